Context: an optimization exercise on an open-source flow, tuned for small area. The choices shown serve that exercise and are no tape-out recipe. In this exercise RTL edits were held to simulation tests only and were not proved equivalent to the original. Runs are listed by start time; runs that overlapped did not see each other's results, and the first one shown may already differ from the original design. Some runs may be left out. An edit can pass the tests and still lose a function that they never use. Power is estimated from default activity; no workload was simulated.

## flow/run.sh

```bash
#!/bin/bash
# synth_recipe.tcl (not shown) runs the flow's synth.tcl, then flattens the netlist and writes it again
# the make line also repeats each setting of config.mk as NAME=value (left out here)
make -C /OpenROAD-flow-scripts/flow DESIGN_CONFIG=/design/flow/config.mk WORK_HOME=/design/flow/orfs CLKGATE_MAP_FILE= SYNTH_SCRIPT=/design/flow/synth_recipe.tcl finish
```

## flow/design.v

```verilog
package syncPkg;
    localparam int dacWidth = 16;
    localparam int scaleShift = 8;
    localparam int unlockCount = 20;
    typedef logic signed [dacWidth-1:0] dacValue_t;
    typedef logic signed [dacWidth+scaleShift-1:0] dacScaled_t;
    typedef logic signed [23:0] phaseError_t;
    typedef enum logic [2:0] {
        initialize,
        awaitHwPps,
        awaitLateHwPps,
        computeAction,
        awaitMultiply,
        awaitAccumulate,
        applyDelta,
        awaitDacIdle
    } pllState_t;
endpackage
package csrPkg;
    typedef struct packed {
        logic pllEnable;
        logic pllDisable;
        logic dacLoad;
        logic [12:0] reserved;
        logic signed [15:0] dacValue;
    } csrCommand_t;
    typedef struct packed {
        logic locked;
        logic enabled;
        logic hwPpsValid;
        logic primaryValid;
        logic secondaryValid;
        logic [2:0] pllState;
        logic signed [23:0] phaseError;
    } syncStatus_t;
endpackage
`timescale 1ns/100ps
module ppsQualifier #(
    parameter int clkRate = 100_000_000,
    parameter int debounceTicks = 200,
    parameter int toleranceTicks = 20_000
) (
    input  logic clk,
    input  logic rstN,
    input  logic ppsAsync,
    output logic ppsStrobe,
    output logic ppsValid
);
    localparam int fastReload = clkRate - toleranceTicks - 1;
    localparam int slowReload = clkRate + toleranceTicks;
    localparam int intervalWidth = $clog2(slowReload + 1);
    localparam int debounceWidth = $clog2(debounceTicks + 1);
    logic ppsMeta;
    logic ppsSync;
    logic ppsDelayed;
    logic [debounceWidth-1:0] debounceCount;
    logic [intervalWidth-1:0] tooFastCount;
    logic [intervalWidth-1:0] tooSlowCount;
    logic risingEdge;
    logic debounceDone;
    logic tooFast;
    logic tooSlow;
    assign risingEdge = ppsSync && !ppsDelayed;
    assign debounceDone = (debounceCount == '0);
    assign tooFast = (tooFastCount != '0);
    assign tooSlow = (tooSlowCount == '0);
    always_ff @(posedge clk or negedge rstN) begin
        if (!rstN) begin
            ppsMeta <= 1'b0;
            ppsSync <= 1'b0;
            ppsDelayed <= 1'b0;
            debounceCount <= debounceWidth'(debounceTicks);
            tooFastCount <= '0;
            tooSlowCount <= '0;
            ppsStrobe <= 1'b0;
            ppsValid <= 1'b0;
        end else begin
            ppsMeta <= ppsAsync;
            ppsSync <= ppsMeta;
            ppsDelayed <= ppsSync;
            ppsStrobe <= 1'b0;
            if (ppsSync) begin
                debounceCount <= debounceWidth'(debounceTicks);
            end else if (!debounceDone) begin
                debounceCount <= debounceCount - 1'b1;
            end
            if (risingEdge && debounceDone) begin
                if (!tooFast && !tooSlow) begin
                    ppsStrobe <= 1'b1;
                    ppsValid <= 1'b1;
                end else begin
                    ppsValid <= 1'b0;
                end
                tooFastCount <= intervalWidth'(fastReload);
                tooSlowCount <= intervalWidth'(slowReload);
            end else begin
                if (tooFast) begin
                    tooFastCount <= tooFastCount - 1'b1;
                end
                if (tooSlow) begin
                    ppsValid <= 1'b0;
                end else begin
                    tooSlowCount <= tooSlowCount - 1'b1;
                end
            end
        end
    end
endmodule
`timescale 1ns/100ps
module localPpsGen #(
    parameter int clkRate = 100_000_000
) (
    input  logic clk,
    input  logic rstN,
    input  logic hwStrobe,
    input  logic followHw,
    output logic ppsStrobe
);
    localparam int freeReload = clkRate - 1;
    localparam int followReload = clkRate - 2;
    localparam int countWidth = $clog2(clkRate);
    logic [countWidth-1:0] count;
    logic fire;
    assign fire = followHw ? hwStrobe : (count == '0);
    always_ff @(posedge clk or negedge rstN) begin
        if (!rstN) begin
            count <= countWidth'(freeReload);
            ppsStrobe <= 1'b0;
        end else begin
            ppsStrobe <= fire;
            if (fire) begin
                count <= followHw ? countWidth'(followReload) : countWidth'(freeReload);
            end else if (count != '0) begin
                count <= count - 1'b1;
            end
        end
    end
endmodule
`timescale 1ns/100ps
module csrRegs (
    input  logic clk,
    input  logic rstN,
    input  logic csrStrobe,
    input  csrPkg::csrCommand_t command,
    output logic pllEnable,
    output logic dacLoad,
    output syncPkg::dacValue_t dacLoadValue
);
    always_ff @(posedge clk or negedge rstN) begin
        if (!rstN) begin
            pllEnable <= 1'b0;
            dacLoad <= 1'b0;
        end else begin
            dacLoad <= csrStrobe && command.dacLoad;
            if (csrStrobe) begin
                if (command.pllDisable) begin
                    pllEnable <= 1'b0;
                end else if (command.pllEnable) begin
                    pllEnable <= 1'b1;
                end
            end
        end
    end
    always_ff @(posedge clk) begin
        if (csrStrobe && command.dacLoad) begin
            dacLoadValue <= command.dacValue;
        end
    end
endmodule
`timescale 1ns/100ps
import syncPkg::*;
module pllController #(
    parameter int detectRange = 3_000,
    parameter int dacCountsPerHz = 35
) (
    input  logic clk,
    input  logic rstN,
    input  logic pllEnable,
    input  logic dacLoad,
    input  logic hwPpsValid,
    input  logic hwStrobe,
    input  logic ppsStrobe,
    input  logic dacBusy,
    input  syncPkg::dacValue_t dacLoadValue,
    output logic followHw,
    output logic locked,
    output logic dacStrobe,
    output syncPkg::dacValue_t dacValue,
    output syncPkg::phaseError_t phaseError,
    output syncPkg::pllState_t pllState
);
    localparam int gateWidth = $clog2(detectRange + 1);
    localparam int unlockWidth = $clog2(unlockCount + 1);
    localparam int wideWidth = 24 + $clog2(dacCountsPerHz + 1) + 2;
    localparam int fastKpShift = scaleShift - 1;
    localparam int fastKiShift = scaleShift - 2;
    localparam int slowKpShift = scaleShift - 4;
    localparam int slowKiShift = scaleShift - 8;
    localparam logic signed [wideWidth-1:0] countsPerHz = wideWidth'(dacCountsPerHz);
    localparam logic signed [wideWidth-1:0] scaledMax =
        (2 ** (dacWidth - 1) - 1) * (2 ** scaleShift);
    localparam logic signed [wideWidth-1:0] scaledMin =
        -(2 ** (dacWidth - 1)) * (2 ** scaleShift);
    logic [gateWidth-1:0] earlyCount;
    logic [gateWidth-1:0] lateCount;
    logic [unlockWidth-1:0] unlockCounter;
    logic earlyOverflow;
    logic lateOverflow;
    syncPkg::phaseError_t phaseErrorOld;
    syncPkg::phaseError_t errorStep;
    syncPkg::phaseError_t hzDelta;
    logic signed [wideWidth-1:0] dacDelta;
    logic signed [wideWidth-1:0] nextScaled;
    syncPkg::dacScaled_t dacScaled;
    assign earlyOverflow = (earlyCount == gateWidth'(detectRange));
    assign lateOverflow = (lateCount == gateWidth'(detectRange));
    assign errorStep = phaseError - phaseErrorOld;
    assign locked = (unlockCounter == '0);
    assign followHw = (pllState == initialize);
    assign dacValue = dacScaled[scaleShift +: dacWidth];
    always_ff @(posedge clk) begin
        if (pllState == computeAction) begin
            if (locked) begin
                hzDelta <= (errorStep <<< slowKpShift) + (phaseError <<< slowKiShift);
            end else begin
                hzDelta <= (errorStep <<< fastKpShift) + (phaseError <<< fastKiShift);
            end
        end
        if (pllState == awaitMultiply) begin
            dacDelta <= hzDelta * countsPerHz;
        end
        if (pllState == awaitAccumulate) begin
            nextScaled <= dacDelta + dacScaled;
        end
    end
    always_ff @(posedge clk or negedge rstN) begin
        if (!rstN) begin
            pllState <= initialize;
            phaseError <= '0;
            phaseErrorOld <= '0;
            earlyCount <= gateWidth'(detectRange);
            lateCount <= '0;
            unlockCounter <= unlockWidth'(unlockCount);
            dacScaled <= '0;
            dacStrobe <= 1'b0;
        end else begin
            dacStrobe <= 1'b0;
            case (pllState)
                initialize: begin
                    phaseError <= '0;
                    phaseErrorOld <= '0;
                    earlyCount <= gateWidth'(detectRange);
                    unlockCounter <= unlockWidth'(unlockCount);
                    if (pllEnable && hwPpsValid && hwStrobe) begin
                        pllState <= awaitHwPps;
                    end else if (dacLoad) begin
                        dacScaled <= {dacLoadValue, {scaleShift{1'b0}}};
                        dacStrobe <= 1'b1;
                    end
                end
                awaitHwPps: begin
                    lateCount <= gateWidth'(1);
                    if (ppsStrobe) begin
                        earlyCount <= gateWidth'(1);
                    end else if (!earlyOverflow) begin
                        earlyCount <= earlyCount + 1'b1;
                    end
                    if (!pllEnable || !hwPpsValid) begin
                        pllState <= initialize;
                    end else if (hwStrobe) begin
                        if (ppsStrobe) begin
                            phaseError <= '0;
                            pllState <= computeAction;
                        end else if (!earlyOverflow) begin
                            phaseError <= -(24'(earlyCount));
                            pllState <= computeAction;
                        end else begin
                            pllState <= awaitLateHwPps;
                        end
                    end
                end
                awaitLateHwPps: begin
                    lateCount <= lateCount + 1'b1;
                    if (!pllEnable || !hwPpsValid) begin
                        pllState <= initialize;
                    end else if (ppsStrobe) begin
                        phaseError <= 24'(lateCount);
                        pllState <= computeAction;
                    end else if (lateOverflow) begin
                        pllState <= initialize;
                    end
                end
                computeAction: begin
                    phaseErrorOld <= phaseError;
                    earlyCount <= gateWidth'(detectRange);
                    pllState <= awaitMultiply;
                end
                awaitMultiply: begin
                    pllState <= awaitAccumulate;
                end
                awaitAccumulate: begin
                    pllState <= applyDelta;
                end
                applyDelta: begin
                    if (nextScaled > scaledMax) begin
                        dacScaled <= 24'(scaledMax);
                    end else if (nextScaled < scaledMin) begin
                        dacScaled <= 24'(scaledMin);
                    end else begin
                        dacScaled <= 24'(nextScaled);
                    end
                    if (!locked) begin
                        unlockCounter <= unlockCounter - 1'b1;
                    end
                    dacStrobe <= 1'b1;
                    pllState <= awaitDacIdle;
                end
                awaitDacIdle: begin
                    if (!dacStrobe && !dacBusy) begin
                        pllState <= awaitHwPps;
                    end
                end
                default: begin
                    pllState <= initialize;
                end
            endcase
        end
    end
endmodule
`timescale 1ns/100ps
import syncPkg::*;
module dacSpiWriter #(
    parameter int spiHalfTicks = 2
) (
    input  logic clk,
    input  logic rstN,
    input  logic dacStrobe,
    input  logic offsetBinary,
    input  syncPkg::dacValue_t dacValue,
    output logic SPI_CLK,
    output logic SPI_SYNCn,
    output logic SPI_SDI,
    output logic dacBusy
);
    localparam int frameWidth = 24;
    localparam int halfWidth = $clog2(spiHalfTicks + 2);
    localparam int bitWidth = $clog2(frameWidth + 1);
    typedef enum logic [1:0] {
        spiIdle,
        spiTransfer,
        spiFinish
    } spiState_t;
    spiState_t spiState;
    logic [halfWidth-1:0] halfCount;
    logic [bitWidth-1:0] bitCount;
    logic [frameWidth-1:0] shiftReg;
    syncPkg::dacValue_t sendValue;
    logic halfDone;
    assign sendValue = dacValue ^ {offsetBinary, {(dacWidth - 1){1'b0}}};
    assign halfDone = (halfCount == '0);
    assign SPI_SDI = shiftReg[frameWidth-1];
    always_ff @(posedge clk or negedge rstN) begin
        if (!rstN) begin
            spiState <= spiIdle;
            halfCount <= halfWidth'(spiHalfTicks);
            bitCount <= '0;
            shiftReg <= '0;
            SPI_CLK <= 1'b1;
            SPI_SYNCn <= 1'b1;
            dacBusy <= 1'b0;
        end else begin
            if ((spiState == spiIdle) || halfDone) begin
                halfCount <= halfWidth'(spiHalfTicks);
            end else begin
                halfCount <= halfCount - 1'b1;
            end
            case (spiState)
                spiIdle: begin
                    bitCount <= bitWidth'(frameWidth);
                    if (dacStrobe) begin
                        dacBusy <= 1'b1;
                        SPI_SYNCn <= 1'b0;
                        shiftReg <= {{(frameWidth - dacWidth){1'b0}}, sendValue};
                        spiState <= spiTransfer;
                    end
                end
                spiTransfer: begin
                    if (halfDone) begin
                        if (SPI_CLK) begin
                            if (bitCount == '0) begin
                                SPI_SYNCn <= 1'b1;
                                spiState <= spiFinish;
                            end else begin
                                SPI_CLK <= 1'b0;
                                bitCount <= bitCount - 1'b1;
                            end
                        end else begin
                            SPI_CLK <= 1'b1;
                            shiftReg <= shiftReg << 1;
                        end
                    end
                end
                spiFinish: begin
                    if (halfDone) begin
                        dacBusy <= 1'b0;
                        spiState <= spiIdle;
                    end
                end
                default: begin
                    spiState <= spiIdle;
                end
            endcase
        end
    end
endmodule
`timescale 1ns/100ps
import syncPkg::*;
module clockSyncTop #(
    parameter int clkRate = 50_000,
    parameter int debounceTicks = 200,
    parameter int toleranceTicks = 1_000,
    parameter int detectRange = 3_000,
    parameter int dacCountsPerHz = 35,
    parameter int spiHalfTicks = 2
) (
    input  logic clk,
    input  logic rstN,
    input  logic csrStrobe,
    input  logic ppsPrimary,
    input  logic ppsSecondary,
    input  logic offsetBinary,
    input  csrPkg::csrCommand_t command,
    output csrPkg::syncStatus_t status,
    output syncPkg::dacValue_t dacReadback,
    output logic ppsStrobe,
    output logic SPI_CLK,
    output logic SPI_SYNCn,
    output logic SPI_SDI
);
    logic primaryStrobe;
    logic primaryValid;
    logic secondaryStrobe;
    logic secondaryValid;
    logic hwStrobe;
    logic hwPpsValid;
    logic pllEnable;
    logic dacLoad;
    syncPkg::dacValue_t dacLoadValue;
    logic followHw;
    logic locked;
    logic dacStrobe;
    logic dacBusy;
    syncPkg::dacValue_t dacValue;
    syncPkg::phaseError_t phaseError;
    syncPkg::pllState_t pllState;
    ppsQualifier #(
        .clkRate(clkRate),
        .debounceTicks(debounceTicks),
        .toleranceTicks(toleranceTicks)
    ) u_primaryQualifier (
        .clk(clk),
        .rstN(rstN),
        .ppsAsync(ppsPrimary),
        .ppsStrobe(primaryStrobe),
        .ppsValid(primaryValid)
    );
    ppsQualifier #(
        .clkRate(clkRate),
        .debounceTicks(debounceTicks),
        .toleranceTicks(toleranceTicks)
    ) u_secondaryQualifier (
        .clk(clk),
        .rstN(rstN),
        .ppsAsync(ppsSecondary),
        .ppsStrobe(secondaryStrobe),
        .ppsValid(secondaryValid)
    );
    assign hwStrobe = primaryValid ? primaryStrobe : secondaryStrobe;
    always_ff @(posedge clk or negedge rstN) begin
        if (!rstN) begin
            hwPpsValid <= 1'b0;
        end else begin
            hwPpsValid <= primaryValid || secondaryValid;
        end
    end
    localPpsGen #(
        .clkRate(clkRate)
    ) u_localPpsGen (
        .clk(clk),
        .rstN(rstN),
        .hwStrobe(hwStrobe),
        .followHw(followHw),
        .ppsStrobe(ppsStrobe)
    );
    csrRegs u_csrRegs (
        .clk(clk),
        .rstN(rstN),
        .csrStrobe(csrStrobe),
        .command(command),
        .pllEnable(pllEnable),
        .dacLoad(dacLoad),
        .dacLoadValue(dacLoadValue)
    );
    pllController #(
        .detectRange(detectRange),
        .dacCountsPerHz(dacCountsPerHz)
    ) u_pllController (
        .clk(clk),
        .rstN(rstN),
        .pllEnable(pllEnable),
        .dacLoad(dacLoad),
        .hwPpsValid(hwPpsValid),
        .hwStrobe(hwStrobe),
        .ppsStrobe(ppsStrobe),
        .dacBusy(dacBusy),
        .dacLoadValue(dacLoadValue),
        .followHw(followHw),
        .locked(locked),
        .dacStrobe(dacStrobe),
        .dacValue(dacValue),
        .phaseError(phaseError),
        .pllState(pllState)
    );
    dacSpiWriter #(
        .spiHalfTicks(spiHalfTicks)
    ) u_dacSpiWriter (
        .clk(clk),
        .rstN(rstN),
        .dacStrobe(dacStrobe),
        .offsetBinary(offsetBinary),
        .dacValue(dacValue),
        .SPI_CLK(SPI_CLK),
        .SPI_SYNCn(SPI_SYNCn),
        .SPI_SDI(SPI_SDI),
        .dacBusy(dacBusy)
    );
    assign dacReadback = dacValue;
    always_comb begin
        status.locked = locked;
        status.enabled = pllEnable;
        status.hwPpsValid = hwPpsValid;
        status.primaryValid = primaryValid;
        status.secondaryValid = secondaryValid;
        status.pllState = pllState;
        status.phaseError = phaseError;
    end
endmodule
```

## flow/constraint.sdc

```tcl
create_clock -name core_clock -period 10.0 [get_ports {clk}]
set_input_delay 2.0000 -clock core_clock [delete_from_list [all_inputs] [get_ports {clk}]]
set_output_delay 2.0000 -clock core_clock [all_outputs]
set_load 0.01 [all_outputs]
```

## flow/config.mk

```make
export PLATFORM = sky130hd
export DESIGN_NAME = clockSyncTop
export DESIGN_NICKNAME = clockSyncTop
export VERILOG_FILES = /design/flow/design.v
export SDC_FILE = /design/flow/constraint.sdc
export NUM_CORES = 4
export LEC_CHECK = 0
export CAP_MARGIN = 20
export CORE_MARGIN = 2
export CORE_UTILIZATION = 40
export PLACE_DENSITY = 0.6
export SLEW_MARGIN = 20
```

==> metrics.csv, run 1 <==
stage,metric,value,unit
detailed_routing,drtPass1Iterations,5,
clock_tree,clk_pin_slew,60,ps
floorplan,die_h,236,µm
critical_path,cp-startpoint,u_pllController.unlockCounter[0],
timing,rsz0062_at_grt,no,
grt,antenna_found_initial,0,
logic_synthesis,synthFlopType,dfrtp_1,
pwr,p_leak,10.7,nW
critical_path,arrival,2880,ps
logic_synthesis,synth_cell_types,79,
cells_and_area,multi_input_area,11200,µm²
cells_and_area,stdcell_count,2995,
logic_synthesis,synth_edf_count,103,
critical_path,reg2reg_setup_slack,5160,ps
clock_tree,cts_tree,done,
timing,max_slew_margin,30.2,%
cells_and_area,fin_nets,2516,
cells_and_area,drive_above_1_share,5.83,%
grt,grt_max_degree,113,
pwr,peakVddDrop,0.0938,mV
clock_tree,cts_hold_buffers,0,
grt,grt_pass1_wl,76.0,mm
detailed_routing,wl,44.9,mm
critical_path,crit_path_end_kind,output pin,
logic_synthesis,syn_area,21500,µm²
logic_synthesis,synth_warnings,6,
logic_synthesis,yosysTopAreaCellShare,25.1,%
placement,io_buffers,76,
cells_and_area,finalInstanceArea,24200,µm²
clock_tree,cts.path.max_buffers,3,
cells_and_area,area_delta_synth_final,12.2,%
pwr,power,0.00394,W
critical_path,endpoint,status[31],
detailed_routing,antenna_left,0,
placement,dp.cells,2923,
detailed_routing,drt_iter0_drc,833,
floorplan,io_pins,90,
logic_synthesis,ys_ff_latch,346,
timing,period_needed,4880,ps
floorplan,die_area,55700,µm²
placement,gp_congestion,0.826,
timing,maxSlewViolCount,0,
critical_path,r2r_cells,19,
detailed_routing,routedWlPerCell,15.0,µm
critical_path,cp.required,8000,ps
logic_synthesis,synth.area.top_cells,"dfrtp_1 25%, edfxtp_1 14%, ha_1 11%",
critical_path,start_kind,flip-flop,
timing,max_freq,205,MHz
clock_tree,post_cts_resized,0,
floorplan,core_area,53500,µm²
cells_and_area,antennaDiodeCount,0,
clock_tree,h-tree-depth,2,
grt,grt_pass1_vias,15755,
grt,grt_usage,16.3,%
worst_hold_path,hp-start,u_secondaryQualifier.ppsMeta,
run_status,status,no timing/DRC/antenna violations,
detailed_routing,num_vias,15818,
clock_tree,cts_root_buf,clkbuf_16,
clock_tree,cts.sinks,346,
cells_and_area,final_util,45.2,%
floorplan,num_rows,85,
cells_and_area,fillers,4948,
detailed_routing,viasPerCell,5.28,
clock_tree,clk_latency,560,ps
timing,fin_skew,14.8,ps
detailed_routing,drcViolationCount,0,
floorplan,initial_utilization,40.3,%
logic_synthesis,syn_avg_cell_area,9.69,µm²
floorplan,dieWidth,236,µm
logic_synthesis,synth_nets,2470,
flow_run,maxCapViolCount,0,
timing,worst_pin_slew,1050,ps
timing,fin_crit_sh,48.8,%
timing,hold_viol_final,0,
grt,grt.overflow.total,0,
placement,placed_cell_area,22900,µm²
critical_path,r2r-end,u_pllController.hzDelta[23],
worst_hold_path,min_path_type,reg -> reg,
clock_tree,numCtsBuffers,39,
critical_path,cp_max_fo,26,
logic_synthesis,ys_seq_area_share,42.8,%
logic_synthesis,yosys.area.top_type,dfrtp_1,
critical_path,crit_type,reg -> out,
logic_synthesis,synthCells,2223,
critical_path,reg2reg_from,u_pllController.phaseError[0],
logic_synthesis,ys_async_sr_fraction,70.2,%
timing,finalSetupViolations,0,
clock_tree,post-cts-setup-buffers,0,
placement,hpwlAfterDp,33.0,mm
timing,tns,0,ps
cells_and_area,ff_latch_area,9210,µm²
pwr,powerDensity,163,nW/µm²
-- cell usage after synthesis (13+ instances only) --
cell type	instances
a211oi_1	17
a21o_1	48
a21oi_1	121
a221oi_1	13
a22o_1	19
a31oi_1	16
and2_1	14
and3_1	19
buf_4	25
clkbuf_1	52
dfrtp_1	216
dfstp_2	27
edfxtp_1	103
fa_1	28
ha_1	181
inv_1	189
mux2i_1	34
nand2_1	192
nand2b_1	23
nand3_1	46
nand4_1	21
nor2_1	169
nor2b_1	15
nor3_1	71
nor4_1	31
o211ai_1	17
o21a_1	17
o21ai_0	171
or3_1	26
xnor2_1	112
xor2_1	54
-- sequential cells by signal, summed over array words and instances (netlist names), 2 cells and up --
name,count
u_primaryQualifier.tooSlowCount,16
u_pllController.hzDelta,24
u_secondaryQualifier.tooFastCount,16
u_pllController.pllState,3
u_pllController.nextScaled,32
u_secondaryQualifier.debounceCount,8
u_primaryQualifier.debounceCount,8
u_dacSpiWriter.spiState,2
u_pllController.phaseErrorOld,20
u_pllController.earlyCount,12
u_pllController.unlockCounter,5
u_primaryQualifier.tooFastCount,16
u_pllController.lateCount,12
u_dacSpiWriter.bitCount,5
u_dacSpiWriter.halfCount,2
u_csrRegs.dacLoadValue,16
u_secondaryQualifier.tooSlowCount,16
u_dacSpiWriter.shiftReg,24
u_localPpsGen.count,16
u_pllController.dacDelta,31
u_pllController.dacScaled,24
u_pllController.phaseError,20
-- cell families (layout without fill, tap and decap cells) --
kind of cell	Yosys count	in the layout	synth area share, %
simple gates	682	682	15.5
buf+inv	273	349	5.25
fa+ha+maj	209	209	13.1
xor+xnor	167	167	6.86
flops	346	346	42.8
compound gates	512	512	14.9
mux	34	34	1.58
-- stage by stage --
step	setup slack, ps	hold slack [ps]
floorplan	5780	331
global route	4790	347
detailed placement	5190	337
finish	5120	345
CTS	5060	351
global placement	5290	336
-- final cells by class --
class / count / share of cell area, %
inverter: 190 / 2.95
tap: 696 / 3.60
clock buffer: 53 / 4.60
clock inverter: 18 / 0.694
multi-input combinational: 1604 / 46.5
timing repair buffer: 88 / 3.57
sequential: 346 / 38.1
-- report_power, final --
group	total (W)	switching (W)	internal, W
Clock	0.00143	0.000596	0.000836
Sequential	0.00189	0.000199	0.00169
Combinational	0.000621	0.000321	0.000299
Total	0.00394	0.00112	0.00282
-- critical path: stages (launching register included) --
cell	delay, ps
dfrtp_1	400
inv_1	70
ha_1	150
nand2_1	70
or2_2	470
inv_1	500
clkdlybuf4s50_1	650
-- routing by layer --
metal  track usage, %  part of all wire (%)
met1             21.5                    48
met2             27.1                    46
met3             2.82                   4.1
met4             5.25                   2.2
met5                0                     0
-- worst min-delay path by stage --
stage | to | slack (ps) | cells after the start
after CTS | u_secondaryQualifier.ppsSync | 350 | 0
after detailed placement | u_primaryQualifier.ppsSync | 340 | 0
after global routing | u_secondaryQualifier.ppsSync | 350 | 0
after global placement | u_secondaryQualifier.ppsSync | 340 | 0
final | u_secondaryQualifier.ppsSync | 350 | 0
after floorplan | u_primaryQualifier.ppsSync | 330 | 0
-- cell usage in the layout (no fill, tap or decap), types with 7 or more instances in the layout --
cell type and n:
nand4_1 21, nor3b_1 7, a31oi_1 15, o22a_1 8, or3_1 26, nand2_1 192
and3_1 19, mux2i_1 34, a41oi_1 7, nor2_1 166, a22o_1 19, o211ai_1 17
a21o_1 48, fa_1 28, inv_1 189, o31ai_1 8, nor3_1 70, nand2b_1 23
edfxtp_1 103, nand3b_1 7, o21ai_0 169, o21bai_1 10, clkbuf_16 41, clkdlybuf4s50_1 75
dfstp_2 27, dfrtp_1 216, xnor2_1 112, nor2b_1 15, ha_1 181, nor4_1 31
o21a_1 17, a221oi_1 13, a21oi_1 121, xor2_1 54, buf_4 11, a211oi_1 17
clkbuf_1 8, or4_1 7, nand3_1 46, and2_1 14
==> inputs of run 2 (changes only) <==
--- a/flow/design.v
+++ b/flow/design.v
@@ -48,60 +48,50 @@
 );
     localparam int fastReload = clkRate - toleranceTicks - 1;
     localparam int slowReload = clkRate + toleranceTicks;
+    localparam int fastGap = slowReload - fastReload;
     localparam int intervalWidth = $clog2(slowReload + 1);
     localparam int debounceWidth = $clog2(debounceTicks + 1);
     logic ppsMeta;
     logic ppsSync;
     logic ppsDelayed;
     logic [debounceWidth-1:0] debounceCount;
-    logic [intervalWidth-1:0] tooFastCount;
-    logic [intervalWidth-1:0] tooSlowCount;
+    logic [intervalWidth-1:0] slowCount;
     logic risingEdge;
     logic debounceDone;
     logic tooFast;
     logic tooSlow;
+    logic accept;
     assign risingEdge = ppsSync && !ppsDelayed;
     assign debounceDone = (debounceCount == '0);
-    assign tooFast = (tooFastCount != '0);
-    assign tooSlow = (tooSlowCount == '0);
+    assign tooFast = (slowCount > intervalWidth'(fastGap));
+    assign tooSlow = (slowCount == '0);
+    assign accept = risingEdge && debounceDone;
     always_ff @(posedge clk or negedge rstN) begin
         if (!rstN) begin
             ppsMeta <= 1'b0;
             ppsSync <= 1'b0;
             ppsDelayed <= 1'b0;
             debounceCount <= debounceWidth'(debounceTicks);
-            tooFastCount <= '0;
-            tooSlowCount <= '0;
+            slowCount <= '0;
             ppsStrobe <= 1'b0;
             ppsValid <= 1'b0;
         end else begin
             ppsMeta <= ppsAsync;
             ppsSync <= ppsMeta;
             ppsDelayed <= ppsSync;
-            ppsStrobe <= 1'b0;
+            ppsStrobe <= accept && !tooFast && !tooSlow;
             if (ppsSync) begin
                 debounceCount <= debounceWidth'(debounceTicks);
             end else if (!debounceDone) begin
                 debounceCount <= debounceCount - 1'b1;
             end
-            if (risingEdge && debounceDone) begin
-                if (!tooFast && !tooSlow) begin
-                    ppsStrobe <= 1'b1;
-                    ppsValid <= 1'b1;
-                end else begin
-                    ppsValid <= 1'b0;
-                end
-                tooFastCount <= intervalWidth'(fastReload);
-                tooSlowCount <= intervalWidth'(slowReload);
+            if (accept) begin
+                ppsValid <= !tooFast && !tooSlow;
+                slowCount <= intervalWidth'(slowReload);
+            end else if (tooSlow) begin
+                ppsValid <= 1'b0;
             end else begin
-                if (tooFast) begin
-                    tooFastCount <= tooFastCount - 1'b1;
-                end
-                if (tooSlow) begin
-                    ppsValid <= 1'b0;
-                end else begin
-                    tooSlowCount <= tooSlowCount - 1'b1;
-                end
+                slowCount <= slowCount - 1'b1;
             end
         end
     end
@@ -191,7 +181,11 @@
 );
     localparam int gateWidth = $clog2(detectRange + 1);
     localparam int unlockWidth = $clog2(unlockCount + 1);
-    localparam int wideWidth = 24 + $clog2(dacCountsPerHz + 1) + 2;
+    localparam int errWidth = gateWidth + 1;
+    localparam int stepWidth = errWidth + 1;
+    localparam int baseWidth = stepWidth + 5;
+    localparam int mulWidth = baseWidth + 6;
+    localparam int wideWidth = stepWidth + 1 + 6 + 6 + 1;
     localparam int fastKpShift = scaleShift - 1;
     localparam int fastKiShift = scaleShift - 2;
     localparam int slowKpShift = scaleShift - 4;
@@ -201,45 +195,65 @@
         (2 ** (dacWidth - 1) - 1) * (2 ** scaleShift);
     localparam logic signed [wideWidth-1:0] scaledMin =
         -(2 ** (dacWidth - 1)) * (2 ** scaleShift);
-    logic [gateWidth-1:0] earlyCount;
-    logic [gateWidth-1:0] lateCount;
+    logic [gateWidth-1:0] gateCount;
     logic [unlockWidth-1:0] unlockCounter;
-    logic earlyOverflow;
-    logic lateOverflow;
-    syncPkg::phaseError_t phaseErrorOld;
-    syncPkg::phaseError_t errorStep;
-    syncPkg::phaseError_t hzDelta;
+    logic gateOverflow;
+    logic signed [errWidth-1:0] phaseErr;
+    logic signed [errWidth-1:0] phaseErrOld;
+    logic signed [stepWidth-1:0] errorStep;
+    logic signed [baseWidth-1:0] hzBase;
+    logic signed [mulWidth-1:0] hz35;
     logic signed [wideWidth-1:0] dacDelta;
     logic signed [wideWidth-1:0] nextScaled;
     syncPkg::dacScaled_t dacScaled;
-    assign earlyOverflow = (earlyCount == gateWidth'(detectRange));
-    assign lateOverflow = (lateCount == gateWidth'(detectRange));
-    assign errorStep = phaseError - phaseErrorOld;
+    logic running;
+    assign gateOverflow = (gateCount == gateWidth'(detectRange));
     assign locked = (unlockCounter == '0);
     assign followHw = (pllState == initialize);
     assign dacValue = dacScaled[scaleShift +: dacWidth];
-    always_ff @(posedge clk) begin
-        if (pllState == computeAction) begin
-            if (locked) begin
-                hzDelta <= (errorStep <<< slowKpShift) + (phaseError <<< slowKiShift);
-            end else begin
-                hzDelta <= (errorStep <<< fastKpShift) + (phaseError <<< fastKiShift);
-            end
+    assign phaseError = 24'(phaseErr);
+    assign running = pllEnable && hwPpsValid;
+    assign errorStep = stepWidth'(phaseErr) - stepWidth'(phaseErrOld);
+    always_comb begin
+        if (locked) begin
+            hzBase = (baseWidth'(errorStep) <<< (slowKpShift - slowKiShift)) + baseWidth'(phaseErr);
+        end else begin
+            hzBase = (baseWidth'(errorStep) <<< (fastKpShift - fastKiShift)) + baseWidth'(phaseErr);
         end
-        if (pllState == awaitMultiply) begin
-            dacDelta <= hzDelta * countsPerHz;
+        hz35 = (mulWidth'(hzBase) <<< 5) + (mulWidth'(hzBase) <<< 1) + mulWidth'(hzBase);
+        if (locked) begin
+            dacDelta = wideWidth'(hz35) <<< slowKiShift;
+        end else begin
+            dacDelta = wideWidth'(hz35) <<< fastKiShift;
         end
-        if (pllState == awaitAccumulate) begin
-            nextScaled <= dacDelta + dacScaled;
+        nextScaled = dacDelta + wideWidth'(dacScaled);
+    end
+    always_ff @(posedge clk) begin
+        case (pllState)
+            awaitHwPps: begin
+                if (ppsStrobe || (gateOverflow && hwStrobe)) begin
+                    gateCount <= gateWidth'(1);
+                end else if (!gateOverflow) begin
+                    gateCount <= gateCount + 1'b1;
+                end
+            end
+            awaitLateHwPps: begin
+                gateCount <= gateCount + 1'b1;
+            end
+            default: begin
+                gateCount <= gateWidth'(detectRange);
+            end
+        endcase
+        if (pllState == initialize) begin
+            phaseErrOld <= '0;
+        end else if (pllState == applyDelta) begin
+            phaseErrOld <= phaseErr;
         end
     end
     always_ff @(posedge clk or negedge rstN) begin
         if (!rstN) begin
             pllState <= initialize;
-            phaseError <= '0;
-            phaseErrorOld <= '0;
-            earlyCount <= gateWidth'(detectRange);
-            lateCount <= '0;
+            phaseErr <= '0;
             unlockCounter <= unlockWidth'(unlockCount);
             dacScaled <= '0;
             dacStrobe <= 1'b0;
@@ -247,11 +261,9 @@
             dacStrobe <= 1'b0;
             case (pllState)
                 initialize: begin
-                    phaseError <= '0;
-                    phaseErrorOld <= '0;
-                    earlyCount <= gateWidth'(detectRange);
+                    phaseErr <= '0;
                     unlockCounter <= unlockWidth'(unlockCount);
-                    if (pllEnable && hwPpsValid && hwStrobe) begin
+                    if (running && hwStrobe) begin
                         pllState <= awaitHwPps;
                     end else if (dacLoad) begin
                         dacScaled <= {dacLoadValue, {scaleShift{1'b0}}};
@@ -259,20 +271,14 @@
                     end
                 end
                 awaitHwPps: begin
-                    lateCount <= gateWidth'(1);
-                    if (ppsStrobe) begin
-                        earlyCount <= gateWidth'(1);
-                    end else if (!earlyOverflow) begin
-                        earlyCount <= earlyCount + 1'b1;
-                    end
-                    if (!pllEnable || !hwPpsValid) begin
+                    if (!running) begin
                         pllState <= initialize;
                     end else if (hwStrobe) begin
                         if (ppsStrobe) begin
-                            phaseError <= '0;
+                            phaseErr <= '0;
                             pllState <= computeAction;
-                        end else if (!earlyOverflow) begin
-                            phaseError <= -(24'(earlyCount));
+                        end else if (!gateOverflow) begin
+                            phaseErr <= -(errWidth'(gateCount));
                             pllState <= computeAction;
                         end else begin
                             pllState <= awaitLateHwPps;
@@ -280,19 +286,16 @@
                     end
                 end
                 awaitLateHwPps: begin
-                    lateCount <= lateCount + 1'b1;
-                    if (!pllEnable || !hwPpsValid) begin
+                    if (!running) begin
                         pllState <= initialize;
                     end else if (ppsStrobe) begin
-                        phaseError <= 24'(lateCount);
+                        phaseErr <= errWidth'(gateCount);
                         pllState <= computeAction;
-                    end else if (lateOverflow) begin
+                    end else if (gateOverflow) begin
                         pllState <= initialize;
                     end
                 end
                 computeAction: begin
-                    phaseErrorOld <= phaseError;
-                    earlyCount <= gateWidth'(detectRange);
                     pllState <= awaitMultiply;
                 end
                 awaitMultiply: begin
@@ -343,73 +346,63 @@
     output logic dacBusy
 );
     localparam int frameWidth = 24;
+    localparam int padWidth = frameWidth - dacWidth;
     localparam int halfWidth = $clog2(spiHalfTicks + 2);
     localparam int bitWidth = $clog2(frameWidth + 1);
-    typedef enum logic [1:0] {
-        spiIdle,
-        spiTransfer,
-        spiFinish
-    } spiState_t;
-    spiState_t spiState;
+    logic transfer;
     logic [halfWidth-1:0] halfCount;
     logic [bitWidth-1:0] bitCount;
-    logic [frameWidth-1:0] shiftReg;
-    syncPkg::dacValue_t sendValue;
+    syncPkg::dacValue_t shiftReg;
     logic halfDone;
-    assign sendValue = dacValue ^ {offsetBinary, {(dacWidth - 1){1'b0}}};
+    logic dataPhase;
     assign halfDone = (halfCount == '0);
-    assign SPI_SDI = shiftReg[frameWidth-1];
+    assign transfer = !SPI_SYNCn;
+    assign dataPhase = SPI_CLK ? (bitCount <= bitWidth'(dacWidth))
+                               : (bitCount < bitWidth'(dacWidth));
+    assign SPI_SDI = transfer && dataPhase && shiftReg[dacWidth-1];
+    always_ff @(posedge clk) begin
+        if (!dacBusy || halfDone) begin
+            halfCount <= halfWidth'(spiHalfTicks);
+        end else begin
+            halfCount <= halfCount - 1'b1;
+        end
+        if (!dacBusy) begin
+            bitCount <= bitWidth'(frameWidth);
+            shiftReg <= dacValue ^ {offsetBinary, {(dacWidth - 1){1'b0}}};
+        end else if (transfer && halfDone) begin
+            if (SPI_CLK) begin
+                bitCount <= bitCount - 1'b1;
+            end else if (bitCount < bitWidth'(dacWidth)) begin
+                shiftReg <= shiftReg << 1;
+            end
+        end
+    end
     always_ff @(posedge clk or negedge rstN) begin
         if (!rstN) begin
-            spiState <= spiIdle;
-            halfCount <= halfWidth'(spiHalfTicks);
-            bitCount <= '0;
-            shiftReg <= '0;
             SPI_CLK <= 1'b1;
             SPI_SYNCn <= 1'b1;
             dacBusy <= 1'b0;
         end else begin
-            if ((spiState == spiIdle) || halfDone) begin
-                halfCount <= halfWidth'(spiHalfTicks);
-            end else begin
-                halfCount <= halfCount - 1'b1;
-            end
-            case (spiState)
-                spiIdle: begin
-                    bitCount <= bitWidth'(frameWidth);
-                    if (dacStrobe) begin
-                        dacBusy <= 1'b1;
-                        SPI_SYNCn <= 1'b0;
-                        shiftReg <= {{(frameWidth - dacWidth){1'b0}}, sendValue};
-                        spiState <= spiTransfer;
-                    end
-                end
-                spiTransfer: begin
-                    if (halfDone) begin
-                        if (SPI_CLK) begin
-                            if (bitCount == '0) begin
-                                SPI_SYNCn <= 1'b1;
-                                spiState <= spiFinish;
-                            end else begin
-                                SPI_CLK <= 1'b0;
-                                bitCount <= bitCount - 1'b1;
-                            end
+            if (!dacBusy) begin
+                if (dacStrobe) begin
+                    dacBusy <= 1'b1;
+                    SPI_SYNCn <= 1'b0;
+                end
+            end else if (transfer) begin
+                if (halfDone) begin
+                    if (SPI_CLK) begin
+                        if (bitCount == '0) begin
+                            SPI_SYNCn <= 1'b1;
                         end else begin
-                            SPI_CLK <= 1'b1;
-                            shiftReg <= shiftReg << 1;
+                            SPI_CLK <= 1'b0;
                         end
+                    end else begin
+                        SPI_CLK <= 1'b1;
                     end
                 end
-                spiFinish: begin
-                    if (halfDone) begin
-                        dacBusy <= 1'b0;
-                        spiState <= spiIdle;
-                    end
-                end
-                default: begin
-                    spiState <= spiIdle;
-                end
-            endcase
+            end else if (halfDone) begin
+                dacBusy <= 1'b0;
+            end
         end
     end
 endmodule
==> metrics.csv, run 2 <==
stage,metric,value,unit,change
cells_and_area,largest_register_ffs,24,,-25%
critical_path,crit_buf_inv,3,,unchanged
grt,grt_pass1_vias,11029,,-30%
timing,rsz0062_at_grt,no,,
floorplan,core_area,35500,µm²,-34%
detailed_routing,drcViolationCount,0,,unchanged
run_status,status,no timing/DRC/antenna violations,,
grt,grt_pass1_wl,54.6,mm,-28%
detailed_routing,drtPass1Iterations,5,,unchanged
cells_and_area,regMostFlops,u_pllController.dacScaled,,
critical_path,cp_max_fo,23,,-12%
grt,antenna_found_initial,0,,unchanged
critical_path,cp-startpoint,u_pllController.phaseErr[0],,
timing,maxSlewViolCount,0,,unchanged
timing,tns,0,ps,unchanged
floorplan,num_rows,69,,-19%
flow_run,maxCapViolCount,0,,unchanged
floorplan,die_h,193,µm,-18%
logic_synthesis,synthCells,1616,,-27%
logic_synthesis,synth_warnings,6,,unchanged
logic_synthesis,ys_seq_area_share,34.3,%,-8.5 points
logic_synthesis,synth.area.top_cells,"dfrtp_1 19%, ha_1 9.5%, edfxtp_1 9.2%",,
placement,gp_congestion,0.849,,+2.8%
placement,dp.cells,2074,,-29%
timing,max_freq,109,MHz,-47%
cells_and_area,fin_nets,1801,,-28%
cells_and_area,stdcell_count,2109,,-30%
critical_path,endpoint,u_pllController.dacScaled[1],,
detailed_routing,drt_iter0_drc,561,,-33%
logic_synthesis,synth.top_cells.by_count,"139 x nand2_1, 137 x nor2_1, 127 x o21ai_0, 109 x ha_1, 108 x dfrtp_1",,
detailed_routing,viasPerCell,5.40,,+2.3%
detailed_routing,routedWlPerCell,15.2,µm,+1.5%
timing,finalSetupViolations,0,,unchanged
critical_path,r2r_cells,42,,+23
logic_synthesis,yosysTopAreaCellShare,18.8,%,-6.3 points
clock_tree,numCtsBuffers,17,,-56%
critical_path,path_depth,42,,+36
critical_path,crit_path_end_kind,flip-flop,,
critical_path,slowest_delay,550,ps,-100 ps
timing,fin_crit_sh,91.7,%,+43 points
logic_synthesis,syn_area,14400,µm²,-33%
clock_tree,h-tree-depth,4,,+2
clock_tree,clk_latency,440,ps,-120 ps
cells_and_area,antennaDiodeCount,0,,unchanged
critical_path,cp.required,10320,ps,+2320 ps
logic_synthesis,synth_nets,1782,,-28%
cells_and_area,drive_above_1_share,8.56,%,+2.7 points
placement,post-place-ws,512,ps,-4680 ps
detailed_routing,num_vias,11396,,-28%
logic_synthesis,ys_async_sr_fraction,66.5,%,-3.7 points
timing,period_needed,9170,ps,+4290 ps
logic_synthesis,synth_cell_types,89,,+13%
logic_synthesis,synth_edf_count,44,,-57%
cells_and_area,final_common_cell,nand2_1,,
grt,grt.overflow.total,0,,unchanged
clock_tree,cts_tree,done,,
detailed_routing,wl_met3,984,µm,-47%
grt,grt_usage,17.4,%,+1.1 points
timing,fin_skew,12.8,ps,-1.99 ps
logic_synthesis,synthFlopType,dfrtp_1,,
clock_tree,cts.sinks,191,,-45%
floorplan,die_area,37400,µm²,-33%
logic_synthesis,yosys.area.top_type,dfrtp_1,,
detailed_routing,wl_met2,15.2,mm,-26%
grt,grt_max_degree,78,,-31%
clock_tree,cts_hold_buffers,0,,unchanged
clock_tree,cts.path.max_buffers,2,,-1
critical_path,cpMostUsedCell,o21ai_0,,
cells_and_area,final_cell_mix,"139 x nand2_1, 136 x nor2_1, 126 x o21ai_0",,
placement,io_buffers,76,,unchanged
logic_synthesis,ys_ff_latch,191,,-45%
detailed_routing,wl,32.1,mm,-29%
worst_hold_path,min_path_type,reg -> reg,,
timing,hold_viol_final,0,,unchanged
critical_path,crit_family,compound AO/OA/AOI/OAI gates,,
critical_path,start_kind,flip-flop,,
detailed_routing,antenna_left,0,,unchanged
timing,max_slew_margin,32.0,%,+1.7 points
critical_path,reg2reg_setup_slack,830,ps,-4330 ps
critical_path,reg2reg_from,u_pllController.phaseErr[0],,
detailed_routing,topRoutingLayerUsed,met4,,
clock_tree,cts_root_buf,clkbuf_16,,
logic_synthesis,syn_avg_cell_area,8.89,µm²,-8.3%
floorplan,dieWidth,193,µm,-18%
timing,setup_slack,828,ps,-4290 ps
critical_path,r2r-end,u_pllController.dacScaled[1],,
critical_path,crit_type,reg -> reg,,
critical_path,crit_slowest_cell,fa_1,,
floorplan,io_pins,90,,unchanged
detailed_routing,wl_met1,15.5,mm,-28%
cells_and_area,area_delta_synth_final,11.2,%,
logic_synthesis,synth_most_common_cell,nand2_1,,
placement,hpwlAfterDp,24.2,mm,-27%
clock_tree,clk_pin_slew,70,ps,about the same
floorplan,initial_utilization,40.5,%,+0.22 points
timing,worst_pin_slew,1020,ps,-24.8 ps
critical_path,arrival,9500,ps,+6620 ps
==> run 2: cell types whose count changed in the layout (fill, tap and decap cells not counted), moves of 24 or more <==
| cell | previous run | this run |
|---|---|---|
| a21oi_1 | 121 | 76 |
| clkbuf_16 | 41 | 17 |
| dfrtp_1 | 216 | 108 |
| edfxtp_1 | 103 | 44 |
| ha_1 | 181 | 109 |
| inv_1 | 189 | 100 |
| mux2i_1 | 34 | 4 |
| nand2_1 | 192 | 139 |
| nor2_1 | 166 | 136 |
| o21ai_0 | 169 | 126 |
| xnor2_1 | 112 | 71 |
==> run 2: cells by family after synthesis <==
| kind of cell | synth area share [%] |
|---|---|
| AND/OR/NAND/NOR | 18.5 |
| XOR/XNOR | 7.86 |
| buffers and inverters | 6.13 |
| adder cells (fa/ha/maj) | 12.1 |
| AO/OA/AOI/OAI | 19.6 |
| multiplexers | 1.45 |
| flip-flops | 34.3 |
==> run 2: per-layer routing <==
layer	vias to the layer above	GRT usage, %
li1	5780	-
met1	5438	23.9
met2	155	29.0
met3	23	2.27
met4	0	4.16
met5	-	0
==> run 2: per-stage QoR <==
stage	utilization [%]	hold slack (ps)	instance area [µm²]
3_5_place_dp	43.1	337	15300
4_1_cts	44.8	355	15900
5_1_grt	45.0	363	16000
2_1_floorplan	-	331	14400
3_3_place_gp	43.1	336	15300
6_report	45.0	352	16000
==> run 2: worst min-delay path by stage <==
stage	startpoint	end	slack, ps	depth (start not counted)
floorplan	u_primaryQualifier.ppsMeta	u_primaryQualifier.ppsSync	330	0
global placement	u_secondaryQualifier.ppsMeta	u_secondaryQualifier.ppsSync	340	0
detailed placement	u_secondaryQualifier.ppsMeta	u_secondaryQualifier.ppsSync	340	0
CTS	u_secondaryQualifier.ppsMeta	u_secondaryQualifier.ppsSync	350	0
global route	u_secondaryQualifier.ppsMeta	u_secondaryQualifier.ppsSync	360	0
finish	u_secondaryQualifier.ppsMeta	u_secondaryQualifier.ppsSync	350	0
==> run 2: final cells by class <==
| type | count | area [µm²] |
|---|---|---|
| clock inverter | 13 | 154 |
| inverter | 102 | 384 |
| tap | 461 | 577 |
| fill | 3438 | 19500 |
| multi-input combinational | 1233 | 8600 |
| sequential | 191 | 4920 |
| timing repair buffer | 90 | 883 |
| clock buffer | 19 | 453 |
==> run 2: timing repair <==
action / 4_1_cts / 5_1_grt
resized for setup: 0 / 9
endpoints found under the setup margin: 0 / 24
endpoints found under the hold margin: 0 / 0
setup buffers: 0 / 2
Power of run 2 is left out: the tool's default activity adds up to more than one toggle a clock period on the data nets, which glitch-free logic cannot reach.
==> inputs of run 3 (changes only) <==
--- a/flow/design.v
+++ b/flow/design.v
@@ -16,6 +16,37 @@
         awaitDacIdle
     } pllState_t;
 endpackage
+module rcAdd #(
+    parameter int W = 8
+) (
+    input  logic [W-1:0] a,
+    input  logic [W-1:0] b,
+    input  logic cin,
+    output logic [W-1:0] sum,
+    output logic cout
+);
+    logic [W:0] carry;
+    assign carry[0] = cin;
+    for (genvar i = 0; i < W; i++) begin : g_bit
+        assign sum[i] = a[i] ^ b[i] ^ carry[i];
+        assign carry[i+1] = (a[i] & b[i]) | (carry[i] & (a[i] ^ b[i]));
+    end
+    assign cout = carry[W];
+endmodule
+module rcInc #(
+    parameter int W = 8
+) (
+    input  logic [W-1:0] a,
+    input  logic cin,
+    output logic [W-1:0] sum
+);
+    logic [W:0] carry;
+    assign carry[0] = cin;
+    for (genvar i = 0; i < W; i++) begin : g_bit
+        assign sum[i] = a[i] ^ carry[i];
+        assign carry[i+1] = a[i] & carry[i];
+    end
+endmodule
 package csrPkg;
     typedef struct packed {
         logic pllEnable;
@@ -49,13 +80,19 @@
     localparam int fastReload = clkRate - toleranceTicks - 1;
     localparam int slowReload = clkRate + toleranceTicks;
     localparam int fastGap = slowReload - fastReload;
-    localparam int intervalWidth = $clog2(slowReload + 1);
+    localparam int fastBit = $clog2(fastGap + 1);
+    localparam int windowOffset = 2 ** fastBit - (fastGap + 1);
+    localparam int intervalWidth = $clog2(slowReload + windowOffset + 1);
     localparam int debounceWidth = $clog2(debounceTicks + 1);
     logic ppsMeta;
     logic ppsSync;
     logic ppsDelayed;
     logic [debounceWidth-1:0] debounceCount;
+    logic [debounceWidth-1:0] debounceInv;
+    logic [debounceWidth-1:0] debounceNextInv;
     logic [intervalWidth-1:0] slowCount;
+    logic [intervalWidth-1:0] slowInv;
+    logic [intervalWidth-1:0] slowNextInv;
     logic risingEdge;
     logic debounceDone;
     logic tooFast;
@@ -63,16 +100,28 @@
     logic accept;
     assign risingEdge = ppsSync && !ppsDelayed;
     assign debounceDone = (debounceCount == '0);
-    assign tooFast = (slowCount > intervalWidth'(fastGap));
-    assign tooSlow = (slowCount == '0);
+    assign tooFast = |slowCount[intervalWidth-1:fastBit];
+    assign tooSlow = (slowCount == intervalWidth'(windowOffset));
     assign accept = risingEdge && debounceDone;
+    assign debounceInv = ~debounceCount;
+    rcInc #(.W(debounceWidth)) u_debounceDec (
+        .a(debounceInv),
+        .cin(!debounceDone),
+        .sum(debounceNextInv)
+    );
+    assign slowInv = ~slowCount;
+    rcInc #(.W(intervalWidth)) u_slowDec (
+        .a(slowInv),
+        .cin(!tooSlow),
+        .sum(slowNextInv)
+    );
     always_ff @(posedge clk or negedge rstN) begin
         if (!rstN) begin
             ppsMeta <= 1'b0;
             ppsSync <= 1'b0;
             ppsDelayed <= 1'b0;
             debounceCount <= debounceWidth'(debounceTicks);
-            slowCount <= '0;
+            slowCount <= intervalWidth'(windowOffset);
             ppsStrobe <= 1'b0;
             ppsValid <= 1'b0;
         end else begin
@@ -82,16 +131,17 @@
             ppsStrobe <= accept && !tooFast && !tooSlow;
             if (ppsSync) begin
                 debounceCount <= debounceWidth'(debounceTicks);
-            end else if (!debounceDone) begin
-                debounceCount <= debounceCount - 1'b1;
+            end else begin
+                debounceCount <= ~debounceNextInv;
             end
             if (accept) begin
                 ppsValid <= !tooFast && !tooSlow;
-                slowCount <= intervalWidth'(slowReload);
-            end else if (tooSlow) begin
-                ppsValid <= 1'b0;
+                slowCount <= intervalWidth'(slowReload + windowOffset);
             end else begin
-                slowCount <= slowCount - 1'b1;
+                if (tooSlow) begin
+                    ppsValid <= 1'b0;
+                end
+                slowCount <= ~slowNextInv;
             end
         end
     end
@@ -110,8 +160,18 @@
     localparam int followReload = clkRate - 2;
     localparam int countWidth = $clog2(clkRate);
     logic [countWidth-1:0] count;
+    logic [countWidth-1:0] countInv;
+    logic [countWidth-1:0] countNextInv;
+    logic countDone;
     logic fire;
-    assign fire = followHw ? hwStrobe : (count == '0);
+    assign countDone = (count == '0);
+    assign fire = followHw ? hwStrobe : countDone;
+    assign countInv = ~count;
+    rcInc #(.W(countWidth)) u_countDec (
+        .a(countInv),
+        .cin(!countDone),
+        .sum(countNextInv)
+    );
     always_ff @(posedge clk or negedge rstN) begin
         if (!rstN) begin
             count <= countWidth'(freeReload);
@@ -120,8 +180,8 @@
             ppsStrobe <= fire;
             if (fire) begin
                 count <= followHw ? countWidth'(followReload) : countWidth'(freeReload);
-            end else if (count != '0) begin
-                count <= count - 1'b1;
+            end else begin
+                count <= ~countNextInv;
             end
         end
     end
@@ -152,9 +212,7 @@
         end
     end
     always_ff @(posedge clk) begin
-        if (csrStrobe && command.dacLoad) begin
-            dacLoadValue <= command.dacValue;
-        end
+        dacLoadValue <= command.dacValue;
     end
 endmodule
 `timescale 1ns/100ps
@@ -183,28 +241,26 @@
     localparam int unlockWidth = $clog2(unlockCount + 1);
     localparam int errWidth = gateWidth + 1;
     localparam int stepWidth = errWidth + 1;
-    localparam int baseWidth = stepWidth + 5;
-    localparam int mulWidth = baseWidth + 6;
-    localparam int wideWidth = stepWidth + 1 + 6 + 6 + 1;
     localparam int fastKpShift = scaleShift - 1;
     localparam int fastKiShift = scaleShift - 2;
     localparam int slowKpShift = scaleShift - 4;
     localparam int slowKiShift = scaleShift - 8;
-    localparam logic signed [wideWidth-1:0] countsPerHz = wideWidth'(dacCountsPerHz);
-    localparam logic signed [wideWidth-1:0] scaledMax =
-        (2 ** (dacWidth - 1) - 1) * (2 ** scaleShift);
-    localparam logic signed [wideWidth-1:0] scaledMin =
-        -(2 ** (dacWidth - 1)) * (2 ** scaleShift);
+    localparam int slowStep = slowKpShift - slowKiShift;
+    localparam int fastStep = fastKpShift - fastKiShift;
+    localparam int baseWidth = stepWidth + slowStep;
+    localparam int triWidth = baseWidth + 2;
+    localparam int mulWidth = baseWidth + 5;
+    localparam int sumWidth = 27;
+    localparam int lowWidth = scaleShift;
+    localparam int highWidth = sumWidth - lowWidth;
     logic [gateWidth-1:0] gateCount;
+    logic [gateWidth-1:0] gateNext;
+    logic [errWidth-1:0] gateNeg;
     logic [unlockWidth-1:0] unlockCounter;
+    logic [unlockWidth-1:0] unlockNext;
     logic gateOverflow;
     logic signed [errWidth-1:0] phaseErr;
     logic signed [errWidth-1:0] phaseErrOld;
-    logic signed [stepWidth-1:0] errorStep;
-    logic signed [baseWidth-1:0] hzBase;
-    logic signed [mulWidth-1:0] hz35;
-    logic signed [wideWidth-1:0] dacDelta;
-    logic signed [wideWidth-1:0] nextScaled;
     syncPkg::dacScaled_t dacScaled;
     logic running;
     assign gateOverflow = (gateCount == gateWidth'(detectRange));
@@ -213,20 +269,116 @@
     assign dacValue = dacScaled[scaleShift +: dacWidth];
     assign phaseError = 24'(phaseErr);
     assign running = pllEnable && hwPpsValid;
-    assign errorStep = stepWidth'(phaseErr) - stepWidth'(phaseErrOld);
-    always_comb begin
-        if (locked) begin
-            hzBase = (baseWidth'(errorStep) <<< (slowKpShift - slowKiShift)) + baseWidth'(phaseErr);
-        end else begin
-            hzBase = (baseWidth'(errorStep) <<< (fastKpShift - fastKiShift)) + baseWidth'(phaseErr);
-        end
-        hz35 = (mulWidth'(hzBase) <<< 5) + (mulWidth'(hzBase) <<< 1) + mulWidth'(hzBase);
-        if (locked) begin
-            dacDelta = wideWidth'(hz35) <<< slowKiShift;
-        end else begin
-            dacDelta = wideWidth'(hz35) <<< fastKiShift;
-        end
-        nextScaled = dacDelta + wideWidth'(dacScaled);
+    logic [errWidth-1:0] gateInv;
+    assign gateInv = ~{1'b0, gateCount};
+    rcInc #(.W(gateWidth)) u_gateInc (.a(gateCount), .cin(1'b1), .sum(gateNext));
+    rcInc #(.W(errWidth)) u_gateNeg (.a(gateInv), .cin(1'b1), .sum(gateNeg));
+    logic [unlockWidth-1:0] unlockNextN;
+    logic [unlockWidth-1:0] unlockInv;
+    assign unlockInv = ~unlockCounter;
+    rcInc #(.W(unlockWidth)) u_unlockDec (.a(unlockInv), .cin(1'b1), .sum(unlockNextN));
+    assign unlockNext = ~unlockNextN;
+    logic signed [stepWidth-1:0] errorStep;
+    logic [baseWidth-1:0] stepShifted;
+    logic [baseWidth-1:0] baseNow;
+    logic [baseWidth-1:1] baseReg;
+    logic signed [baseWidth-1:0] base;
+    logic [triWidth-1:0] triNow;
+    logic [triWidth-1:1] triReg;
+    logic signed [triWidth-1:0] tri3;
+    logic signed [mulWidth-1:0] mul;
+    logic signed [dacWidth-1:0] dacHigh;
+    logic [lowWidth-1:0] mulLow;
+    logic [lowWidth-1:0] sumLow;
+    logic sumLowCarry;
+    logic lowCarryReg;
+    logic [highWidth-1:0] mulHigh;
+    logic [highWidth-1:0] mulHighReg;
+    logic [highWidth-1:0] sumHigh;
+    logic [sumWidth-1:0] nextScaled;
+    logic overMax;
+    logic underMin;
+    logic [stepWidth-1:0] stepA;
+    logic [stepWidth-1:0] stepB;
+    logic [baseWidth-2:0] baseA;
+    logic [baseWidth-2:0] baseB;
+    logic [triWidth-2:0] triA;
+    logic [triWidth-2:0] triB;
+    logic [mulWidth-6:0] mulA;
+    logic [mulWidth-6:0] mulB;
+    logic [highWidth-1:0] highA;
+    assign stepA = stepWidth'(phaseErr);
+    assign stepB = ~(stepWidth'(phaseErrOld));
+    rcAdd #(.W(stepWidth)) u_step (
+        .a(stepA),
+        .b(stepB),
+        .cin(1'b1),
+        .sum(errorStep),
+        .cout()
+    );
+    assign stepShifted = locked ? (baseWidth'(errorStep) << slowStep)
+                                : (baseWidth'(errorStep) << fastStep);
+    assign baseA = stepShifted[baseWidth-1:1];
+    assign baseB = (baseWidth - 1)'(baseWidth'(phaseErr) >> 1);
+    rcAdd #(.W(baseWidth - 1)) u_base (
+        .a(baseA),
+        .b(baseB),
+        .cin(1'b0),
+        .sum(baseNow[baseWidth-1:1]),
+        .cout()
+    );
+    assign baseNow[0] = phaseErr[0];
+    assign base = {baseReg, phaseErr[0]};
+    assign triA = (triWidth - 1)'(triWidth'(base) >> 1);
+    assign triB = (triWidth - 1)'(base);
+    rcAdd #(.W(triWidth - 1)) u_tri (
+        .a(triA),
+        .b(triB),
+        .cin(1'b0),
+        .sum(triNow[triWidth-1:1]),
+        .cout()
+    );
+    assign triNow[0] = base[0];
+    assign tri3 = {triReg, phaseErr[0]};
+    assign mulA = (mulWidth - 5)'(mulWidth'(tri3) >> 5);
+    assign mulB = (mulWidth - 5)'(base);
+    rcAdd #(.W(mulWidth - 5)) u_mul (
+        .a(mulA),
+        .b(mulB),
+        .cin(1'b0),
+        .sum(mul[mulWidth-1:5]),
+        .cout()
+    );
+    assign mul[4:0] = tri3[4:0];
+    assign mulLow = locked ? mul[lowWidth-1:0] : (lowWidth'(mul) << fastKiShift);
+    assign mulHigh = locked ? highWidth'(sumWidth'(mul) >> lowWidth)
+                            : highWidth'(mul >> (lowWidth - fastKiShift));
+    rcAdd #(.W(lowWidth)) u_sumLow (
+        .a(dacScaled[lowWidth-1:0]),
+        .b(mulLow),
+        .cin(1'b0),
+        .sum(sumLow),
+        .cout(sumLowCarry)
+    );
+    assign dacHigh = dacScaled[23:lowWidth];
+    assign highA = highWidth'(dacHigh);
+    rcAdd #(.W(highWidth)) u_sumHigh (
+        .a(highA),
+        .b(mulHighReg),
+        .cin(lowCarryReg),
+        .sum(sumHigh),
+        .cout()
+    );
+    assign nextScaled = {sumHigh, dacScaled[lowWidth-1:0]};
+    assign overMax = !nextScaled[sumWidth-1] &&
+        ((|nextScaled[sumWidth-2:23]) ||
+         ((&nextScaled[22:scaleShift]) && (|nextScaled[scaleShift-1:0])));
+    assign underMin = nextScaled[sumWidth-1] && !(&nextScaled[sumWidth-2:23]);
+    always_ff @(posedge clk) begin
+        baseReg <= baseNow[baseWidth-1:1];
+        triReg <= triNow[triWidth-1:1];
+        mulHighReg <= mulHigh;
+        lowCarryReg <= sumLowCarry;
     end
     always_ff @(posedge clk) begin
         case (pllState)
@@ -234,11 +386,11 @@
                 if (ppsStrobe || (gateOverflow && hwStrobe)) begin
                     gateCount <= gateWidth'(1);
                 end else if (!gateOverflow) begin
-                    gateCount <= gateCount + 1'b1;
+                    gateCount <= gateNext;
                 end
             end
             awaitLateHwPps: begin
-                gateCount <= gateCount + 1'b1;
+                gateCount <= gateNext;
             end
             default: begin
                 gateCount <= gateWidth'(detectRange);
@@ -278,7 +430,7 @@
                             phaseErr <= '0;
                             pllState <= computeAction;
                         end else if (!gateOverflow) begin
-                            phaseErr <= -(errWidth'(gateCount));
+                            phaseErr <= gateNeg;
                             pllState <= computeAction;
                         end else begin
                             pllState <= awaitLateHwPps;
@@ -302,18 +454,19 @@
                     pllState <= awaitAccumulate;
                 end
                 awaitAccumulate: begin
+                    dacScaled[lowWidth-1:0] <= sumLow;
                     pllState <= applyDelta;
                 end
                 applyDelta: begin
-                    if (nextScaled > scaledMax) begin
-                        dacScaled <= 24'(scaledMax);
-                    end else if (nextScaled < scaledMin) begin
-                        dacScaled <= 24'(scaledMin);
+                    if (overMax) begin
+                        dacScaled <= {1'b0, {(dacWidth - 1){1'b1}}, {scaleShift{1'b0}}};
+                    end else if (underMin) begin
+                        dacScaled <= {1'b1, {(dacWidth - 1){1'b0}}, {scaleShift{1'b0}}};
                     end else begin
-                        dacScaled <= 24'(nextScaled);
+                        dacScaled <= nextScaled[23:0];
                     end
                     if (!locked) begin
-                        unlockCounter <= unlockCounter - 1'b1;
+                        unlockCounter <= unlockNext;
                     end
                     dacStrobe <= 1'b1;
                     pllState <= awaitDacIdle;
==> metrics.csv, run 3 <==
stage,metric,value,unit,change
pwr,clkPwrFrac,43.7,%,
clock_tree,cts_root_buf,clkbuf_16,,
detailed_routing,wl,23.1,mm,-28%
floorplan,die_h,181,µm,-6.4%
cells_and_area,ff_latch_area,5890,µm²,+20%
timing,hold_viol_final,0,,unchanged
logic_synthesis,synth_nets,1349,,-24%
detailed_routing,num_vias,7600,,-33%
pwr,seqPwrFrac,45.8,%,
logic_synthesis,synth_edf_count,28,,-36%
timing,period_needed,8960,ps,-212 ps
logic_synthesis,synth_compound_area_share,6.76,%,-13 points
clock_tree,clk_pin_slew,60,ps,about the same
timing,setup_slack,1040,ps,+212 ps
pwr,p_switching,0.000629,W,
critical_path,arrival,9350,ps,-150 ps
cells_and_area,antennaDiodeCount,0,,unchanged
logic_synthesis,syn_area,12500,µm²,-13%
grt,grt_pass1_wl,40.2,mm,-26%
cells_and_area,fin_nets,1394,,-23%
timing,max_slew_margin,34.8,%,+2.8 points
cells_and_area,area_delta_synth_final,15.7,%,
clock_tree,clk_latency,550,ps,+110 ps
detailed_routing,drcViolationCount,0,,unchanged
logic_synthesis,yosysTopAreaCellShare,20.0,%,+1.1 points
clock_tree,cts_hold_buffers,0,,unchanged
detailed_routing,drt_iter0_drc,376,,-33%
logic_synthesis,ys_seq_area_share,47.0,%,+13 points
flow_run,maxCapViolCount,0,,unchanged
logic_synthesis,synth-simple-area-share,10.5,%,-8.0 points
timing,fin_skew,9.79,ps,-3.04 ps
grt,grt_pass1_vias,7983,,-28%
clock_tree,post-cts-setup-buffers,0,,unchanged
clock_tree,cts.path.max_buffers,3,,+1
detailed_routing,drtPass1Iterations,5,,unchanged
floorplan,num_rows,64,,-7.2%
logic_synthesis,syn_avg_cell_area,11.0,µm²,+24%
pwr,peakVddDrop,0.123,mV,
placement,post-place-ws,1010,ps,+500 ps
cells_and_area,final_common_cell,inv_1,,
placement,io_buffers,76,,unchanged
critical_path,crit_path_end_kind,flip-flop,,
logic_synthesis,synth_comb_area_leader,adder cells,,
logic_synthesis,synth_warnings,6,,unchanged
cells_and_area,largestRegisters,"u_pllController.dacScaled: 24 flops, u_pllController.mulHighReg: 19 flops, u_pllController.triReg: 19 flops",,
logic_synthesis,synth_mux_area_share,3.40,%,+1.9 points
cells_and_area,drive_above_1_share,8.55,%,about the same
detailed_routing,antenna_left,0,,unchanged
run_status,status,no timing/DRC/antenna violations,,
logic_synthesis,synthCells,1137,,-30%
floorplan,die_area,32800,µm²,-12%
timing,max_freq,112,MHz,+2.4%
floorplan,core_area,30700,µm²,-13%
critical_path,reg2reg_setup_slack,1040,ps,+210 ps
detailed_routing,viasPerCell,4.75,,-12%
timing,worst_pin_slew,976,ps,-44.3 ps
critical_path,slowest_delay,440,ps,-110 ps
clock_tree,cts.sinks,247,,+29%
logic_synthesis,synth.area.top_cells,"dfrtp_1 20%, dfxtp_1 15%, fa_1 13%",,
pwr,powerDensity,180,nW/µm²,
critical_path,crit_type,reg -> reg,,
worst_hold_path,min_path_type,reg -> reg,,
logic_synthesis,synthAdderAreaFrac,22.4,%,+10 points
cells_and_area,fillers,2854,,-17%
logic_synthesis,synth_cell_types,58,,-35%
grt,grt.overflow.total,0,,unchanged
logic_synthesis,ys_async_sr_fraction,51.4,%,-15 points
grt,grt_usage,14.9,%,-2.5 points
placement,gp_congestion,0.769,,-9.5%
critical_path,cp.required,10390,ps,+70 ps
timing,fin_crit_sh,89.6,%,-2.1 points
cells_and_area,multi_input_area,5550,µm²,-35%
logic_synthesis,synthXorXnorAreaFrac,1.12,%,-6.7 points
pwr,sw_frac_of_total,24.1,%,
pwr,pwr-share-comb,10.5,%,
placement,hpwlAfterDp,16.6,mm,-31%
timing,tns,0,ps,unchanged
logic_synthesis,synthFlopType,dfrtp_1,,
clock_tree,post_cts_resized,0,,unchanged
floorplan,io_pins,90,,unchanged
logic_synthesis,yosys.area.top_type,dfrtp_1,,
timing,hold_ws,348,ps,-3.99 ps
cells_and_area,largest_register_ffs,24,,unchanged
logic_synthesis,ys_ff_latch,247,,+29%
critical_path,start_kind,flip-flop,,
cells_and_area,final_cell_mix,"179 x inv_1, 128 x nand2_1, 100 x dfrtp_1",,
logic_synthesis,synth.top_cells.by_count,"179 x inv_1, 128 x nand2_1, 100 x dfrtp_1, 92 x dfxtp_1, 90 x ha_1",,
critical_path,cp_max_fo,13,,-43%
timing,finalSetupViolations,0,,unchanged
pwr,cellInternalPower,0.00198,W,
logic_synthesis,synth_most_common_cell,inv_1,,
clock_tree,cts_tree,done,,
critical_path,cpMostUsedCell,fa_1,,
timing,maxSlewViolCount,0,,unchanged
grt,antenna_found_initial,0,,unchanged
critical_path,crit_slowest_cell,fa_1,,
timing,rsz0062_at_grt,no,,
pwr,p_leak,6.56,nW,
grt,grt_max_degree,69,,-12%
clock_tree,h-tree-depth,1,,-3
floorplan,initial_utilization,40.8,%,+0.29 points
clock_tree,numCtsBuffers,29,,+12
floorplan,dieWidth,181,µm,-6.4%
cells_and_area,regMostFlops,u_pllController.dacScaled,,
detailed_routing,routedWlPerCell,14.4,µm,-5.4%
[run 3: worst paths after layout]
path,startpoint,end,depth (start not counted)
setup reg to reg,u_pllController.dacScaled[8],u_pllController.dacScaled[20],25
hold reg to reg,u_secondaryQualifier.ppsMeta,u_secondaryQualifier.ppsSync,0
setup / recovery,u_pllController.dacScaled[8],u_pllController.dacScaled[20],25
min in group asynchronous,rstN,u_secondaryQualifier.ppsSync,1
hold / removal,u_secondaryQualifier.ppsMeta,u_secondaryQualifier.ppsSync,0
max in group asynchronous,rstN,u_pllController.dacScaled[14],2
[run 3: per-stage QoR]
stage	util (%)	cells	power [W]	instance area [µm²]
finish	47.2	1601	0.00261	14500
floorplan	-	1137	0.00139	12500
detailed placement	43.7	1547	0.00149	13400
global placement	43.7	1547	0.00148	13400
global route	47.2	1601	0.00275	14500
CTS	47.2	1601	0.00265	14500
[run 3: power by group through the flow]
stage / clock network (W) / logic [W] / registers (W)
finish: 0.00114 / 0.000273 / 0.00120
global route: 0.00122 / 0.000320 / 0.00121
CTS: 0.00118 / 0.000280 / 0.00120
detailed placement: 0 / 0.000277 / 0.00122
global placement: 0 / 0.000268 / 0.00121
floorplan: 0 / 0.000195 / 0.00120
[run 3: worst max-delay path: cells and delay by family, from the launching register on]
| family | cells | cell delay, ps |
|---|---|---|
| xor+xnor | 1 | 420 |
| simple gates | 2 | 590 |
| fa+ha+maj | 18 | 6930 |
| flops | 1 | 420 |
| buf+inv | 3 | 190 |
| compound gates | 1 | 220 |
[run 3: cell type report]
class,count,area share [%]
Clock buffer,42,6.12
Clock inverter,12,1.22
Inverter,180,4.66
Multi-Input combinational cell,639,38.3
Sequential cell,247,40.6
Tap cell,396,3.42
Timing Repair Buffer,85,5.69
[run 3: routing by layer]
metal	global-route usage [%]	wire length, µm	up-vias
li1	-	-	3757
met5	0	0	-
met1	21.0	11000	3678
met4	3.64	444	0
met2	24.4	10700	133
met3	2.12	930	32
[run 3: cell families (layout without fill, tap and decap cells)]
group,count (synthesis),in the layout
mux,42,42
simple gates,278,278
compound gates,129,129
fa+ha+maj,174,174
buf+inv,251,319
flops,247,247
xor+xnor,16,16
==> inputs of run 4 (changes only) <==
--- a/flow/design.v
+++ b/flow/design.v
@@ -79,49 +79,47 @@
 );
     localparam int fastReload = clkRate - toleranceTicks - 1;
     localparam int slowReload = clkRate + toleranceTicks;
-    localparam int fastGap = slowReload - fastReload;
-    localparam int fastBit = $clog2(fastGap + 1);
-    localparam int windowOffset = 2 ** fastBit - (fastGap + 1);
-    localparam int intervalWidth = $clog2(slowReload + windowOffset + 1);
+    localparam int fastBit = $clog2(slowReload - fastReload + 1);
+    localparam int fastSteps = (fastReload + 2 ** fastBit - 1) / (2 ** fastBit);
+    localparam int windowOffset = fastSteps * (2 ** fastBit) - fastReload;
+    localparam int slowLimit = slowReload + windowOffset;
+    localparam int intervalWidth = $clog2(slowLimit + 1);
     localparam int debounceWidth = $clog2(debounceTicks + 1);
+    localparam int debounceStart = 2 ** debounceWidth - 1 - debounceTicks;
     logic ppsMeta;
     logic ppsSync;
     logic ppsDelayed;
     logic [debounceWidth-1:0] debounceCount;
-    logic [debounceWidth-1:0] debounceInv;
-    logic [debounceWidth-1:0] debounceNextInv;
-    logic [intervalWidth-1:0] slowCount;
-    logic [intervalWidth-1:0] slowInv;
-    logic [intervalWidth-1:0] slowNextInv;
+    logic [debounceWidth-1:0] debounceNext;
+    logic [intervalWidth-1:0] intervalCount;
+    logic [intervalWidth-1:0] intervalNext;
     logic risingEdge;
     logic debounceDone;
     logic tooFast;
     logic tooSlow;
     logic accept;
     assign risingEdge = ppsSync && !ppsDelayed;
-    assign debounceDone = (debounceCount == '0);
-    assign tooFast = |slowCount[intervalWidth-1:fastBit];
-    assign tooSlow = (slowCount == intervalWidth'(windowOffset));
+    assign debounceDone = &debounceCount;
+    assign tooFast = (intervalCount[intervalWidth-1:fastBit] != (intervalWidth - fastBit)'(fastSteps));
+    assign tooSlow = (intervalCount == intervalWidth'(slowLimit));
     assign accept = risingEdge && debounceDone;
-    assign debounceInv = ~debounceCount;
-    rcInc #(.W(debounceWidth)) u_debounceDec (
-        .a(debounceInv),
+    rcInc #(.W(debounceWidth)) u_debounceInc (
+        .a(debounceCount),
         .cin(!debounceDone),
-        .sum(debounceNextInv)
+        .sum(debounceNext)
     );
-    assign slowInv = ~slowCount;
-    rcInc #(.W(intervalWidth)) u_slowDec (
-        .a(slowInv),
+    rcInc #(.W(intervalWidth)) u_intervalInc (
+        .a(intervalCount),
         .cin(!tooSlow),
-        .sum(slowNextInv)
+        .sum(intervalNext)
     );
     always_ff @(posedge clk or negedge rstN) begin
         if (!rstN) begin
             ppsMeta <= 1'b0;
             ppsSync <= 1'b0;
             ppsDelayed <= 1'b0;
-            debounceCount <= debounceWidth'(debounceTicks);
-            slowCount <= intervalWidth'(windowOffset);
+            debounceCount <= debounceWidth'(debounceStart);
+            intervalCount <= intervalWidth'(slowLimit);
             ppsStrobe <= 1'b0;
             ppsValid <= 1'b0;
         end else begin
@@ -130,18 +128,18 @@
             ppsDelayed <= ppsSync;
             ppsStrobe <= accept && !tooFast && !tooSlow;
             if (ppsSync) begin
-                debounceCount <= debounceWidth'(debounceTicks);
+                debounceCount <= debounceWidth'(debounceStart);
             end else begin
-                debounceCount <= ~debounceNextInv;
+                debounceCount <= debounceNext;
             end
             if (accept) begin
                 ppsValid <= !tooFast && !tooSlow;
-                slowCount <= intervalWidth'(slowReload + windowOffset);
+                intervalCount <= intervalWidth'(windowOffset);
             end else begin
                 if (tooSlow) begin
                     ppsValid <= 1'b0;
                 end
-                slowCount <= ~slowNextInv;
+                intervalCount <= intervalNext;
             end
         end
     end
@@ -156,21 +154,20 @@
     input  logic followHw,
     output logic ppsStrobe
 );
-    localparam int freeReload = clkRate - 1;
-    localparam int followReload = clkRate - 2;
     localparam int countWidth = $clog2(clkRate);
+    localparam int countTop = 2 ** countWidth - 1;
+    localparam int freeReload = countTop - (clkRate - 1);
+    localparam int followReload = countTop - (clkRate - 2);
     logic [countWidth-1:0] count;
-    logic [countWidth-1:0] countInv;
-    logic [countWidth-1:0] countNextInv;
+    logic [countWidth-1:0] countNext;
     logic countDone;
     logic fire;
-    assign countDone = (count == '0);
+    assign countDone = &count;
     assign fire = followHw ? hwStrobe : countDone;
-    assign countInv = ~count;
-    rcInc #(.W(countWidth)) u_countDec (
-        .a(countInv),
+    rcInc #(.W(countWidth)) u_countInc (
+        .a(count),
         .cin(!countDone),
-        .sum(countNextInv)
+        .sum(countNext)
     );
     always_ff @(posedge clk or negedge rstN) begin
         if (!rstN) begin
@@ -181,7 +178,7 @@
             if (fire) begin
                 count <= followHw ? countWidth'(followReload) : countWidth'(freeReload);
             end else begin
-                count <= ~countNextInv;
+                count <= countNext;
             end
         end
     end
@@ -211,9 +208,7 @@
             end
         end
     end
-    always_ff @(posedge clk) begin
-        dacLoadValue <= command.dacValue;
-    end
+    assign dacLoadValue = command.dacValue;
 endmodule
 `timescale 1ns/100ps
 import syncPkg::*;
@@ -239,6 +234,7 @@
 );
     localparam int gateWidth = $clog2(detectRange + 1);
     localparam int unlockWidth = $clog2(unlockCount + 1);
+    localparam int unlockStart = 2 ** unlockWidth - 1 - unlockCount;
     localparam int errWidth = gateWidth + 1;
     localparam int stepWidth = errWidth + 1;
     localparam int fastKpShift = scaleShift - 1;
@@ -258,42 +254,37 @@
     logic [errWidth-1:0] gateNeg;
     logic [unlockWidth-1:0] unlockCounter;
     logic [unlockWidth-1:0] unlockNext;
-    logic gateOverflow;
+    logic earlyOverflow;
+    logic lateOverflow;
     logic signed [errWidth-1:0] phaseErr;
     logic signed [errWidth-1:0] phaseErrOld;
     syncPkg::dacScaled_t dacScaled;
     logic running;
-    assign gateOverflow = (gateCount == gateWidth'(detectRange));
-    assign locked = (unlockCounter == '0);
+    assign earlyOverflow = (gateCount == gateWidth'(detectRange - 1));
+    assign lateOverflow = (gateCount == gateWidth'(detectRange));
+    assign locked = &unlockCounter;
     assign followHw = (pllState == initialize);
     assign dacValue = dacScaled[scaleShift +: dacWidth];
     assign phaseError = 24'(phaseErr);
     assign running = pllEnable && hwPpsValid;
-    logic [errWidth-1:0] gateInv;
-    assign gateInv = ~{1'b0, gateCount};
     rcInc #(.W(gateWidth)) u_gateInc (.a(gateCount), .cin(1'b1), .sum(gateNext));
-    rcInc #(.W(errWidth)) u_gateNeg (.a(gateInv), .cin(1'b1), .sum(gateNeg));
-    logic [unlockWidth-1:0] unlockNextN;
-    logic [unlockWidth-1:0] unlockInv;
-    assign unlockInv = ~unlockCounter;
-    rcInc #(.W(unlockWidth)) u_unlockDec (.a(unlockInv), .cin(1'b1), .sum(unlockNextN));
-    assign unlockNext = ~unlockNextN;
+    assign gateNeg = ~{1'b0, gateCount};
+    rcInc #(.W(unlockWidth)) u_unlockInc (.a(unlockCounter), .cin(1'b1), .sum(unlockNext));
     logic signed [stepWidth-1:0] errorStep;
     logic [baseWidth-1:0] stepShifted;
     logic [baseWidth-1:0] baseNow;
-    logic [baseWidth-1:1] baseReg;
+    logic [baseWidth-1:gateWidth+1] baseTop;
     logic signed [baseWidth-1:0] base;
     logic [triWidth-1:0] triNow;
-    logic [triWidth-1:1] triReg;
+    logic [triWidth-1:dacWidth+1] triTop;
+    syncPkg::dacValue_t loadHold;
     logic signed [triWidth-1:0] tri3;
     logic signed [mulWidth-1:0] mul;
     logic signed [dacWidth-1:0] dacHigh;
     logic [lowWidth-1:0] mulLow;
     logic [lowWidth-1:0] sumLow;
     logic sumLowCarry;
-    logic lowCarryReg;
     logic [highWidth-1:0] mulHigh;
-    logic [highWidth-1:0] mulHighReg;
     logic [highWidth-1:0] sumHigh;
     logic [sumWidth-1:0] nextScaled;
     logic overMax;
@@ -328,7 +319,7 @@
         .cout()
     );
     assign baseNow[0] = phaseErr[0];
-    assign base = {baseReg, phaseErr[0]};
+    assign base = {baseTop, gateCount, phaseErr[0]};
     assign triA = (triWidth - 1)'(triWidth'(base) >> 1);
     assign triB = (triWidth - 1)'(base);
     rcAdd #(.W(triWidth - 1)) u_tri (
@@ -339,7 +330,7 @@
         .cout()
     );
     assign triNow[0] = base[0];
-    assign tri3 = {triReg, phaseErr[0]};
+    assign tri3 = {triTop, loadHold, phaseErr[0]};
     assign mulA = (mulWidth - 5)'(mulWidth'(tri3) >> 5);
     assign mulB = (mulWidth - 5)'(base);
     rcAdd #(.W(mulWidth - 5)) u_mul (
@@ -364,8 +355,8 @@
     assign highA = highWidth'(dacHigh);
     rcAdd #(.W(highWidth)) u_sumHigh (
         .a(highA),
-        .b(mulHighReg),
-        .cin(lowCarryReg),
+        .b({phaseErrOld, gateCount[highWidth-errWidth:1]}),
+        .cin(gateCount[0]),
         .sum(sumHigh),
         .cout()
     );
@@ -375,38 +366,57 @@
          ((&nextScaled[22:scaleShift]) && (|nextScaled[scaleShift-1:0])));
     assign underMin = nextScaled[sumWidth-1] && !(&nextScaled[sumWidth-2:23]);
     always_ff @(posedge clk) begin
-        baseReg <= baseNow[baseWidth-1:1];
-        triReg <= triNow[triWidth-1:1];
-        mulHighReg <= mulHigh;
-        lowCarryReg <= sumLowCarry;
+        baseTop <= baseNow[baseWidth-1:gateWidth+1];
+        triTop <= triNow[triWidth-1:dacWidth+1];
+        if (pllState == awaitMultiply) begin
+            loadHold <= triNow[dacWidth:1];
+        end else begin
+            loadHold <= dacLoadValue;
+        end
     end
     always_ff @(posedge clk) begin
         case (pllState)
             awaitHwPps: begin
-                if (ppsStrobe || (gateOverflow && hwStrobe)) begin
+                if (ppsStrobe) begin
+                    gateCount <= '0;
+                end else if (earlyOverflow && hwStrobe) begin
                     gateCount <= gateWidth'(1);
-                end else if (!gateOverflow) begin
+                end else if (!earlyOverflow) begin
                     gateCount <= gateNext;
                 end
             end
             awaitLateHwPps: begin
                 gateCount <= gateNext;
             end
+            computeAction, awaitMultiply: begin
+                gateCount <= baseNow[gateWidth:1];
+            end
+            awaitAccumulate: begin
+                gateCount <= {baseNow[gateWidth:highWidth-errWidth+2], mulHigh[highWidth-errWidth-1:0], sumLowCarry};
+            end
+            default: begin
+                gateCount <= gateWidth'(detectRange - 1);
+            end
+        endcase
+        case (pllState)
+            initialize: begin
+                phaseErrOld <= '0;
+            end
+            awaitAccumulate: begin
+                phaseErrOld <= mulHigh[highWidth-1:highWidth-errWidth];
+            end
+            applyDelta: begin
+                phaseErrOld <= phaseErr;
+            end
             default: begin
-                gateCount <= gateWidth'(detectRange);
             end
         endcase
-        if (pllState == initialize) begin
-            phaseErrOld <= '0;
-        end else if (pllState == applyDelta) begin
-            phaseErrOld <= phaseErr;
-        end
     end
     always_ff @(posedge clk or negedge rstN) begin
         if (!rstN) begin
             pllState <= initialize;
             phaseErr <= '0;
-            unlockCounter <= unlockWidth'(unlockCount);
+            unlockCounter <= unlockWidth'(unlockStart);
             dacScaled <= '0;
             dacStrobe <= 1'b0;
         end else begin
@@ -414,11 +424,11 @@
             case (pllState)
                 initialize: begin
                     phaseErr <= '0;
-                    unlockCounter <= unlockWidth'(unlockCount);
+                    unlockCounter <= unlockWidth'(unlockStart);
                     if (running && hwStrobe) begin
                         pllState <= awaitHwPps;
                     end else if (dacLoad) begin
-                        dacScaled <= {dacLoadValue, {scaleShift{1'b0}}};
+                        dacScaled <= {loadHold, {scaleShift{1'b0}}};
                         dacStrobe <= 1'b1;
                     end
                 end
@@ -429,7 +439,7 @@
                         if (ppsStrobe) begin
                             phaseErr <= '0;
                             pllState <= computeAction;
-                        end else if (!gateOverflow) begin
+                        end else if (!earlyOverflow) begin
                             phaseErr <= gateNeg;
                             pllState <= computeAction;
                         end else begin
@@ -443,7 +453,7 @@
                     end else if (ppsStrobe) begin
                         phaseErr <= errWidth'(gateCount);
                         pllState <= computeAction;
-                    end else if (gateOverflow) begin
+                    end else if (lateOverflow) begin
                         pllState <= initialize;
                     end
                 end
@@ -502,30 +512,32 @@
     localparam int padWidth = frameWidth - dacWidth;
     localparam int halfWidth = $clog2(spiHalfTicks + 2);
     localparam int bitWidth = $clog2(frameWidth + 1);
+    localparam int halfTop = 2 ** halfWidth - 1;
+    localparam int bitTop = 2 ** bitWidth - 1;
     logic transfer;
     logic [halfWidth-1:0] halfCount;
     logic [bitWidth-1:0] bitCount;
     syncPkg::dacValue_t shiftReg;
     logic halfDone;
     logic dataPhase;
-    assign halfDone = (halfCount == '0);
+    assign halfDone = &halfCount;
     assign transfer = !SPI_SYNCn;
-    assign dataPhase = SPI_CLK ? (bitCount <= bitWidth'(dacWidth))
-                               : (bitCount < bitWidth'(dacWidth));
+    assign dataPhase = SPI_CLK ? (bitCount >= bitWidth'(bitTop - dacWidth))
+                               : (bitCount > bitWidth'(bitTop - dacWidth));
     assign SPI_SDI = transfer && dataPhase && shiftReg[dacWidth-1];
     always_ff @(posedge clk) begin
         if (!dacBusy || halfDone) begin
-            halfCount <= halfWidth'(spiHalfTicks);
+            halfCount <= halfWidth'(halfTop - spiHalfTicks);
         end else begin
-            halfCount <= halfCount - 1'b1;
+            halfCount <= halfCount + 1'b1;
         end
         if (!dacBusy) begin
-            bitCount <= bitWidth'(frameWidth);
+            bitCount <= bitWidth'(bitTop - frameWidth);
             shiftReg <= dacValue ^ {offsetBinary, {(dacWidth - 1){1'b0}}};
         end else if (transfer && halfDone) begin
             if (SPI_CLK) begin
-                bitCount <= bitCount - 1'b1;
-            end else if (bitCount < bitWidth'(dacWidth)) begin
+                bitCount <= bitCount + 1'b1;
+            end else if (bitCount > bitWidth'(bitTop - dacWidth)) begin
                 shiftReg <= shiftReg << 1;
             end
         end
@@ -544,7 +556,7 @@
             end else if (transfer) begin
                 if (halfDone) begin
                     if (SPI_CLK) begin
-                        if (bitCount == '0) begin
+                        if (&bitCount) begin
                             SPI_SYNCn <= 1'b1;
                         end else begin
                             SPI_CLK <= 1'b0;
==> flow/flow/run.sh (new file) <==
#!/bin/bash
# The standard layout (standard.sh, unchanged synthesis) with two changes:
# - each port gets the platform's smallest buffer (buf_1) as its port buffer
# - clock tree synthesis adds no dummy loads
set -euo pipefail
export BUFFER_PORTS_ARGS="-buffer_cell sky130_fd_sc_hd__buf_1"
export CTS_ARGS="-sink_clustering_enable -repair_clock_nets -dont_use_dummy_load"
bash standard.sh > standard.log 2>&1
==> flow/standard.sh (new file) <==
#!/bin/bash
# synth_recipe.tcl (not shown) runs the flow's synth.tcl, then flattens the netlist and writes it again
# the make line also repeats each setting of config.mk as NAME=value (left out here)
make -C /OpenROAD-flow-scripts/flow DESIGN_CONFIG=/design/flow/config.mk WORK_HOME=/design/flow/orfs CLKGATE_MAP_FILE= SYNTH_SCRIPT=/design/flow/synth_recipe.tcl "${@:-finish}"
removed: flow/run.sh
==> metrics.csv, run 4 <==
stage,metric,value,unit,change
run_status,status,no timing/DRC/antenna violations,,
clock_tree,post-cts-setup-buffers,0,,unchanged
cells_and_area,antennaDiodeCount,0,,unchanged
logic_synthesis,ys_seq_area_share,43.4,%,-3.6 points
grt,grt.overflow.total,0,,unchanged
critical_path,crit_family,adder cells,,
critical_path,crit_buf_inv,3,,unchanged
clock_tree,clk_pin_slew,70,ps,about the same
logic_synthesis,ys_ff_latch,199,,-19%
logic_synthesis,synth_edf_count,41,,+46%
clock_tree,cts.path.max_buffers,2,,-1
pwr,p_switching,0.000480,W,-24%
clock_tree,clk_latency,440,ps,-110 ps
cells_and_area,fin_nets,1300,,-6.7%
critical_path,cp.required,10310,ps,-80 ps
critical_path,arrival,9420,ps,+70 ps
critical_path,cp-startpoint,u_pllController.gateCount[0],,
critical_path,crit_path_end_kind,flip-flop,,
timing,fin_crit_sh,91.1,%,+1.5 points
timing,hold_ws,351,ps,+3.16 ps
detailed_routing,drcViolationCount,0,,unchanged
worst_hold_path,hp-start,u_secondaryQualifier.ppsMeta,,
cells_and_area,largest_register_ffs,24,,unchanged
pwr,peakVddDrop,0.121,mV,-1.9%
logic_synthesis,synthFlopType,dfrtp_1,,
clock_tree,h-tree-depth,4,,+3
cells_and_area,regMostFlops,u_pllController.dacScaled,,
pwr,seqPwrFrac,53.7,%,+7.9 points
timing,max_slew_margin,34.6,%,-0.14 points
grt,grt_max_degree,83,,+20%
logic_synthesis,synth_nets,1266,,-6.2%
critical_path,r2r-end,u_pllController.dacScaled[17],,
detailed_routing,antenna_left,0,,unchanged
clock_tree,cts_tree,done,,
logic_synthesis,yosys.area.top_type,dfrtp_1,,
critical_path,slowest_delay,570,ps,+130 ps
cells_and_area,area_delta_synth_final,7.23,%,
detailed_routing,drt_iter0_drc,560,,+49%
worst_hold_path,min_path_type,reg -> reg,,
timing,tns,0,ps,unchanged
cells_and_area,final_cell_mix,"103 x inv_1, 98 x nand2_1, 88 x ha_1",,
cells_and_area,final_common_cell,inv_1,,
pwr,sw_frac_of_total,26.2,%,+2.2 points
flow_run,maxCapViolCount,0,,unchanged
detailed_routing,drtPass1Iterations,5,,unchanged
floorplan,core_area,28800,µm²,-6.4%
grt,grt_usage,17.6,%,+2.7 points
cells_and_area,finalInstanceArea,12600,µm²,-13%
cells_and_area,final_util,43.6,%,-3.5 points
floorplan,num_rows,62,,-3.1%
worst_hold_path,whs_path_depth,0,,unchanged
placement,io_buffers,76,,unchanged
pwr,clkPwrFrac,31.4,%,-12 points
critical_path,crit_slowest_cell,nor2_1,,
critical_path,reg2reg_setup_slack,890,ps,-150 ps
pwr,p_leak,5.57,nW,-15%
timing,period_needed,9110,ps,+151 ps
detailed_routing,num_vias,7436,,-2.2%
clock_tree,numCtsBuffers,17,,-41%
cells_and_area,drive_above_1_share,10.5,%,+1.9 points
cells_and_area,stdcell_count,1472,,-8.1%
pwr,cellInternalPower,0.00135,W,-32%
floorplan,dieWidth,175,µm,-3.3%
clock_tree,post_cts_resized,0,,unchanged
timing,rsz0062_at_grt,no,,
floorplan,die_h,175,µm,-3.3%
logic_synthesis,syn_avg_cell_area,11.1,µm²,+0.59%
placement,hpwlAfterDp,18.9,mm,+14%
grt,grt_pass1_vias,7574,,-5.1%
logic_synthesis,synth_most_common_cell,inv_1,,
logic_synthesis,synth.top_cells.by_count,"103 x inv_1, 98 x nand2_1, 88 x ha_1, 87 x dfrtp_1, 84 x fa_1",,
pwr,pwr-share-comb,14.9,%,+4.4 points
placement,dp.cells,1455,,-5.9%
critical_path,crit_type,reg -> reg,,
detailed_routing,routedWlPerCell,17.2,µm,+19%
logic_synthesis,synth.area.top_cells,"dfrtp_1 19%, fa_1 14%, edfxtp_1 11%",,
clock_tree,cts_hold_buffers,0,,unchanged
placement,gp_congestion,0.840,,+9.3%
logic_synthesis,synthCells,1056,,-7.1%
logic_synthesis,synth_warnings,6,,unchanged
critical_path,cp_max_fo,12,,-1
timing,hold_viol_final,0,,unchanged
logic_synthesis,syn_area,11700,µm²,-6.6%
timing,worst_pin_slew,977,ps,+0.544 ps
timing,maxSlewViolCount,0,,unchanged
timing,finalSetupViolations,0,,unchanged
floorplan,die_area,30700,µm²,-6.4%
timing,max_freq,110,MHz,-1.7%
detailed_routing,viasPerCell,5.05,,+6.4%
floorplan,io_pins,90,,unchanged
clock_tree,cts.sinks,199,,-19%
grt,antenna_found_initial,0,,unchanged
critical_path,path_depth,26,,+4.0%
clock_tree,cts_root_buf,clkbuf_16,,
critical_path,endpoint,u_pllController.dacScaled[17],,
timing,fin_skew,23.9,ps,+14.1 ps
logic_synthesis,ys_async_sr_fraction,63.8,%,+12 points
logic_synthesis,yosysTopAreaCellShare,18.6,%,-1.4 points
floorplan,initial_utilization,40.7,%,-0.075 points
placement,placed_cell_area,12100,µm²,-9.8%
logic_synthesis,synth_cell_types,71,,+22%
critical_path,start_kind,flip-flop,,
grt,grt_pass1_wl,41.7,mm,+3.6%
critical_path,cpMostUsedCell,fa_1,,
critical_path,r2r_cells,26,,+4.0%
critical_path,reg2reg_from,u_pllController.gateCount[0],,
detailed_routing,wl,25.3,mm,+9.7%
pwr,powerDensity,146,nW/µm²,-19%
==> run 4: cell types whose count changed after synthesis, moves of 15 or more <==
cell	change
o22a_1	+15
mux2i_1	-33
or2_2	+21
o21ai_0	+23
nand2_1	-30
dfxtp_1	-61
inv_1	-76
==> run 4: final cells by class <==
| class | count | area, µm² |
|---|---|---|
| Fill cell | 2738 | 16200 |
| Multi-Input combinational cell | 686 | 5840 |
| Sequential cell | 199 | 5080 |
| Tap cell | 384 | 480 |
| Clock buffer | 17 | 425 |
| Inverter | 104 | 390 |
| Timing Repair Buffer | 82 | 338 |
==> run 4: layer usage <==
layer	global-route usage (%)	routed length, µm	vias up
li1	-	-	3578
met1	25.0	11900	3649
met2	27.2	11700	178
met3	3.55	1140	31
met4	5.80	576	0
met5	0	0	-
==> run 4: power by group through the flow <==
stage	clock (W)	sequential, W	combinational (W)
6_report	0.000574	0.000982	0.000273
5_1_grt	0.000623	0.000993	0.000314
4_1_cts	0.000592	0.000982	0.000279
3_5_place_dp	0	0.000997	0.000278
3_3_place_gp	0	0.000996	0.000271
2_1_floorplan	0	0.000987	0.000207
==> run 4: how the worst min path moves through the flow <==
stage                                    to
2_1_floorplan    u_pllController.triTop[19]
3_3_place_gp   u_secondaryQualifier.ppsSync
3_5_place_dp   u_secondaryQualifier.ppsSync
4_1_cts        u_secondaryQualifier.ppsSync
5_1_grt        u_secondaryQualifier.ppsSync
6_report       u_secondaryQualifier.ppsSync
==> run 4: logic make-up after synthesis <==
family          Yosys count  synth area share (%)
simple gates            296                  12.8
xor+xnor                 17                  1.39
buf+inv                 171                  6.86
flops                   199                  43.4
fa+ha+maj               172                  23.8
mux                      21                  1.98
compound gates          180                  9.87
==> run 4: through the flow <==
stage / setup WS (ps) / total power (W)
finish: 889 / 0.00183
global placement: 978 / 0.00127
floorplan: 1570 / 0.00119
detailed placement: 947 / 0.00127
CTS: 884 / 0.00185
global route: 545 / 0.00193
==> inputs of run 5 (changes only) <==
--- a/flow/design.v
+++ b/flow/design.v
@@ -249,6 +249,8 @@
     localparam int sumWidth = 27;
     localparam int lowWidth = scaleShift;
     localparam int highWidth = sumWidth - lowWidth;
+    localparam int triBase = baseWidth - gateWidth - 1;
+    localparam int triTop = triBase + triWidth - dacWidth - 2;
     logic [gateWidth-1:0] gateCount;
     logic [gateWidth-1:0] gateNext;
     logic [errWidth-1:0] gateNeg;
@@ -273,10 +275,8 @@
     logic signed [stepWidth-1:0] errorStep;
     logic [baseWidth-1:0] stepShifted;
     logic [baseWidth-1:0] baseNow;
-    logic [baseWidth-1:gateWidth+1] baseTop;
     logic signed [baseWidth-1:0] base;
     logic [triWidth-1:0] triNow;
-    logic [triWidth-1:dacWidth+1] triTop;
     syncPkg::dacValue_t loadHold;
     logic signed [triWidth-1:0] tri3;
     logic signed [mulWidth-1:0] mul;
@@ -319,7 +319,7 @@
         .cout()
     );
     assign baseNow[0] = phaseErr[0];
-    assign base = {baseTop, gateCount, phaseErr[0]};
+    assign base = {phaseErrOld[baseWidth-gateWidth-2:0], gateCount, phaseErr[0]};
     assign triA = (triWidth - 1)'(triWidth'(base) >> 1);
     assign triB = (triWidth - 1)'(base);
     rcAdd #(.W(triWidth - 1)) u_tri (
@@ -330,7 +330,7 @@
         .cout()
     );
     assign triNow[0] = base[0];
-    assign tri3 = {triTop, loadHold, phaseErr[0]};
+    assign tri3 = {phaseErrOld[triTop:triBase], loadHold, phaseErr[0]};
     assign mulA = (mulWidth - 5)'(mulWidth'(tri3) >> 5);
     assign mulB = (mulWidth - 5)'(base);
     rcAdd #(.W(mulWidth - 5)) u_mul (
@@ -366,8 +366,6 @@
          ((&nextScaled[22:scaleShift]) && (|nextScaled[scaleShift-1:0])));
     assign underMin = nextScaled[sumWidth-1] && !(&nextScaled[sumWidth-2:23]);
     always_ff @(posedge clk) begin
-        baseTop <= baseNow[baseWidth-1:gateWidth+1];
-        triTop <= triNow[triWidth-1:dacWidth+1];
         if (pllState == awaitMultiply) begin
             loadHold <= triNow[dacWidth:1];
         end else begin
@@ -388,11 +386,13 @@
             awaitLateHwPps: begin
                 gateCount <= gateNext;
             end
-            computeAction, awaitMultiply: begin
+            computeAction: begin
                 gateCount <= baseNow[gateWidth:1];
             end
+            awaitMultiply: begin
+            end
             awaitAccumulate: begin
-                gateCount <= {baseNow[gateWidth:highWidth-errWidth+2], mulHigh[highWidth-errWidth-1:0], sumLowCarry};
+                gateCount[highWidth-errWidth:0] <= {mulHigh[highWidth-errWidth-1:0], sumLowCarry};
             end
             default: begin
                 gateCount <= gateWidth'(detectRange - 1);
@@ -402,6 +402,12 @@
             initialize: begin
                 phaseErrOld <= '0;
             end
+            computeAction: begin
+                phaseErrOld[triBase-1:0] <= baseNow[baseWidth-1:gateWidth+1];
+            end
+            awaitMultiply: begin
+                phaseErrOld[triTop:triBase] <= triNow[triWidth-1:dacWidth+1];
+            end
             awaitAccumulate: begin
                 phaseErrOld <= mulHigh[highWidth-1:highWidth-errWidth];
             end
==> flow/flow/run.sh (replaced) <==
#!/bin/bash
# The standard layout (standard.sh, unchanged synthesis) with two changes:
# - each port gets the platform's smallest buffer (buf_1) as its port buffer
# - clock tree synthesis builds its tree from clkbuf_8 and adds no dummy loads
set -euo pipefail
export BUFFER_PORTS_ARGS="-buffer_cell sky130_fd_sc_hd__buf_1"
export CTS_ARGS="-sink_clustering_enable -repair_clock_nets -dont_use_dummy_load -buf_list sky130_fd_sc_hd__clkbuf_8"
bash standard.sh > standard.log 2>&1
==> metrics.csv, run 5 <==
stage,metric,value,unit,change
grt,grt.overflow.total,0,,unchanged
logic_synthesis,yosysTopAreaCellShare,18.6,%,+0.038 points
logic_synthesis,synth_cell_types,70,,-1.4%
cells_and_area,stdcell_count,1468,,-0.27%
critical_path,r2r-end,u_pllController.dacScaled[9],,
floorplan,initial_utilization,40.7,%,about the same
pwr,p_switching,0.000452,W,-5.9%
pwr,power,0.00162,W,-11%
grt,grt_pass1_vias,7721,,+1.9%
pwr,seqPwrFrac,58.6,%,+4.9 points
run_status,status,no timing/DRC/antenna violations,,
logic_synthesis,synthCells,1049,,-0.66%
cells_and_area,area_delta_synth_final,5.68,%,
logic_synthesis,ys_ff_latch,191,,-4.0%
cells_and_area,fin_nets,1297,,-0.23%
clock_tree,cts_tree,done,,
logic_synthesis,syn_area,11700,µm²,-0.20%
pwr,p_leak,5.35,nW,-3.9%
critical_path,reg2reg_setup_slack,900,ps,about the same
timing,worst_pin_slew,990,ps,+12.9 ps
critical_path,start_kind,flip-flop,,
detailed_routing,drcViolationCount,0,,unchanged
logic_synthesis,ys_seq_area_share,42.1,%,-1.3 points
timing,period_needed,9100,ps,-11.9 ps
logic_synthesis,synth_edf_count,41,,unchanged
critical_path,reg2reg_from,u_pllController.gateCount[0],,
pwr,pwr-share-comb,16.8,%,+1.9 points
critical_path,cp.required,10350,ps,+40 ps
detailed_routing,viasPerCell,5.18,,+2.5%
clock_tree,clk_pin_slew,80,ps,about the same
detailed_routing,routedWlPerCell,18.0,µm,+4.5%
logic_synthesis,synth_warnings,6,,unchanged
worst_hold_path,min_path_type,reg -> reg,,
worst_hold_path,whs_path_depth,0,,unchanged
timing,rsz0062_at_grt,no,,
pwr,peakVddDrop,0.0698,mV,-42%
clock_tree,clk_latency,480,ps,+40 ps
logic_synthesis,syn_avg_cell_area,11.1,µm²,+0.46%
critical_path,crit_path_end_kind,flip-flop,,
detailed_routing,drtPass1Iterations,6,,+1
clock_tree,cts_root_buf,clkbuf_8,,
placement,dp.cells,1451,,-0.27%
detailed_routing,num_vias,7604,,+2.3%
floorplan,io_pins,90,,unchanged
floorplan,die_area,30600,µm²,-0.20%
logic_synthesis,synthFlopType,dfrtp_1,,
floorplan,dieWidth,175,µm,about the same
placement,post-place-ws,920,ps,-26.5 ps
critical_path,crit_type,reg -> reg,,
pwr,sw_frac_of_total,27.9,%,+1.6 points
pwr,powerDensity,131,nW/µm²,-9.9%
detailed_routing,wl_met3,1.53,mm,+34%
critical_path,arrival,9450,ps,+30 ps
clock_tree,cts.sinks,191,,-4.0%
logic_synthesis,yosys.area.top_type,dfrtp_1,,
detailed_routing,drt_iter0_drc,457,,-18%
logic_synthesis,synth.top_cells.by_count,"102 x inv_1, 92 x nand2_1, 88 x ha_1, 87 x dfrtp_1, 85 x fa_1",,
timing,max_slew_margin,34.0,%,-0.62 points
timing,finalSetupViolations,0,,unchanged
cells_and_area,largest_register_ffs,24,,unchanged
timing,fin_crit_sh,91.0,%,-0.12 points
logic_synthesis,synth_nets,1260,,-0.47%
logic_synthesis,synth.area.top_cells,"dfrtp_1 19%, fa_1 15%, edfxtp_1 11%",,
pwr,clkPwrFrac,24.6,%,-6.8 points
pwr,cellInternalPower,0.00117,W,-13%
clock_tree,h-tree-depth,4,,unchanged
clock_tree,cts_hold_buffers,0,,unchanged
grt,grt_max_degree,68,,-18%
clock_tree,numCtsBuffers,17,,unchanged
detailed_routing,topRoutingLayerUsed,met4,,
cells_and_area,final_cell_mix,"102 x inv_1, 92 x nand2_1, 88 x ha_1",,
cells_and_area,regMostFlops,u_pllController.dacScaled,,
detailed_routing,wl_met2,12.2,mm,+4.4%
detailed_routing,wl_met1,12.2,mm,+2.5%
grt,grt_usage,18.2,%,+0.56 points
flow_run,maxCapViolCount,0,,unchanged
critical_path,r2r_cells,26,,unchanged
logic_synthesis,ys_async_sr_fraction,66.5,%,+2.7 points
detailed_routing,wl,26.4,mm,+4.3%
cells_and_area,drive_above_1_share,12.1,%,+1.6 points
clock_tree,post_cts_resized,0,,unchanged
placement,hpwlAfterDp,20.0,mm,+5.7%
critical_path,cp_max_fo,12,,unchanged
clock_tree,cts.path.max_buffers,2,,unchanged
timing,hold_viol_final,0,,unchanged
timing,fin_skew,37.5,ps,+13.6 ps
timing,tns,0,ps,unchanged
timing,max_freq,110,MHz,+0.13%
placement,io_buffers,76,,unchanged
worst_hold_path,hp-start,u_primaryQualifier.ppsMeta,,
cells_and_area,antennaDiodeCount,0,,unchanged
floorplan,core_area,28700,µm²,-0.27%
logic_synthesis,synth_most_common_cell,inv_1,,
floorplan,die_h,175,µm,about the same
grt,antenna_found_initial,0,,unchanged
timing,setup_slack,901,ps,+11.9 ps
floorplan,num_rows,62,,unchanged
grt,grt_pass1_wl,42.8,mm,+2.7%
cells_and_area,final_common_cell,inv_1,,
placement,gp_congestion,0.854,,+1.6%
worst_hold_path,min_to,u_primaryQualifier.ppsSync,,
clock_tree,post-cts-setup-buffers,0,,unchanged
timing,maxSlewViolCount,0,,unchanged
timing,hold_ws,354,ps,+2.84 ps
detailed_routing,antenna_left,0,,unchanged
[run 5: cell count changes in the layout (fill, tap and decap cells not counted), moves of 10 or more]
cell and change:
mux2i_1 +16, clkbuf_16 -17, and2b_1 -10, clkbuf_8 +17
nor2_1 -15, nor2b_1 +13
[run 5: power by group through the flow]
| stage | Combinational [W] | Sequential [W] | Clock (W) |
|---|---|---|---|
| after floorplan | 0.000207 | 0.000954 | 0 |
| after global placement | 0.000270 | 0.000964 | 0 |
| after detailed placement | 0.000276 | 0.000965 | 0 |
| after CTS | 0.000278 | 0.000950 | 0.000414 |
| after global routing | 0.000314 | 0.000959 | 0.000442 |
| final | 0.000272 | 0.000949 | 0.000399 |
[run 5: cells by family after synthesis]
family / share of synthesized area [%]
compound gates: 9.21
fa+ha+maj: 24.0
buf+inv: 7.10
simple gates: 12.8
flops: 42.1
mux: 3.64
xor+xnor: 1.17
[run 5: stage by stage]
step | cell area, µm² | utilization (%)
after CTS | 12400 | 43.0
after global routing | 12400 | 43.0
final | 12400 | 43.0
after detailed placement | 12100 | 42.2
after floorplan | 11700 | -
after global placement | 12100 | 42.2
[run 5: layer usage]
metal	GRT usage (%)	vias to the layer above
met2	28.6	187
met3	3.83	27
met5	0	-
met1	25.6	3793
met4	5.07	0
li1	-	3597
[run 5: final cells by class]
cell class | instances | area, µm²
fillers | 2819 | 16400
multi-input cells | 685 | 5950
flip-flops and latches | 191 | 4920
well taps | 384 | 480
repair buffers | 89 | 387
inverters | 102 | 383
clock buffers | 17 | 234
[run 5: how the worst max path moves through the flow]
| stage | from | to | slack [ps] | cells after the start |
|---|---|---|---|---|
| 2_1_floorplan | u_pllController.gateCount[1] | u_pllController.dacScaled[21] | 1570 | 26 |
| 3_3_place_gp | u_pllController.gateCount[0] | u_pllController.dacScaled[16] | 950 | 26 |
| 3_5_place_dp | u_pllController.gateCount[0] | u_pllController.dacScaled[9] | 920 | 26 |
| 4_1_cts | u_pllController.gateCount[0] | u_pllController.dacScaled[9] | 910 | 26 |
| 5_1_grt | u_pllController.gateCount[0] | u_pllController.dacScaled[17] | 560 | 26 |
| 6_report | u_pllController.gateCount[0] | u_pllController.dacScaled[9] | 900 | 26 |
[run 5: critical path: stages (launching register included)]
cell	delay, ps
edfxtp_1	540
fa_1	220
inv_1	50
fa_1	430
fa_1	430
fa_1	430
fa_1	430
fa_1	430
fa_1	430
fa_1	430
fa_1	430
fa_1	420
fa_1	430
fa_1	430
fa_1	390
inv_1	80
fa_1	190
fa_1	170
inv_1	50
fa_1	410
fa_1	430
fa_1	410
xnor3_1	270
nor2_1	100
nor2_1	560
o21ai_0	200
o22a_2	210
==> inputs of run 6 (changes only) <==
==> flow/design.v: back to that of run 4 <==
==> metrics.csv, run 6 <==
stage,metric,value,unit,change
run_status,status,no timing/DRC/antenna violations,,
clock_tree,cts_root_buf,clkbuf_8,,
timing,worst_pin_slew,965,ps,-25.1 ps
detailed_routing,wl_met2,11.5,mm,-5.5%
timing,tns,0,ps,unchanged
placement,placed_cell_area,12100,µm²,about the same
critical_path,cp.required,10360,ps,about the same
floorplan,die_h,175,µm,+0.10%
placement,post-place-ws,947,ps,+26.5 ps
logic_synthesis,synth_nets,1266,,+0.48%
critical_path,crit_type,reg -> reg,,
clock_tree,h-tree-depth,4,,unchanged
logic_synthesis,synthCells,1056,,+0.67%
clock_tree,post_cts_resized,0,,unchanged
detailed_routing,topRoutingLayerUsed,met4,,
cells_and_area,regMostFlops,u_pllController.dacScaled,,
logic_synthesis,yosysTopAreaCellShare,18.6,%,-0.038 points
cells_and_area,fin_nets,1300,,+0.23%
clock_tree,cts_tree,done,,
detailed_routing,wl,25.2,mm,-4.6%
clock_tree,cts.path.max_buffers,2,,unchanged
grt,grt_pass1_wl,41.6,mm,-3.0%
placement,hpwlAfterDp,18.9,mm,-5.4%
logic_synthesis,synth_warnings,6,,unchanged
detailed_routing,antenna_left,0,,unchanged
pwr,powerDensity,134,nW/µm²,+2.4%
logic_synthesis,yosys.area.top_type,dfrtp_1,,
logic_synthesis,synth.top_cells.by_count,"103 x inv_1, 98 x nand2_1, 88 x ha_1, 87 x dfrtp_1, 84 x fa_1",,
critical_path,cpMostUsedCell,fa_1,,
clock_tree,clk_pin_slew,90,ps,about the same
grt,grt_usage,17.6,%,-0.64 points
critical_path,start_kind,flip-flop,,
pwr,p_leak,5.48,nW,+2.5%
timing,rsz0062_at_grt,no,,
pwr,peakVddDrop,0.103,mV,+47%
timing,finalSetupViolations,0,,unchanged
clock_tree,numCtsBuffers,17,,unchanged
logic_synthesis,synth_cell_types,71,,+1.4%
floorplan,io_pins,90,,unchanged
timing,maxSlewViolCount,0,,unchanged
clock_tree,cts_hold_buffers,0,,unchanged
logic_synthesis,syn_area,11700,µm²,+0.20%
cells_and_area,final_cell_mix,"103 x inv_1, 98 x nand2_1, 88 x ha_1",,
logic_synthesis,ys_async_sr_fraction,63.8,%,-2.7 points
detailed_routing,num_vias,7446,,-2.1%
floorplan,die_area,30700,µm²,+0.20%
logic_synthesis,ys_seq_area_share,43.4,%,+1.3 points
clock_tree,post-cts-setup-buffers,0,,unchanged
logic_synthesis,synth.area.top_cells,"dfrtp_1 19%, fa_1 14%, edfxtp_1 11%",,
detailed_routing,viasPerCell,5.06,,-2.3%
cells_and_area,finalInstanceArea,12400,µm²,+0.12%
cells_and_area,largest_register_ffs,24,,unchanged
detailed_routing,drcViolationCount,0,,unchanged
timing,max_freq,110,MHz,-0.35%
logic_synthesis,synth_most_common_cell,inv_1,,
grt,antenna_found_initial,0,,unchanged
clock_tree,clk_latency,490,ps,about the same
logic_synthesis,synth_edf_count,41,,unchanged
critical_path,arrival,9490,ps,+40 ps
floorplan,num_rows,62,,unchanged
critical_path,cp_max_fo,12,,unchanged
clock_tree,cts.sinks,199,,+4.2%
flow_run,maxCapViolCount,0,,unchanged
timing,hold_viol_final,0,,unchanged
timing,max_slew_margin,35.5,%,+1.4 points
pwr,power,0.00166,W,+2.5%
floorplan,core_area,28800,µm²,+0.27%
cells_and_area,antennaDiodeCount,0,,unchanged
grt,grt_pass1_vias,7564,,-2.0%
cells_and_area,area_delta_synth_final,5.60,%,about the same
detailed_routing,drt_iter0_drc,532,,+16%
timing,fin_crit_sh,91.3,%,+0.32 points
timing,period_needed,9130,ps,+31.6 ps
grt,grt.overflow.total,0,,unchanged
grt,grt_max_degree,83,,+22%
placement,gp_congestion,0.840,,-1.6%
logic_synthesis,ys_ff_latch,199,,+4.2%
floorplan,initial_utilization,40.7,%,about the same
timing,setup_slack,869,ps,-31.6 ps
critical_path,slowest_delay,580,ps,+20 ps
timing,fin_skew,42.3,ps,+4.81 ps
detailed_routing,drtPass1Iterations,5,,-1
floorplan,dieWidth,175,µm,+0.10%
critical_path,crit_slowest_cell,nor2_1,,
logic_synthesis,synthFlopType,dfrtp_1,,
logic_synthesis,syn_avg_cell_area,11.1,µm²,-0.46%
cells_and_area,drive_above_1_share,10.5,%,-1.6 points
critical_path,crit_path_end_kind,flip-flop,,
cells_and_area,final_common_cell,inv_1,,
detailed_routing,wl_met3,1.34,mm,-12%
worst_hold_path,min_path_type,reg -> reg,,
placement,io_buffers,76,,unchanged
detailed_routing,wl_met1,11.7,mm,-4.1%
detailed_routing,routedWlPerCell,17.1,µm,-4.9%
==> run 6: cell count changes in the layout (fill, tap and decap cells not counted), moves of 6 or more <==
cell,previous run,this run
a221o_1,2,9
a22oi_1,8,1
and2b_1,2,12
buf_4,13,5
dfxtp_1,23,31
mux2i_1,20,4
nand2_1,92,98
nor2_1,52,67
nor2b_1,28,15
nor3_1,8,2
o22a_1,9,15
o22ai_1,4,10
==> run 6: cell families (layout without fill, tap and decap cells) <==
family                   after synthesis  count (layout)  share of synthesized area (%)
multiplexers                          21              21                           1.98
XOR/XNOR                              17              17                           1.39
flip-flops                           199             199                           43.4
buffers and inverters                171             203                           6.86
AO/OA/AOI/OAI                        180             180                           9.87
adder cells (fa/ha/maj)              172             172                           23.8
AND/OR/NAND/NOR                      296             296                           12.8
==> run 6: per-layer routing <==
metal	global-route usage, %	up-vias
li1	-	3579
met1	24.9	3633
met2	27.0	198
met3	3.52	36
met4	5.80	0
met5	0	-
==> run 6: final cells by class <==
cell class	instances	area [µm²]
Clock buffer	17	234
Fill cell	2762	16400
Inverter	104	390
Multi-Input combinational cell	686	5840
Sequential cell	199	5080
Tap cell	384	480
Timing Repair Buffer	82	338
==> run 6: power by group <==
group,switching [W],internal [W]
sequential,0.0000484,0.000933
clock,0.000256,0.000151
combinational,0.000153,0.000119
total,0.000458,0.00120
==> run 6: worst paths after layout <==
check	start	endpoint	slack, ps	cells after the start
max	u_pllController.gateCount[0]	u_pllController.dacScaled[19]	870	26
min	u_secondaryQualifier.ppsMeta	u_secondaryQualifier.ppsSync	360	0
max reg2reg	u_pllController.gateCount[0]	u_pllController.dacScaled[19]	870	26
min reg2reg	u_secondaryQualifier.ppsMeta	u_secondaryQualifier.ppsSync	360	0
max in group asynchronous	rstN	u_primaryQualifier.intervalCount[5]	7220	2
min in group asynchronous	rstN	u_pllController.phaseErr[5]	1580	1
==> run 6: metrics by stage <==
step	utilization, %	hold slack [ps]	cells
after global routing	43.0	372	1472
final	43.0	355	1472
after floorplan	-	331	1056
after detailed placement	42.1	341	1455
after CTS	42.9	360	1472
after global placement	42.1	335	1455
==> run 6: worst max-delay path, delay by kind of cell, from the launching register on <==
kind                       cells  cell delay, ps
and+or+nand+nor                2             650
adders and majority gates     18            6960
DFF                            1             540
AOI/OAI and AO/OA              2             410
xor gates and xnor gates       1             270
buffers and inverters          3             180
==> inputs of run 7 (changes only) <==
--- a/flow/design.v
+++ b/flow/design.v
@@ -88,21 +88,18 @@
     localparam int debounceStart = 2 ** debounceWidth - 1 - debounceTicks;
     logic ppsMeta;
     logic ppsSync;
-    logic ppsDelayed;
     logic [debounceWidth-1:0] debounceCount;
     logic [debounceWidth-1:0] debounceNext;
     logic [intervalWidth-1:0] intervalCount;
     logic [intervalWidth-1:0] intervalNext;
-    logic risingEdge;
     logic debounceDone;
     logic tooFast;
     logic tooSlow;
     logic accept;
-    assign risingEdge = ppsSync && !ppsDelayed;
     assign debounceDone = &debounceCount;
     assign tooFast = (intervalCount[intervalWidth-1:fastBit] != (intervalWidth - fastBit)'(fastSteps));
     assign tooSlow = (intervalCount == intervalWidth'(slowLimit));
-    assign accept = risingEdge && debounceDone;
+    assign accept = ppsSync && debounceDone;
     rcInc #(.W(debounceWidth)) u_debounceInc (
         .a(debounceCount),
         .cin(!debounceDone),
@@ -117,7 +114,6 @@
         if (!rstN) begin
             ppsMeta <= 1'b0;
             ppsSync <= 1'b0;
-            ppsDelayed <= 1'b0;
             debounceCount <= debounceWidth'(debounceStart);
             intervalCount <= intervalWidth'(slowLimit);
             ppsStrobe <= 1'b0;
@@ -125,7 +121,6 @@
         end else begin
             ppsMeta <= ppsAsync;
             ppsSync <= ppsMeta;
-            ppsDelayed <= ppsSync;
             ppsStrobe <= accept && !tooFast && !tooSlow;
             if (ppsSync) begin
                 debounceCount <= debounceWidth'(debounceStart);
@@ -249,6 +244,8 @@
     localparam int sumWidth = 27;
     localparam int lowWidth = scaleShift;
     localparam int highWidth = sumWidth - lowWidth;
+    localparam int triBase = baseWidth - gateWidth - 1;
+    localparam int triTop = triBase + triWidth - dacWidth - 2;
     logic [gateWidth-1:0] gateCount;
     logic [gateWidth-1:0] gateNext;
     logic [errWidth-1:0] gateNeg;
@@ -273,10 +270,8 @@
     logic signed [stepWidth-1:0] errorStep;
     logic [baseWidth-1:0] stepShifted;
     logic [baseWidth-1:0] baseNow;
-    logic [baseWidth-1:gateWidth+1] baseTop;
     logic signed [baseWidth-1:0] base;
     logic [triWidth-1:0] triNow;
-    logic [triWidth-1:dacWidth+1] triTop;
     syncPkg::dacValue_t loadHold;
     logic signed [triWidth-1:0] tri3;
     logic signed [mulWidth-1:0] mul;
@@ -319,7 +314,7 @@
         .cout()
     );
     assign baseNow[0] = phaseErr[0];
-    assign base = {baseTop, gateCount, phaseErr[0]};
+    assign base = {phaseErrOld[baseWidth-gateWidth-2:0], gateCount, phaseErr[0]};
     assign triA = (triWidth - 1)'(triWidth'(base) >> 1);
     assign triB = (triWidth - 1)'(base);
     rcAdd #(.W(triWidth - 1)) u_tri (
@@ -330,7 +325,7 @@
         .cout()
     );
     assign triNow[0] = base[0];
-    assign tri3 = {triTop, loadHold, phaseErr[0]};
+    assign tri3 = {phaseErrOld[triTop:triBase], loadHold, phaseErr[0]};
     assign mulA = (mulWidth - 5)'(mulWidth'(tri3) >> 5);
     assign mulB = (mulWidth - 5)'(base);
     rcAdd #(.W(mulWidth - 5)) u_mul (
@@ -366,8 +361,6 @@
          ((&nextScaled[22:scaleShift]) && (|nextScaled[scaleShift-1:0])));
     assign underMin = nextScaled[sumWidth-1] && !(&nextScaled[sumWidth-2:23]);
     always_ff @(posedge clk) begin
-        baseTop <= baseNow[baseWidth-1:gateWidth+1];
-        triTop <= triNow[triWidth-1:dacWidth+1];
         if (pllState == awaitMultiply) begin
             loadHold <= triNow[dacWidth:1];
         end else begin
@@ -388,11 +381,13 @@
             awaitLateHwPps: begin
                 gateCount <= gateNext;
             end
-            computeAction, awaitMultiply: begin
+            computeAction: begin
                 gateCount <= baseNow[gateWidth:1];
             end
+            awaitMultiply: begin
+            end
             awaitAccumulate: begin
-                gateCount <= {baseNow[gateWidth:highWidth-errWidth+2], mulHigh[highWidth-errWidth-1:0], sumLowCarry};
+                gateCount[highWidth-errWidth:0] <= {mulHigh[highWidth-errWidth-1:0], sumLowCarry};
             end
             default: begin
                 gateCount <= gateWidth'(detectRange - 1);
@@ -402,6 +397,12 @@
             initialize: begin
                 phaseErrOld <= '0;
             end
+            computeAction: begin
+                phaseErrOld[triBase-1:0] <= baseNow[baseWidth-1:gateWidth+1];
+            end
+            awaitMultiply: begin
+                phaseErrOld[triTop:triBase] <= triNow[triWidth-1:dacWidth+1];
+            end
             awaitAccumulate: begin
                 phaseErrOld <= mulHigh[highWidth-1:highWidth-errWidth];
             end
==> metrics.csv, run 7 <==
stage,metric,value,unit,change
critical_path,cp_max_fo,12,,unchanged
worst_hold_path,min_path_type,reg -> reg,,
cells_and_area,ff_latch_area,4870,µm²,-4.1%
timing,fin_crit_sh,91.6,%,+0.34 points
floorplan,die_area,30400,µm²,-1.0%
logic_synthesis,synth_most_common_cell,inv_1,,
cells_and_area,stdcell_count,1469,,-0.20%
logic_synthesis,ys_ff_latch,189,,-5.0%
clock_tree,clk_latency,480,ps,about the same
timing,max_slew_margin,34.4,%,-1.0 points
logic_synthesis,yosys.area.top_type,dfrtp_1,,
timing,tns,0,ps,unchanged
clock_tree,cts.sinks,189,,-5.0%
pwr,powerDensity,130,nW/µm²,-2.9%
timing,maxSlewViolCount,0,,unchanged
timing,period_needed,9160,ps,+34.0 ps
timing,worst_pin_slew,984,ps,+19.3 ps
clock_tree,post-cts-setup-buffers,0,,unchanged
clock_tree,post_cts_resized,0,,unchanged
clock_tree,cts.path.max_buffers,2,,unchanged
cells_and_area,final_common_cell,inv_1,,
logic_synthesis,syn_avg_cell_area,11.0,µm²,-0.92%
grt,grt_usage,18.0,%,+0.44 points
critical_path,crit_slowest_cell,edfxtp_1,,
logic_synthesis,yosysTopAreaCellShare,18.3,%,-0.24 points
logic_synthesis,ys_seq_area_share,42.0,%,-1.4 points
placement,gp_congestion,0.865,,+2.9%
cells_and_area,area_delta_synth_final,5.77,%,
placement,hpwlAfterDp,19.6,mm,+3.7%
placement,dp.cells,1451,,-0.27%
grt,antenna_found_initial,1,,+1
logic_synthesis,synthCells,1055,,-0.095%
detailed_routing,drtPass1Iterations,4,,-1
cells_and_area,regMostFlops,u_pllController.dacScaled,,
detailed_routing,wl,26.1,mm,+3.5%
logic_synthesis,synth.area.top_cells,"dfrtp_1 18%, fa_1 15%, edfxtp_1 11%",,
critical_path,slowest_delay,550,ps,-30 ps
clock_tree,clk_pin_slew,100,ps,about the same
cells_and_area,largest_register_ffs,24,,unchanged
floorplan,num_rows,62,,unchanged
detailed_routing,routedWlPerCell,17.7,µm,+3.7%
timing,rsz0062_at_grt,no,,
flow_run,maxCapViolCount,0,,unchanged
grt,grt_max_degree,76,,-8.4%
pwr,peakVddDrop,0.0872,mV,-15%
critical_path,cp.required,10390,ps,+30 ps
timing,fin_skew,42.2,ps,-0.163 ps
floorplan,initial_utilization,40.5,%,-0.19 points
critical_path,cpMostUsedCell,fa_1,,
grt,grt_pass1_wl,42.5,mm,+2.2%
detailed_routing,drt_iter0_drc,515,,-3.2%
critical_path,arrival,9560,ps,+70 ps
cells_and_area,multi_input_area,5910,µm²,+1.0%
clock_tree,cts_root_buf,clkbuf_8,,
logic_synthesis,synthFlopType,dfrtp_1,,
logic_synthesis,synth_warnings,6,,unchanged
clock_tree,cts_hold_buffers,0,,unchanged
cells_and_area,fin_nets,1297,,-0.23%
placement,io_buffers,76,,unchanged
floorplan,dieWidth,174,µm,-0.50%
detailed_routing,num_vias,7540,,+1.3%
critical_path,crit_type,reg -> reg,,
timing,hold_ws,364,ps,+8.35 ps
detailed_routing,viasPerCell,5.13,,+1.5%
detailed_routing,antenna_left,0,,unchanged
grt,grt.overflow.total,0,,unchanged
clock_tree,cts_tree,done,,
logic_synthesis,synth_edf_count,41,,unchanged
critical_path,crit_path_end_kind,flip-flop,,
timing,hold_viol_final,0,,unchanged
clock_tree,h-tree-depth,4,,unchanged
cells_and_area,fillers,2800,,+1.4%
run_status,status,no timing/DRC/antenna violations,,
pwr,p_leak,5.32,nW,-2.9%
cells_and_area,drive_above_1_share,11.3,%,+0.78 points
logic_synthesis,synth.top_cells.by_count,"101 x inv_1, 93 x nand2_1, 88 x ha_1, 85 x dfrtp_1, 85 x fa_1",,
grt,grt_pass1_vias,7734,,+2.2%
logic_synthesis,ys_async_sr_fraction,66.1,%,+2.3 points
cells_and_area,final_cell_mix,"101 x inv_1, 93 x nand2_1, 88 x ha_1",,
timing,finalSetupViolations,0,,unchanged
floorplan,core_area,28600,µm²,-0.54%
timing,max_freq,109,MHz,-0.37%
floorplan,die_h,174,µm,-0.50%
logic_synthesis,synth_nets,1266,,unchanged
logic_synthesis,syn_area,11600,µm²,-1.0%
detailed_routing,drcViolationCount,0,,unchanged
floorplan,io_pins,90,,unchanged
logic_synthesis,synth_cell_types,66,,-7.0%
clock_tree,numCtsBuffers,17,,unchanged
critical_path,start_kind,flip-flop,,
run 7: cell types whose count changed after synthesis, sizes merged, moves of 7 or more:
| cell | before | now |
|---|---|---|
| nor2b | 15 | 32 |
| nor2 | 68 | 54 |
| a211oi | 1 | 12 |
| and2b | 12 | 1 |
| clkbuf | 21 | 31 |
| dfxtp | 31 | 23 |
| a21oi | 55 | 48 |
| a221o | 9 | 2 |
run 7: metal layers:
| metal | wire length [µm] | global-route usage, % | up-vias | part of all wire [%] |
|---|---|---|---|---|
| met2 | 11700 | 27.8 | 176 | 45 |
| met4 | 526 | 5.71 | 0 | 2.0 |
| li1 | - | - | 3586 | - |
| met5 | 0 | 0 | - | 0 |
| met1 | 12200 | 25.2 | 3745 | 47 |
| met3 | 1560 | 4.20 | 33 | 6.0 |
run 7: kinds of logic after synthesis:
group | count (synthesis) | synth area share (%)
adder cells (fa/ha/maj) | 173 | 24.2
AND/OR/NAND/NOR | 293 | 12.8
flip-flops | 189 | 42.0
XOR/XNOR | 16 | 1.33
buffers and inverters | 179 | 7.16
multiplexers | 26 | 2.43
AO/OA/AOI/OAI | 179 | 10.1
run 7: final cells by class:
cell class,instances,area share [%]
Sequential cell,189,39.7
Multi-Input combinational cell,687,48.2
Antenna cell,1,0.0204
Tap cell,384,3.92
Timing Repair Buffer,89,3.15
Clock buffer,17,1.91
Inverter,102,3.12
run 7: through the flow:
step	total power, W	setup WS (ps)	area, µm²	util (%)
after floorplan	0.00114	1350	11600	-
after global placement	0.00122	812	12000	42.0
after detailed placement	0.00122	763	12000	42.0
after CTS	0.00162	742	12300	42.8
after global routing	0.00169	345	12300	42.8
final	0.00160	835	12300	42.8
run 7: final timing paths:
kind                                                    from                            end  slack, ps  cells after the start
min in group asynchronous                               rstN   u_secondaryQualifier.ppsSync       1580                      1
worst max-delay path            u_pllController.gateCount[1]  u_pllController.dacScaled[12]        840                     26
worst max register to register  u_pllController.gateCount[1]  u_pllController.dacScaled[12]        840                     26
worst min register to register  u_secondaryQualifier.ppsMeta   u_secondaryQualifier.ppsSync        360                      0
worst min-delay path            u_secondaryQualifier.ppsMeta   u_secondaryQualifier.ppsSync        360                      0
max in group asynchronous                               rstN  u_pllController.dacScaled[18]       6930                      2
run 7: worst max-delay path, delay by kind of cell, from the launching register on:
family	cells	cell delay (ps)
AOI/OAI and AO/OA	3	870
xor gates and xnor gates	1	240
adders and majority gates	18	6970
buffers and inverters	3	180
DFF	1	550
and+or+nand+nor	1	320
run 7: power by group:
part	leakage, nW	switching (W)	internal (W)	total [W]
Sequential	2.13	0.0000522	0.000890	0.000942
Clock	0.122	0.000245	0.000151	0.000396
Combinational	3.07	0.000147	0.000113	0.000260
Total	5.32	0.000444	0.00115	0.00160
==> inputs of run 8 (changes only) <==
==> flow/run.sh (new file) <==
#!/bin/bash
# synth_recipe.tcl (not shown) runs the flow's synth.tcl, then flattens the netlist and writes it again
# the make line also repeats each setting of config.mk as NAME=value (left out here)
make -C /OpenROAD-flow-scripts/flow DESIGN_CONFIG=/design/flow/config.mk WORK_HOME=/design/flow/orfs CLKGATE_MAP_FILE= SYNTH_SCRIPT=/design/flow/synth_recipe.tcl finish
removed: flow/flow/run.sh
removed: flow/standard.sh
==> metrics.csv, run 8 <==
stage,metric,value,unit,change
run_status,status,no timing/DRC/antenna violations,,
placement,post-place-ws,805,ps,+42.4 ps
detailed_routing,viasPerCell,5.19,,+1.0%
placement,gp_congestion,0.893,,+3.3%
grt,use_met3,3.52,%,-0.68 points
floorplan,die_h,174,µm,unchanged
timing,period_needed,9210,ps,+41.8 ps
timing,max_slew_margin,36.2,%,+1.8 points
logic_synthesis,yosys.area.top_type,dfrtp_1,,
pwr,p_leak,5.69,nW,+7.0%
clock_tree,post_cts_resized,0,,unchanged
timing,fin_skew,16.7,ps,-25.4 ps
critical_path,crit_path_end_kind,flip-flop,,
logic_synthesis,synth_warnings,6,,unchanged
pwr,peakVddDrop,0.107,mV,+23%
detailed_routing,drtPass1Iterations,5,,+1
floorplan,dieWidth,174,µm,unchanged
timing,maxSlewViolCount,0,,unchanged
logic_synthesis,ys_async_sr_fraction,66.1,%,unchanged
detailed_routing,routedWlPerCell,18.1,µm,+1.9%
clock_tree,cts_tree,done,,
timing,max_freq,109,MHz,-0.45%
clock_tree,cts.path.max_buffers,2,,unchanged
cells_and_area,regMostFlops,u_pllController.dacScaled,,
cells_and_area,fillers,2666,,-4.8%
logic_synthesis,synth.top_cells.by_count,"101 x inv_1, 93 x nand2_1, 88 x ha_1, 85 x dfrtp_1, 85 x fa_1",,
grt,grt_max_degree,68,,-11%
grt,grt_usage,18.5,%,+0.52 points
placement,io_buffers,76,,unchanged
logic_synthesis,synth_compound_area_share,10.1,%,unchanged
critical_path,arrival,9580,ps,+20 ps
logic_synthesis,synth.area.top_cells,"dfrtp_1 18%, fa_1 15%, edfxtp_1 11%",,
cells_and_area,final_common_cell,inv_1,,
flow_run,maxCapViolCount,0,,unchanged
logic_synthesis,synth_edf_count,41,,unchanged
clock_tree,clk_latency,440,ps,-40 ps
pwr,powerDensity,149,nW/µm²,+14%
logic_synthesis,synthCells,1055,,unchanged
logic_synthesis,synth-simple-area-share,12.8,%,unchanged
clock_tree,cts.sinks,189,,unchanged
logic_synthesis,syn_avg_cell_area,11.0,µm²,unchanged
pwr,clkPwrFrac,36.9,%,+12 points
timing,tns,0,ps,unchanged
clock_tree,post-cts-setup-buffers,0,,unchanged
detailed_routing,wl,26.8,mm,+2.8%
critical_path,cp.required,10380,ps,about the same
cells_and_area,drive_above_1_share,12.5,%,+1.2 points
cells_and_area,area_delta_synth_final,13.2,%,
placement,placed_cell_area,12500,µm²,+3.9%
timing,hold_viol_final,0,,unchanged
logic_synthesis,ys_ff_latch,189,,unchanged
clock_tree,h-tree-depth,4,,unchanged
detailed_routing,num_vias,7690,,+2.0%
logic_synthesis,ys_seq_area_share,42.0,%,unchanged
detailed_routing,drcViolationCount,0,,unchanged
cells_and_area,antennaDiodeCount,0,,-1
pwr,sw_frac_of_total,29.4,%,+1.6 points
worst_hold_path,min_path_type,reg -> reg,,
detailed_routing,drt_iter0_drc,420,,-18%
placement,hpwlAfterDp,20.2,mm,+2.9%
cells_and_area,finalInstanceArea,13100,µm²,+7.0%
clock_tree,clk_pin_slew,80,ps,-20 ps
logic_synthesis,synth_cell_types,66,,unchanged
logic_synthesis,syn_area,11600,µm²,unchanged
logic_synthesis,synth_most_common_cell,inv_1,,
floorplan,io_pins,90,,unchanged
cells_and_area,largest_register_ffs,24,,unchanged
pwr,pwr-share-comb,14.8,%,-1.4 points
timing,finalSetupViolations,0,,unchanged
logic_synthesis,synthAdderAreaFrac,24.2,%,unchanged
critical_path,crit_type,reg -> reg,,
detailed_routing,antenna_left,0,,unchanged
logic_synthesis,synth_comb_area_leader,adder cells,,
floorplan,die_area,30400,µm²,unchanged
grt,met1_usage,26.4,%,+1.3 points
pwr,cellInternalPower,0.00138,W,+19%
pwr,p_switching,0.000573,W,+29%
timing,worst_pin_slew,955,ps,-28.4 ps
logic_synthesis,synthXorXnorAreaFrac,1.33,%,unchanged
logic_synthesis,synth_mux_area_share,2.43,%,unchanged
cells_and_area,fin_nets,1297,,unchanged
clock_tree,numCtsBuffers,17,,unchanged
cells_and_area,final_cell_mix,"101 x inv_1, 93 x nand2_1, 88 x ha_1",,
cells_and_area,ff_latch_area,4870,µm²,unchanged
logic_synthesis,synthFlopType,dfrtp_1,,
grt,grt.overflow.total,0,,unchanged
clock_tree,cts_hold_buffers,0,,unchanged
timing,rsz0062_at_grt,no,,
pwr,seqPwrFrac,48.3,%,-11 points
cells_and_area,multi_input_area,5910,µm²,unchanged
timing,setup_slack,793,ps,-41.8 ps
critical_path,start_kind,flip-flop,,
logic_synthesis,yosysTopAreaCellShare,18.3,%,unchanged
floorplan,initial_utilization,40.5,%,unchanged
critical_path,cp_max_fo,12,,unchanged
logic_synthesis,synth_nets,1266,,unchanged
timing,fin_crit_sh,92.1,%,+0.42 points
clock_tree,cts_root_buf,clkbuf_16,,
grt,antenna_found_initial,0,,-1
grt,grtUsageMet2,28.9,%,+1.1 points
floorplan,num_rows,62,,unchanged
grt,grt_pass1_vias,7930,,+2.5%
grt,grt_pass1_wl,43.8,mm,+3.2%
pwr,power,0.00195,W,+22%
floorplan,core_area,28600,µm²,unchanged
grt,busiest_layer,met2,,
[run 8: cell counts after synthesis]
Identical to the previous run, type by type.
[run 8: per-layer routing]
metal / routed length [µm] / share of wire (%)
met1: 12700 / 47
met5: 0 / 0
met3: 1230 / 4.6
met2: 12500 / 47
met4: 384 / 1.4
[run 8: kinds of logic after synthesis]
kind of cell / Yosys count
mux: 26
buf+inv: 179
flops: 189
fa+ha+maj: 173
xor+xnor: 16
simple gates: 293
compound gates: 179
[run 8: power groups by stage]
stage / combinational (W) / sequential [W] / clock [W]
global route: 0.000333 / 0.000953 / 0.000766
global placement: 0.000285 / 0.000956 / 0
detailed placement: 0.000292 / 0.000959 / 0
CTS: 0.000295 / 0.000944 / 0.000739
finish: 0.000289 / 0.000943 / 0.000720
floorplan: 0.000201 / 0.000942 / 0
[run 8: critical path, stage by stage (launching register included)]
cell      delay, ps
edfxtp_1        580
fa_1            240
inv_1            50
fa_1            420
fa_1            430
fa_1            430
fa_1            430
fa_1            430
fa_1            430
fa_1            430
fa_1            430
fa_1            430
fa_1            430
fa_1            430
fa_1            390
inv_1            80
fa_1            200
fa_1            170
inv_1            50
fa_1            420
fa_1            430
fa_1            410
xnor3_1         230
or2_2           320
a211oi_2        280
a21o_1          370
o22a_1          210
[run 8: final timing paths]
path                                         startpoint                               endpoint  slack, ps  cells after the start
max                        u_pllController.gateCount[1]          u_pllController.dacScaled[11]        790                     26
min                          u_primaryQualifier.ppsMeta             u_primaryQualifier.ppsSync        360                      0
max reg2reg                u_pllController.gateCount[1]          u_pllController.dacScaled[11]        790                     26
min reg2reg                  u_primaryQualifier.ppsMeta             u_primaryQualifier.ppsSync        360                      0
max in group asynchronous                          rstN          u_pllController.dacScaled[15]       7050                      2
min in group asynchronous                          rstN  u_secondaryQualifier.intervalCount[2]       1650                      1
[run 8: stage by stage]
step	cells	hold slack [ps]	utilization (%)
after floorplan	1055	331	-
final	1483	360	45.8
after global placement	1451	334	43.6
after CTS	1483	360	45.8
after detailed placement	1451	337	43.6
after global routing	1483	372	45.8
[run 8: cell type report]
class | count | share of cell area [%]
sequential | 189 | 37.1
inverter | 102 | 2.92
timing repair buffer | 89 | 6.52
tap | 384 | 3.66
clock buffer | 17 | 3.24
clock inverter | 15 | 1.55
multi-input combinational | 687 | 45.0

## re-timing with driven ports
Ports are ideal in the flow. The routed layouts listed here were re-timed in OpenROAD.
Step 1: set_driving_cell puts a clkbuf_16 on clk and a buf_2 on each other input, an assumption about the parent block.
Step 2 times the ports against the registers' clock, not the clock port: input delays grow and output delays shrink by t, the midpoint of the rising clock arrivals with the driver on.
a / b / c = ideal / step 1 / step 2; a / b = the first two.
| run | shift t [ns] | setup slack, ns | worst setup path after step 2 | worst slew at a driven data input, ns | pins driven straight from the clock port |
|---|---|---|---|---|---|
| run 1 | 0.615 | 5.121 / 5.061 / 5.165 | register to register | 0.05 | 1 |
| run 2 | 0.488 | 0.828 / 0.828 / 0.828 | register to register | 0.03 | 1 |
| run 3 | 0.597 | 1.040 / 1.040 / 1.040 | register to register | 0.04 | 1 |
| run 4 | 0.481 | 0.889 / 0.889 / 0.889 | register to register | 0.06 | 1 |
| run 5 | 0.506 | 0.901 / 0.901 / 0.901 | register to register | 0.04 | 1 |
| run 6 | 0.518 | 0.869 / 0.869 / 0.869 | register to register | 0.06 | 1 |
| run 7 | 0.510 | 0.835 / 0.835 / 0.835 | register to register | 0.04 | 1 |
| run 8 | 0.482 | 0.793 / 0.793 / 0.793 | register to register | 0.04 | 1 |
After both steps setup and hold are still met in every run listed.
